Source: an optimization exercise on an open RTL-to-GDS flow (aim: small area). Production flows keep margins and buffers that such runs may drop. Only simulation tests tie the RTL to the original design; equivalence was not proved. Order is by start time. A run may have started before the one above it ended, and the first run may already hold edits. Some runs may be left out. An edit can pass the tests and still lose a function that they never use. Power figures rest on the tool's default switching activity, not on a simulated workload.

`flow/run.sh`:
```
#!/bin/bash
# synth_recipe.tcl (not shown) runs the flow's synth.tcl, then flattens the netlist and writes it again
# the make line also repeats each setting of config.mk as NAME=value (left out here)
make -C /OpenROAD-flow-scripts/flow DESIGN_CONFIG=/design/flow/config.mk WORK_HOME=/design/flow/orfs CLKGATE_MAP_FILE= SYNTH_SCRIPT=/design/flow/synth_recipe.tcl finish
```
`flow/config.mk`:
```
export PLATFORM = sky130hd
export DESIGN_NAME = oneshot_scoreboard
export DESIGN_NICKNAME = oneshot_scoreboard
export VERILOG_FILES = /design/flow/design.v
export SDC_FILE = /design/flow/constraint.sdc
export NUM_CORES = 4
export LEC_CHECK = 0
export CAP_MARGIN = 10
export CORE_MARGIN = 2
export CORE_UTILIZATION = 50
export CTS_BUF_LIST = sky130_fd_sc_hd__clkbuf_8
export CTS_CLUSTER_DIAMETER = 60
export CTS_CLUSTER_SIZE = 16
export SLEW_MARGIN = 10
export SYNTH_HIERARCHICAL = 1
export SYNTH_MINIMUM_KEEP_SIZE = 0
```
`flow/constraint.sdc`:
```
create_clock -name core_clock -period 5.0 [get_ports {clk}]
set_input_delay 1.0000 -clock core_clock [delete_from_list [all_inputs] [get_ports {clk}]]
set_output_delay 1.0000 -clock core_clock [all_outputs]
set_load 0.01 [all_outputs]
```
`flow/design.v`:
```
module oneshot_scoreboard #(
  parameter int unsigned NUM_CLASSES = 26,
  parameter int unsigned CNT_W       = 16,
  parameter int unsigned LBL_DEPTH   = 4
) (
  input  logic                 clk,
  input  logic                 nrst,
  input  logic                 en,
  input  logic                 start_scoring,
  input  logic                 label_valid,
  input  logic [4:0]           label_class,
  output logic                 label_ready,
  input  logic                 checking_inference,
  input  logic [4:0]           class_inference,
  input  logic                 testing_dataset_finished,
  input  logic [4:0]           class_rd_sel,
  output logic [CNT_W-1:0]     class_rd_total,
  output logic [CNT_W-1:0]     class_rd_correct,
  output logic [CNT_W-1:0]     total_count,
  output logic [CNT_W-1:0]     correct_count,
  output logic [2:0]           err_flags,
  output logic                 scoring_active,
  output logic                 scoring_done
);
  localparam int unsigned CLS_W  = 5;
  localparam int unsigned PTR_W  = 2;   
  localparam int unsigned FCNT_W = 3;
  logic active, done;
  assign scoring_active = active;
  assign scoring_done   = done;
  logic [CLS_W-1:0]  fifo_q [1:LBL_DEPTH-1];
  logic [3:0]        head_hi_n;
  logic [7:0]        head_lo_n;
  logic [FCNT_W-1:0] fifo_count, fifo_count_after, fifo_count_next;
  logic [PTR_W-1:0]  wr_pos;
  logic label_ready_q;
  assign label_ready = label_ready_q;
  logic clear, act_ev, push_req, push_ok, range_err;
  logic infer, pop_ok, miss, hit, finish, extra;
  logic active_next, done_next;
  function automatic logic [CNT_W-1:0] sat_inc(input logic [CNT_W-1:0] v);
    sat_inc = (v == {CNT_W{1'b1}}) ? v : v + CNT_W'(1);
  endfunction
  assign clear  = en & start_scoring;
  assign act_ev = en & ~start_scoring & active;
  assign push_req  = act_ev & label_valid & label_ready_q;
  assign push_ok   = push_req & (label_class < CLS_W'(NUM_CLASSES));
  assign range_err = push_req & ~push_ok;
  assign infer  = act_ev & checking_inference;
  assign pop_ok = infer & (fifo_count != '0);
  assign miss   = infer & (fifo_count == '0);
  assign hit    = pop_ok & ~head_hi_n[class_inference[4:3]] & ~head_lo_n[class_inference[2:0]];
  assign fifo_count_after = fifo_count + FCNT_W'(push_ok) - FCNT_W'(pop_ok);
  assign finish           = act_ev & testing_dataset_finished;
  assign extra            = finish & (fifo_count_after != '0);
  always_comb begin
    if (!en)                 fifo_count_next = fifo_count;
    else if (clear | finish) fifo_count_next = '0;
    else                     fifo_count_next = fifo_count_after;
  end
  assign active_next = en ? (start_scoring | (active & ~testing_dataset_finished)) : active;
  assign done_next   = en ? (~start_scoring & (done | (active & testing_dataset_finished))) : done;
  always_ff @(posedge clk) begin
    if (!nrst) begin
      label_ready_q <= 1'b0;
      active        <= 1'b0;
      done          <= 1'b0;
    end else begin
      label_ready_q <= active_next && (fifo_count_next < FCNT_W'(LBL_DEPTH));
      active        <= active_next;
      done          <= done_next;
    end
  end
  always_ff @(posedge clk) begin
    if (!nrst)   fifo_count <= '0;
    else if (en) fifo_count <= fifo_count_next;
  end
  assign wr_pos = PTR_W'(fifo_count - FCNT_W'(pop_ok));
  always_ff @(posedge clk) begin
    for (int unsigned i = 1; i < LBL_DEPTH; i++) begin
      if (push_ok && wr_pos == PTR_W'(i))    fifo_q[i] <= label_class;
      else if (pop_ok && i < LBL_DEPTH - 1) fifo_q[i] <= fifo_q[(i + 1) % LBL_DEPTH];
    end
  end
  logic       h_load, h_shift, h_hold;
  logic [3:0] lbl_hi_n, nxt_hi_n, nhd_hi_n;
  logic [7:0] lbl_lo_n, nxt_lo_n, nhd_lo_n;
  assign h_load  = push_ok & (wr_pos == '0);
  assign h_shift = pop_ok & ~h_load;
  assign h_hold  = ~(h_load | pop_ok);
  always_comb begin
    for (int unsigned j = 0; j < 4; j++) begin
      lbl_hi_n[j] = ~(label_class[4:3] == 2'(j));
      nxt_hi_n[j] = ~(fifo_q[1][4:3] == 2'(j));
    end
    for (int unsigned j = 0; j < 8; j++) begin
      lbl_lo_n[j] = ~(label_class[2:0] == 3'(j));
      nxt_lo_n[j] = ~(fifo_q[1][2:0] == 3'(j));
    end
  end
  for (genvar j = 0; j < 4; j++) begin : g_hd_hi
    oneshot_scoreboard_ao222 u (
      .a1(h_load), .a2(lbl_hi_n[j]), .b1(h_shift), .b2(nxt_hi_n[j]),
      .c1(h_hold), .c2(head_hi_n[j]), .y(nhd_hi_n[j]));
  end
  for (genvar j = 0; j < 8; j++) begin : g_hd_lo
    oneshot_scoreboard_ao222 u (
      .a1(h_load), .a2(lbl_lo_n[j]), .b1(h_shift), .b2(nxt_lo_n[j]),
      .c1(h_hold), .c2(head_lo_n[j]), .y(nhd_lo_n[j]));
  end
  always_ff @(posedge clk) begin
    head_hi_n <= nhd_hi_n;
    head_lo_n <= nhd_lo_n;
  end
  always_ff @(posedge clk) begin
    if (!nrst) begin
      total_count   <= '0;
      correct_count <= '0;
      err_flags     <= '0;
    end else if (en) begin
      if (clear) begin
        total_count   <= '0;
        correct_count <= '0;
        err_flags     <= '0;
      end else begin
        if (infer) total_count   <= sat_inc(total_count);
        if (hit)   correct_count <= sat_inc(correct_count);
        err_flags <= err_flags | {extra, range_err, miss};
      end
    end
  end
  logic [CNT_W-1:0]       cls_total   [NUM_CLASSES];
  logic [CNT_W-1:0]       cls_correct [NUM_CLASSES];
  logic [CNT_W-1:0]       nxt_total   [NUM_CLASSES];
  logic [CNT_W-1:0]       nxt_correct [NUM_CLASSES];
  logic [NUM_CLASSES-1:0] head_dec, rd_dec;
  logic [NUM_CLASSES-1:0] ld_cls, keep_cls;
  logic [CNT_W-1:0]       rd_total_c, rd_correct_c;
  logic [CNT_W-1:0]       head_total, head_correct;
  logic                   wipe;
  logic [CNT_W-1:0]       bus_total, bus_correct;
  always_comb begin
    for (int unsigned c = 0; c < NUM_CLASSES; c++) begin
      head_dec[c] = ~(head_hi_n[c / 8] | head_lo_n[c % 8]);
      rd_dec[c]   = (class_rd_sel == CLS_W'(c));
    end
  end
  for (genvar i = 0; i < CNT_W; i++) begin : g_bit
    logic [NUM_CLASSES-1:0] t_col, c_col;
    for (genvar c = 0; c < NUM_CLASSES; c++) begin : g_col
      assign t_col[c] = cls_total[c][i];
      assign c_col[c] = cls_correct[c][i];
    end
    oneshot_scoreboard_mux26 u_ht (.sel(head_dec), .d(t_col), .y(head_total[i]));
    oneshot_scoreboard_mux26 u_hc (.sel(head_dec), .d(c_col), .y(head_correct[i]));
    oneshot_scoreboard_mux26 u_rt (.sel(rd_dec),   .d(t_col), .y(rd_total_c[i]));
    oneshot_scoreboard_mux26 u_rc (.sel(rd_dec),   .d(c_col), .y(rd_correct_c[i]));
  end
  assign wipe        = ~nrst | clear;
  assign bus_total   = wipe ? '0 : sat_inc(head_total);
  assign bus_correct = wipe ? '0 : (hit ? sat_inc(head_correct) : head_correct);
  always_comb begin
    for (int unsigned c = 0; c < NUM_CLASSES; c++) begin
      ld_cls[c]   = wipe | (pop_ok & head_dec[c]);
      keep_cls[c] = ~ld_cls[c];
    end
  end
  for (genvar c = 0; c < NUM_CLASSES; c++) begin : g_cls
    for (genvar i = 0; i < CNT_W; i++) begin : g_bit
      oneshot_scoreboard_ao22 u_t (
        .a1(bus_total[i]), .a2(ld_cls[c]), .b1(cls_total[c][i]), .b2(keep_cls[c]),
        .y(nxt_total[c][i]));
      oneshot_scoreboard_ao22 u_c (
        .a1(bus_correct[i]), .a2(ld_cls[c]), .b1(cls_correct[c][i]), .b2(keep_cls[c]),
        .y(nxt_correct[c][i]));
    end
  end
  always_ff @(posedge clk) begin
    for (int unsigned c = 0; c < NUM_CLASSES; c++) begin
      cls_total[c]   <= nxt_total[c];
      cls_correct[c] <= nxt_correct[c];
    end
  end
  always_ff @(posedge clk) begin
    if (!nrst) begin
      class_rd_total   <= '0;
      class_rd_correct <= '0;
    end else if (en) begin
      class_rd_total   <= rd_total_c;
      class_rd_correct <= rd_correct_c;
    end
  end
endmodule
module oneshot_scoreboard_mux26 (
  input  logic [25:0] sel,
  input  logic [25:0] d,
  output logic        y
);
  logic [7:0] g;
  logic [1:0] t;
  logic [2:0] n;
  for (genvar k = 0; k < 8; k++) begin : g_aoi
    oneshot_scoreboard_aoi222 u (
      .a1(d[3*k]), .a2(sel[3*k]), .b1(d[3*k+1]), .b2(sel[3*k+1]),
      .c1(d[3*k+2]), .c2(sel[3*k+2]), .y(g[k]));
  end
  oneshot_scoreboard_nand2 u_t0 (.a(d[24]), .b(sel[24]), .y(t[0]));
  oneshot_scoreboard_nand2 u_t1 (.a(d[25]), .b(sel[25]), .y(t[1]));
  oneshot_scoreboard_nand3 u_n0 (.a(g[0]), .b(g[1]), .c(g[2]), .y(n[0]));
  oneshot_scoreboard_nand3 u_n1 (.a(g[3]), .b(g[4]), .c(g[5]), .y(n[1]));
  oneshot_scoreboard_nand4 u_n2 (.a(g[6]), .b(g[7]), .c(t[0]), .d(t[1]), .y(n[2]));
  oneshot_scoreboard_or3   u_o  (.a(n[0]), .b(n[1]), .c(n[2]), .y(y));
endmodule
module oneshot_scoreboard_ao22 (input logic a1, a2, b1, b2, output logic y);
  assign y = (a1 & a2) | (b1 & b2);
endmodule
module oneshot_scoreboard_nand2 (input logic a, b, output logic y);
  assign y = ~(a & b);
endmodule
module oneshot_scoreboard_ao222 (input logic a1, a2, b1, b2, c1, c2, output logic y);
  assign y = (a1 & a2) | (b1 & b2) | (c1 & c2);
endmodule
module oneshot_scoreboard_aoi222 (input logic a1, a2, b1, b2, c1, c2, output logic y);
  assign y = ~((a1 & a2) | (b1 & b2) | (c1 & c2));
endmodule
module oneshot_scoreboard_nand3 (input logic a, b, c, output logic y);
  assign y = ~(a & b & c);
endmodule
module oneshot_scoreboard_nand4 (input logic a, b, c, d, output logic y);
  assign y = ~(a & b & c & d);
endmodule
module oneshot_scoreboard_or3 (input logic a, b, c, output logic y);
  assign y = a | b | c;
endmodule
```
==> reports/qor.txt, run 1 <==
status - complete, no violations
clk latency of the worst-skew pair - 750 ps
FF+latch count, synth - 932
Routed WL per cell - 36.29 um
PostCTS Resize Cnt - 0
initial antenna violation count - 14
worst IR drop on VDD - 243.8 uV
dominant delay contributor by cell family on the critical path - simple AND/OR/NAND/NOR gates
CP startpoint kind - flip-flop
layout cell share with drive strength beyond 1 - 0.1282
# IOs - 92
Cells after Synth - 3311
core region area - 73210 sq um
Worst EP required - 5680 ps
hold buffers post-CTS - 0
power density over the cells - 388.4 nW/um^2
Setup Viol. Count Final - 0
Syn. warnings - 15
# clock sinks - 932
clk buf depth - 3
port buffer count - 91
CP endpoint kind - flip-flop
vias - 37673
Slowest-stage cell, CP - nor2_2
Final Critical Period - 4750 ps
Hold Violations, Final - 0
leakage power - 16.52 nW
ys async rst share - 0
syn_area_per_cell - 11.20 sq um
1st-iter DRT viols - 8723
worst path cell trace - nor2_2, buf_4, a222oi_1, nand3_1, or3_1, ha_1, nand4_1, nor4_2, buf_4, nor3_1, xnor2_1, nor2_2, buf_4, a22o_1
Slew HR - 0.1821
first-pass GRT wire length - 243.4 mm
Post-synth EDFFs - 15
Syn Nets - 3341
DRC viols - 0
die area - 76340 sq um
Critical Path AT - 5430 ps
H-tree depth - 3
CP Buf/Inv Count - 3
Overflow after GRT - 0
Num CTS Buffers - 75
die height - 276.3 um
fin area - 42970 sq um
# rows - 99
number of setup buffers added after CTS - 0
Detailed Routing Iterations Pass 1 - 14
worst slew pin tran - 1225 ps
post-DP HPWL - 106.9 mm
Die Wd - 276.3 um
final net count - 3697
Area growth, synth to finish - 15.90%
clock slew at reported path FFs - 110 ps
Post-Route WL - 169.0 mm
CP most frequent cell - buf_4
Worst Hold Class - flip-flop to flip-flop
final std cells w/o fill - 4657
period utilisation layout - 0.9499
count of different cell masters after synthesis - 58
largest fanout on the critical path - 14
CP peak stage delay - 790 ps
sequential-to-total area share from yosys stat - 0.5074
Synth Flop Type - dfxtp_1
commonest non-fill, non-tap cell in the layout - dfxtp_1
most frequent cells in the layout - dfxtp_1 (917), a22o_1 (832), a222oi_1 (524), buf_4 (220), nand2_1 (170)
largest net degree at the start of global routing - 39
Crit Path Category - flip-flop to flip-flop
RSZ-0062 raised after global routing - false
Post-Syn Area - 37070 sq um
fmax - 210.5 MHz
routability cong. - 0.9593
Global Route Usage Sum - 0.4208
DRT antenna net count - 0
Post-DP Area - 41580 sq um
Max Cap Viol - 0
effective utilization at floorplan - 0.5064
Worst Skew - 41.72 ps
vias in the first global route - 35697
Final Max Tran Viols - 0
CTS tree - done
vias per cell - 8.090
DP Cell Count - 4549
root buffer cell - clkbuf_8
report_power, final:
group | switching, mW | leakage (nW) | internal (mW)
Combinational | 2.33 | 8.08 | 1.33
Sequential | 0.573 | 7.74 | 8.09
Clock | 2.67 | 0.706 | 1.70
per-layer routing:
metal	vias up	global-route usage	part of all wire
met5	-	0	0.00053
met1	18240	0.5348	0.36
met2	3500	0.6120	0.41
met3	721	0.1227	0.14
met4	12	0.2989	0.082
li1	15200	-	-
cell type report:
type	instances	area (sq um)
clock inverters	27	290.3
fillers	6072	30240
diodes	2	5.005
repair buffers	327	2873
multi-input cells	2280	18510
flip-flops and latches	932	18810
clock buffers	79	1087
well taps	959	1200
inverters	51	191.4
state kept, by name (all words and copies together) (netlist names):
signal	flops
total_count	16
head_hi_n	4
done	1
head_lo_n	8
cls_total	416
cls_correct	416
fifo_q	15
label_ready_q	1
correct_count	16
err_flags	3
fifo_count	3
active	1
class_rd_correct	16
class_rd_total	16
worst register-to-register path, stage by stage, from the launching register on:
cell	delay, ps
dfxtp_1	540
nor2_2	800
buf_4	420
a222oi_1	170
nand3_1	150
or3_1	250
ha_1	300
nand4_1	150
nor4_2	390
buf_4	260
nor3_1	80
xnor2_1	140
nor2_2	550
buf_4	300
a22o_1	170
modules after synthesis, one instance, submodules excluded, a selection:
module,times used,cell area [sq um]
oneshot_scoreboard_aoi222,512,10.01
oneshot_scoreboard_ao222,12,13.76
oneshot_scoreboard_or3,64,6.256
oneshot_scoreboard_nand4,64,6.256
oneshot_scoreboard,1,22570
oneshot_scoreboard_nand3,128,5.005
oneshot_scoreboard_ao22,832,8.758
oneshot_scoreboard_nand2,128,3.754
path summary, 6_finish.rpt:
path,start,endpoint,slack [ps],cells past startpoint
min reg2reg,done$_SDFFE_PN0P_,done$_SDFFE_PN0P_,480,2
max reg2reg,head_hi_n[1]$_DFF_P_,cls_total[19][7]$_DFF_P_,250,14
min,done$_SDFFE_PN0P_,done$_SDFFE_PN0P_,480,2
max,head_hi_n[1]$_DFF_P_,cls_total[19][7]$_DFF_P_,250,14
per-stage QoR:
stage / TNS (ps) / hold slack (ps) / power, mW / util / worst slack [ps]
finish: 0 / 475.5 / 16.69 / 0.5869 / 250.4
global placement: 0 / 457.0 / 12.15 / 0.5680 / 559.3
global route: 0 / 522.8 / 17.08 / 0.5869 / 154.8
CTS: 0 / 481.4 / 16.46 / 0.5869 / 395.9
floorplan: -19920 / 445.7 / 10.48 / - / -25.94
detailed placement: 0 / 459.1 / 12.24 / 0.5680 / 424.6
logic make-up after synthesis:
group | after synthesis | synth area share
buffers and inverters | 99 | 0.01053
AOI/OAI and AO/OA | 1464 | 0.3554
and+or+nand+nor | 733 | 0.1025
muxes | 52 | 0.01583
xor gates and xnor gates | 23 | 0.005434
adders and majority gates | 8 | 0.002903
DFF | 932 | 0.5074
synthesized netlist by cell type (20+ instances only):
master | n | area share
a21oi_1 | 33 | 0.0045
a222oi_1 | 524 | 0.14
a22o_1 | 832 | 0.20
clkbuf_1 | 36 | 0.0036
dfxtp_1 | 917 | 0.50
inv_1 | 50 | 0.0051
mux2i_1 | 38 | 0.010
nand2_1 | 171 | 0.017
nand3_1 | 157 | 0.021
nand4_1 | 80 | 0.014
nor2_1 | 93 | 0.0094
nor2b_1 | 37 | 0.0062
nor3_1 | 20 | 0.0027
o21ai_0 | 36 | 0.0049
or3_1 | 83 | 0.014
xnor2_1 | 20 | 0.0047
==> run 2, diff against run 1 <==
==> flow/flow/run.sh (new file) <==
#!/bin/bash
# Own layout flow: the standard flow with the standard synthesis unchanged, except that
# - every port is buffered by a minimum-size buffer (sky130_fd_sc_hd__buf_1) instead of a
#   delay buffer; the resizer still upsizes it where a port drives a large load,
# - the clock tree is built without dummy balancing loads.
# Each step's full output goes to a log file in this folder.
set -uo pipefail
bash standard.sh synth > synth.log 2>&1 || exit 1
bash standard.sh \
  "BUFFER_PORTS_ARGS=-buffer_cell sky130_fd_sc_hd__buf_1" \
  "CTS_ARGS=-sink_clustering_enable -repair_clock_nets -sink_clustering_size 16 -sink_clustering_max_diameter 60 -buf_list sky130_fd_sc_hd__clkbuf_8 -dont_use_dummy_load" \
  finish > layout.log 2>&1 || exit 1
==> flow/standard.sh (new file) <==
#!/bin/bash
# synth_recipe.tcl (not shown) runs the flow's synth.tcl, then flattens the netlist and writes it again
# the make line also repeats each setting of config.mk as NAME=value (left out here)
make -C /OpenROAD-flow-scripts/flow DESIGN_CONFIG=/design/flow/config.mk WORK_HOME=/design/flow/orfs CLKGATE_MAP_FILE= SYNTH_SCRIPT=/design/flow/synth_recipe.tcl "${@:-finish}"
removed: flow/run.sh
==> reports/qor.txt, run 2 <==
CTS tree - done (unchanged)
vias in the first global route - 35518 (was 35697)
dominant delay contributor by cell family on the critical path - simple AND/OR/NAND/NOR gates (unchanged)
Synth Flop Type - dfxtp_1 (unchanged)
Core Util, Final - 0.5749 (was 0.5869)
Setup TNS - 0 ps (unchanged)
# clock sinks - 932 (unchanged)
Syn. warnings - 15 (unchanged)
Num CTS Buffers - 78 (was 75)
syn_area_per_cell - 11.20 sq um (unchanged)
worst path cell trace - nor2_2, buf_12, a222oi_1, nand4_1, or3_1, and3_1, nand2_1, nor3_2, buf_4, or4_1, a21oi_2, buf_4, a22o_1 (was nor2_2, buf_4, a222oi_1, nand3_1, or3_1, ha_1, nand4_1, nor4_2, buf_4, nor3_1, xnor2_1, nor2_2, buf_4, a22o_1)
multiplexer share of the synthesized area - 0.01583 (unchanged)
effective utilization at floorplan - 0.5064 (unchanged)
Crit Path Category - flip-flop to flip-flop (unchanged)
first-pass GRT wire length - 245.3 mm (was 243.4 mm)
RSZ-0062 raised after global routing - false (unchanged)
Power Total - 16.21 mW (was 16.69 mW)
top-count cell post-synth - dfxtp_1 (unchanged)
final net count - 3694 (was 3697)
port buffer count - 91 (unchanged)
routability cong. - 0.9697 (was 0.9593)
leakage power - 16.15 nW (was 16.52 nW)
clk buf depth - 3 (unchanged)
root buffer cell - clkbuf_8 (unchanged)
most instantiated cells after synthesis - dfxtp_1 (917), a22o_1 (832), a222oi_1 (524), nand2_1 (171), nand3_1 (157) (unchanged)
Worst Skew - 80.87 ps (was 41.72 ps)
DP Cell Count - 4541 (was 4549)
CP peak stage delay - 760 ps (was 790 ps)
layout cell share with drive strength beyond 1 - 0.1229 (was 0.1282)
DRC viols - 0 (unchanged)
H-tree depth - 3 (unchanged)
most frequent cells in the layout - dfxtp_1 (914), a22o_1 (832), a222oi_1 (524), buf_4 (215), nand2_1 (170) (was dfxtp_1 (917), a22o_1 (832), a222oi_1 (524), buf_4 (220), nand2_1 (170))
DRT antenna net count - 0 (unchanged)
Detailed Routing Iterations Pass 1 - 11 (was 14)
CP startpoint kind - flip-flop (unchanged)
sequential-to-total area share from yosys stat - 0.5074 (unchanged)
Cells after Synth - 3311 (unchanged)
compound-gate portion of the synthesized area - 0.3554 (unchanged)
count of different cell masters after synthesis - 58 (unchanged)
# rows - 99 (unchanged)
main combinational cell family by area after synthesis - compound AO/OA/AOI/OAI gates (unchanged)
post-DP HPWL - 106.5 mm (was 106.9 mm)
worst slew pin tran - 1383 ps (was 1225 ps)
Area growth, synth to finish - 13.52% (was 15.90%)
Syn Nets - 3341 (unchanged)
final std cells w/o fill - 4626 (was 4657)
simple-gate share of the synthesized area - 0.1025 (unchanged)
largest net degree at the start of global routing - 39 (unchanged)
leading registers by flop count - cls_correct x416, cls_total x416 (unchanged)
Post-Syn Area - 37070 sq um (unchanged)
Adder-Cell Fraction of Synth Area - 0.002903 (unchanged)
Setup Viol. Count Final - 0 (unchanged)
Worst Hold Class - flip-flop to flip-flop (unchanged)
FF+latch count, synth - 932 (unchanged)
period utilisation layout - 0.9836 (was 0.9499)
CP Buf/Inv Count - 3 (unchanged)
ys async rst share - 0 (unchanged)
number of setup buffers added after CTS - 0 (unchanged)
Final Max Tran Viols - 0 (unchanged)
hold buffers post-CTS - 0 (unchanged)
core region area - 73210 sq um (unchanged)
die height - 276.3 um (unchanged)
fmax - 203.3 MHz (was 210.5 MHz)
Final Critical Period - 4918 ps (was 4750 ps)
post-synthesis xor/xnor area fraction - 0.005434 (unchanged)
Slowest-stage cell, CP - dfxtp_1 (was nor2_2)
Overflow after GRT - 0 (unchanged)
Max Cap Viol - 0 (unchanged)
# IOs - 92 (unchanged)
post-synth top area cell - dfxtp_1 (unchanged)
clock slew at reported path FFs - 100 ps (was 110 ps)
Synth area leaders - dfxtp_1 (50%), a22o_1 (20%), a222oi_1 (14%) (unchanged)
Slew HR - 0.07722 (was 0.1821)
Routed WL per cell - 37.31 um (was 36.29 um)
commonest non-fill, non-tap cell in the layout - dfxtp_1 (unchanged)
CP endpoint kind - flip-flop (unchanged)
Post-synth EDFFs - 15 (unchanged)
status - complete, no violations (unchanged)
worst IR drop on VDD - 252.8 uV (was 243.8 uV)
power density over the cells - 385.2 nW/um^2 (was 388.4 nW/um^2)
1st-iter DRT viols - 8199 (was 8723)
Worst EP required - 5640 ps (was 5680 ps)
Global Route Usage Sum - 0.4281 (was 0.4208)
initial antenna violation count - 16 (was 14)
Critical Path AT - 5560 ps (was 5430 ps)
die area - 76340 sq um (unchanged)
largest fanout on the critical path - 26 (was 14)
vias per cell - 8.114 (was 8.090)
Hold Violations, Final - 0 (unchanged)
Die Wd - 276.3 um (unchanged)
Post-Route WL - 172.6 mm (was 169.0 mm)
vias - 37534 (was 37673)
clk latency of the worst-skew pair - 760 ps (was 750 ps)
area share of the largest cell type after synthesis - 0.4952 (unchanged)
CP most frequent cell - buf_4 (unchanged)
[run 2: cell types whose count changed in the layout (fill, tap and decap cells not counted), moves of 4 or more]
cell,change
buf_1,+89
buf_4,-5
bufinv_16,-4
clkdlybuf4s50_1,-89
clkinvlp_4,-7
inv_1,-6
inv_6,-5
o21ai_2,-4
o21ai_4,+4
[run 2: repair_timing]
item / in CTS / in global routing
setup endpoints to repair: 0 / 54
hold endpoints to repair: 0 / 0
gates resized for setup: 0 / 5
[run 2: modules after synthesis (local to each module, per instance), excerpt]
module	cells	area (sq um)
oneshot_scoreboard_ao222	2	13.76
oneshot_scoreboard_aoi222	1	10.01
oneshot_scoreboard_nand4	1	6.256
oneshot_scoreboard_ao22	1	8.758
oneshot_scoreboard_nand2	1	3.754
oneshot_scoreboard_or3	1	6.256
oneshot_scoreboard_nand3	1	5.005
oneshot_scoreboard	1559	22570
[run 2: area by class of cell]
cell class | instances | area [sq um]
diodes | 5 | 12.51
multi-input cells | 2282 | 18580
flip-flops and latches | 932 | 18810
well taps | 959 | 1200
clock buffers | 78 | 1074
inverters | 51 | 191.4
repair buffers | 319 | 2218
fillers | 6262 | 31120
[run 2: per-layer routing]
| layer | up-vias | wire [um] | track usage |
|---|---|---|---|
| li1 | 15150 | - | - |
| met1 | 18259 | 61380 | 0.5341 |
| met2 | 3361 | 72660 | 0.6275 |
| met3 | 748 | 24070 | 0.1284 |
| met4 | 16 | 14390 | 0.3139 |
| met5 | - | 108 | 0 |
[run 2: cell families after synthesis]
kind of cell | after synthesis
xor gates and xnor gates | 23
adders and majority gates | 8
AOI/OAI and AO/OA | 1464
buffers and inverters | 99
and+or+nand+nor | 733
DFF | 932
muxes | 52
[run 2: path summary, 6_finish.rpt]
path | startpoint | to | slack [ps] | depth (start not counted)
min reg2reg | err_flags[2]$_SDFFE_PN0P_ | err_flags[2]$_SDFFE_PN0P_ | 480 | 2
max reg2reg | head_lo_n[5]$_DFF_P_ | cls_correct[4][6]$_DFF_P_ | 80 | 13
min | err_flags[2]$_SDFFE_PN0P_ | err_flags[2]$_SDFFE_PN0P_ | 480 | 2
max | head_lo_n[5]$_DFF_P_ | cls_correct[4][6]$_DFF_P_ | 80 | 13
[run 2: tightest hold or removal path: stages, from the launching register on]
cell and delay [ps]:
dfxtp_1 340, a41oi_1 40, nor2_1 70
[run 2: where the power goes]
part,switching (mW),internal [mW]
logic,2.35,1.30
clock network,2.50,1.40
registers,0.575,8.09
[run 2: per-stage QoR]
| stage | hold WS (ps) | cell area (sq um) | setup slack [ps] |
|---|---|---|---|
| after floorplan | 445.7 | 37080 | -25.94 |
| after global placement | 453.5 | 40970 | 223.7 |
| after detailed placement | 463.4 | 40970 | 153.2 |
| after CTS | 488.3 | 42050 | 90.26 |
| after global routing | 496.7 | 42070 | 5.635 |
| final | 484.4 | 42080 | 81.82 |
==> run 3, diff against run 2 <==
--- a/flow/design.v
+++ b/flow/design.v
@@ -77,9 +77,28 @@
   end
   assign wr_pos = PTR_W'(fifo_count - FCNT_W'(pop_ok));
-  always_ff @(posedge clk) begin
+  logic [LBL_DEPTH-1:1] e_load, e_shift, e_hold;
+  logic [CLS_W-1:0]     e_next [1:LBL_DEPTH-1];
+  always_comb begin
     for (int unsigned i = 1; i < LBL_DEPTH; i++) begin
-      if (push_ok && wr_pos == PTR_W'(i))    fifo_q[i] <= label_class;
-      else if (pop_ok && i < LBL_DEPTH - 1) fifo_q[i] <= fifo_q[(i + 1) % LBL_DEPTH];
-    end
+      e_load[i]  = push_ok & (wr_pos == PTR_W'(i));
+      e_shift[i] = pop_ok & ~e_load[i] & (i < LBL_DEPTH - 1);
+      e_hold[i]  = ~(e_load[i] | e_shift[i]);
+    end
+  end
+  for (genvar i = 1; i < LBL_DEPTH; i++) begin : g_ent
+    for (genvar b = 0; b < CLS_W; b++) begin : g_b
+      if (i < LBL_DEPTH - 1) begin : g_mid
+        oneshot_scoreboard_ao222 u (
+          .a1(e_load[i]), .a2(label_class[b]), .b1(e_shift[i]), .b2(fifo_q[i+1][b]),
+          .c1(e_hold[i]), .c2(fifo_q[i][b]), .y(e_next[i][b]));
+      end else begin : g_last
+        oneshot_scoreboard_ao22 u (
+          .a1(e_load[i]), .a2(label_class[b]), .b1(e_hold[i]), .b2(fifo_q[i][b]),
+          .y(e_next[i][b]));
+      end
+    end
+  end
+  always_ff @(posedge clk) begin
+    for (int unsigned i = 1; i < LBL_DEPTH; i++) fifo_q[i] <= e_next[i];
   end
   logic       h_load, h_shift, h_hold;
@@ -137,4 +156,7 @@
   logic [NUM_CLASSES-1:0] ld_cls, keep_cls;
   logic [CNT_W-1:0]       rd_total_c, rd_correct_c;
+  logic                   rd_load, rd_keep;
+  assign rd_load = nrst & en;
+  assign rd_keep = nrst & ~en;
   logic [CNT_W-1:0]       head_total, head_correct;
   logic                   wipe;
@@ -143,5 +165,5 @@
     for (int unsigned c = 0; c < NUM_CLASSES; c++) begin
       head_dec[c] = ~(head_hi_n[c / 8] | head_lo_n[c % 8]);
-      rd_dec[c]   = (class_rd_sel == CLS_W'(c));
+      rd_dec[c]   = rd_load & (class_rd_sel == CLS_W'(c));
     end
   end
@@ -152,8 +174,13 @@
       assign c_col[c] = cls_correct[c][i];
     end
-    oneshot_scoreboard_mux26 u_ht (.sel(head_dec), .d(t_col), .y(head_total[i]));
-    oneshot_scoreboard_mux26 u_hc (.sel(head_dec), .d(c_col), .y(head_correct[i]));
-    oneshot_scoreboard_mux26 u_rt (.sel(rd_dec),   .d(t_col), .y(rd_total_c[i]));
-    oneshot_scoreboard_mux26 u_rc (.sel(rd_dec),   .d(c_col), .y(rd_correct_c[i]));
+    logic [2:0] ht_part, hc_part;
+    oneshot_scoreboard_mux26p u_ht (.sel(head_dec), .d(t_col), .p(ht_part));
+    oneshot_scoreboard_mux26p u_hc (.sel(head_dec), .d(c_col), .p(hc_part));
+    assign head_total[i]   = |ht_part;
+    assign head_correct[i] = |hc_part;
+    oneshot_scoreboard_mux27 u_rt (
+      .sel({rd_keep, rd_dec}), .d({class_rd_total[i], t_col}), .y(rd_total_c[i]));
+    oneshot_scoreboard_mux27 u_rc (
+      .sel({rd_keep, rd_dec}), .d({class_rd_correct[i], c_col}), .y(rd_correct_c[i]));
   end
   assign wipe        = ~nrst | clear;
@@ -183,21 +210,15 @@
   end
   always_ff @(posedge clk) begin
-    if (!nrst) begin
-      class_rd_total   <= '0;
-      class_rd_correct <= '0;
-    end else if (en) begin
-      class_rd_total   <= rd_total_c;
-      class_rd_correct <= rd_correct_c;
-    end
-  end
-endmodule
-module oneshot_scoreboard_mux26 (
+    class_rd_total   <= rd_total_c;
+    class_rd_correct <= rd_correct_c;
+  end
+endmodule
+module oneshot_scoreboard_mux26p (
   input  logic [25:0] sel,
   input  logic [25:0] d,
-  output logic        y
+  output logic [2:0]  p
 );
   logic [7:0] g;
   logic [1:0] t;
-  logic [2:0] n;
   for (genvar k = 0; k < 8; k++) begin : g_aoi
     oneshot_scoreboard_aoi222 u (
@@ -207,14 +228,30 @@
   oneshot_scoreboard_nand2 u_t0 (.a(d[24]), .b(sel[24]), .y(t[0]));
   oneshot_scoreboard_nand2 u_t1 (.a(d[25]), .b(sel[25]), .y(t[1]));
+  oneshot_scoreboard_nand3 u_n0 (.a(g[0]), .b(g[1]), .c(g[2]), .y(p[0]));
+  oneshot_scoreboard_nand3 u_n1 (.a(g[3]), .b(g[4]), .c(g[5]), .y(p[1]));
+  oneshot_scoreboard_nand4 u_n2 (.a(g[6]), .b(g[7]), .c(t[0]), .d(t[1]), .y(p[2]));
+endmodule
+module oneshot_scoreboard_ao22 (input logic a1, a2, b1, b2, output logic y);
+  assign y = (a1 & a2) | (b1 & b2);
+endmodule
+module oneshot_scoreboard_nand2 (input logic a, b, output logic y);
+  assign y = ~(a & b);
+endmodule
+module oneshot_scoreboard_mux27 (
+  input  logic [26:0] sel,
+  input  logic [26:0] d,
+  output logic        y
+);
+  logic [8:0] g;
+  logic [2:0] n;
+  for (genvar k = 0; k < 9; k++) begin : g_aoi
+    oneshot_scoreboard_aoi222 u (
+      .a1(d[3*k]), .a2(sel[3*k]), .b1(d[3*k+1]), .b2(sel[3*k+1]),
+      .c1(d[3*k+2]), .c2(sel[3*k+2]), .y(g[k]));
+  end
   oneshot_scoreboard_nand3 u_n0 (.a(g[0]), .b(g[1]), .c(g[2]), .y(n[0]));
   oneshot_scoreboard_nand3 u_n1 (.a(g[3]), .b(g[4]), .c(g[5]), .y(n[1]));
-  oneshot_scoreboard_nand4 u_n2 (.a(g[6]), .b(g[7]), .c(t[0]), .d(t[1]), .y(n[2]));
+  oneshot_scoreboard_nand3 u_n2 (.a(g[6]), .b(g[7]), .c(g[8]), .y(n[2]));
   oneshot_scoreboard_or3   u_o  (.a(n[0]), .b(n[1]), .c(n[2]), .y(y));
-endmodule
-module oneshot_scoreboard_ao22 (input logic a1, a2, b1, b2, output logic y);
-  assign y = (a1 & a2) | (b1 & b2);
-endmodule
-module oneshot_scoreboard_nand2 (input logic a, b, output logic y);
-  assign y = ~(a & b);
 endmodule
 module oneshot_scoreboard_ao222 (input logic a1, a2, b1, b2, c1, c2, output logic y);
--- a/flow/config.mk
+++ b/flow/config.mk
@@ -12,4 +12,5 @@
 export CTS_CLUSTER_DIAMETER = 60
 export CTS_CLUSTER_SIZE = 16
+export SETUP_SLACK_MARGIN = 0.2
 export SLEW_MARGIN = 10
 export SYNTH_HIERARCHICAL = 1
==> reports/qor.txt, run 3 <==
Final Critical Period - 4753 ps (was 4918 ps)
Power Total - 16.21 mW (about the same)
Post-Syn Area - 36270 sq um (was 37070 sq um)
Sw Share - 0.3300 (was 0.3346)
Int Power - 10.86 mW (was 10.79 mW)
DRT antenna net count - 0 (unchanged)
Cells after Synth - 3202 (was 3311)
sequential share of power - 0.548 (was 0.535)
Area growth, synth to finish - 14.17% (was 13.52%)
CTS tree - done (unchanged)
initial antenna violation count - 4 (was 16)
vias per cell - 8.163 (was 8.114)
# IOs - 92 (unchanged)
post-DP HPWL - 95.77 mm (was 106.5 mm)
Post-synth EDFFs - 0 (was 15)
first-pass GRT wire length - 235.2 mm (was 245.3 mm)
Worst Skew - 73.58 ps (was 80.87 ps)
largest net degree at the start of global routing - 61 (was 39)
clock slew at reported path FFs - 90 ps (was 100 ps)
Hold Violations, Final - 0 (unchanged)
root buffer cell - clkbuf_8 (unchanged)
worst slew pin tran - 1324 ps (was 1383 ps)
count of different cell masters after synthesis - 56 (was 58)
DRC viols - 0 (unchanged)
Overflow after GRT - 0 (unchanged)
most frequent cells in the layout - dfxtp_1 (930), a22o_1 (837), a222oi_1 (566), nand3_1 (187), buf_4 (183) (was dfxtp_1 (914), a22o_1 (832), a222oi_1 (524), buf_4 (215), nand2_1 (170))
Num CTS Buffers - 75 (was 78)
die area - 74720 sq um (was 76340 sq um)
vias in the first global route - 35204 (was 35518)
top-count cell post-synth - dfxtp_1 (unchanged)
fmax - 210.4 MHz (was 203.3 MHz)
Worst Hold Class - flip-flop to flip-flop (unchanged)
Max Cap Viol - 0 (unchanged)
worst IR drop on VDD - 232.0 uV (was 252.8 uV)
Synth Flop Type - dfxtp_1 (unchanged)
final net count - 3583 (was 3694)
Critical Path AT - 5400 ps (was 5560 ps)
post-synth top area cell - dfxtp_1 (unchanged)
clock share of power - 0.235 (was 0.241)
FF+latch count, synth - 932 (unchanged)
most instantiated cells after synthesis - dfxtp_1 (932), a22o_1 (837), a222oi_1 (566), nand3_1 (187), nor2_1 (115) (was dfxtp_1 (917), a22o_1 (832), a222oi_1 (524), nand2_1 (171), nand3_1 (157))
commonest non-fill, non-tap cell in the layout - dfxtp_1 (unchanged)
Final Max Tran Viols - 0 (unchanged)
die height - 273.4 um (was 276.3 um)
vias - 36759 (was 37534)
routability cong. - 0.9438 (was 0.9697)
ys async rst share - 0 (unchanged)
Global Route Usage Sum - 0.4190 (was 0.4281)
Routed WL per cell - 36.37 um (was 37.31 um)
layout cell share with drive strength beyond 1 - 0.1183 (was 0.1229)
leading registers by flop count - cls_correct x416, cls_total x416 (unchanged)
effective utilization at floorplan - 0.5066 (was 0.5064)
Die Wd - 273.4 um (was 276.3 um)
core region area - 71610 sq um (was 73210 sq um)
area share of the largest cell type after synthesis - 0.5143 (was 0.4952)
Post-Route WL - 163.8 mm (was 172.6 mm)
clk buf depth - 3 (unchanged)
Syn. warnings - 16 (was 15)
Worst EP required - 5650 ps (was 5640 ps)
power density over the cells - 391.4 nW/um^2 (was 385.2 nW/um^2)
CP endpoint kind - flip-flop (unchanged)
Sw Pwr - 5.348 mW (was 5.424 mW)
syn_area_per_cell - 11.33 sq um (was 11.20 sq um)
period utilisation layout - 0.9506 (was 0.9836)
clk latency of the worst-skew pair - 720 ps (was 760 ps)
Syn Nets - 3232 (was 3341)
Synth area leaders - dfxtp_1 (51%), a22o_1 (20%), a222oi_1 (16%) (was dfxtp_1 (50%), a22o_1 (20%), a222oi_1 (14%))
# clock sinks - 932 (unchanged)
leakage power - 16.16 nW (was 16.15 nW)
port buffer count - 91 (unchanged)
Crit Path Category - flip-flop to flip-flop (unchanged)
Slew HR - 0.1141 (was 0.07722)
H-tree depth - 3 (unchanged)
Detailed Routing Iterations Pass 1 - 13 (was 11)
RSZ-0062 raised after global routing - true (was false)
# rows - 98 (was 99)
status - complete, no violations (unchanged)
Logic pwr share - 0.217 (was 0.225)
1st-iter DRT viols - 8461 (was 8199)
Worst Hold Slack - 481.3 ps (was 484.4 ps)
CP startpoint kind - flip-flop (unchanged)
sequential-to-total area share from yosys stat - 0.5143 (was 0.5074)
Setup Viol. Count Final - 0 (unchanged)
largest fanout on the critical path - 13 (was 26)
## run 3: cell types whose count changed after synthesis, moves of 20 or more
cell	change
nor3_1	+44
nand4_1	-32
or3_1	-30
a222oi_1	+42
a21oi_1	-20
nand3_1	+30
nor2b_1	-31
nor2_1	+22
xor2_1	+20
mux2i_1	-36
nand2_1	-70
## run 3: cells by family (layout without fill, tap and decap cells)
| logic type | after synthesis | count (layout) | synth area share |
|---|---|---|---|
| compound gates | 1493 | 1493 | 0.3742 |
| flops | 932 | 932 | 0.5143 |
| simple gates | 640 | 644 | 0.08816 |
| buf+inv | 89 | 434 | 0.009485 |
| xor+xnor | 35 | 35 | 0.008450 |
| fa+ha+maj | 8 | 8 | 0.002966 |
| mux | 5 | 5 | 0.002414 |
| other cells | 0 | 2 | 0 |
## run 3: final timing paths
| path | cells past startpoint | start | to | slack, ps |
|---|---|---|---|---|
| worst max register to register | 14 | head_hi_n[1]$_DFF_P_ | cls_total[8][4]$_DFF_P_ | 250 |
| worst min-delay path | 1 | fifo_q[3][3]$_DFF_P_ | fifo_q[3][3]$_DFF_P_ | 480 |
| worst max-delay path | 14 | head_hi_n[1]$_DFF_P_ | cls_total[8][4]$_DFF_P_ | 250 |
| worst min register to register | 1 | fifo_q[3][3]$_DFF_P_ | fifo_q[3][3]$_DFF_P_ | 480 |
## run 3: metal layers
layer  global-route usage  wire, um
met3               0.1116     22740
met1               0.5438     59260
met5                    0        46
met2               0.6089     69100
met4               0.2846     12610
## run 3: final cells by class
| class | instances | area (sq um) |
|---|---|---|
| Antenna cell | 2 | 5.005 |
| Clock buffer | 75 | 1032 |
| Fill cell | 6036 | 30190 |
| Inverter | 61 | 229.0 |
| Multi-Input combinational cell | 2185 | 18110 |
| Sequential cell | 932 | 18660 |
| Tap cell | 950 | 1189 |
| Timing Repair Buffer | 298 | 2191 |
## run 3: repair_timing
action	in CTS	in global routing
hold buffers	0	0
cloned	1	3
pin swaps	1	3
endpoints found under the setup margin	29	195
setup buffers	0	3
resized for setup	1	10
## run 3: worst max-delay path: stages, from the launching register on
cell	delay [ps]
dfxtp_1	640
nor2_2	270
buf_12	230
buf_4	190
a222oi_1	350
nand3_1	270
nor3_1	670
inv_1	120
ha_1	280
nand2b_1	110
or4b_2	150
nor2_2	70
o31a_1	310
nor3_2	810
a22o_1	260
## run 3: per-module statistics from Yosys (local to each module, per instance), excerpt
| module | cell area (sq um) | flops+latches | cells inside |
|---|---|---|---|
| oneshot_scoreboard_nand3 | 5.005 | 0 | 1 |
| oneshot_scoreboard_ao222 | 13.76 | 0 | 2 |
| oneshot_scoreboard_nand4 | 6.256 | 0 | 1 |
| oneshot_scoreboard | 21750 | 932 | 1489 |
| oneshot_scoreboard_aoi222 | 10.01 | 0 | 1 |
| oneshot_scoreboard_ao22 | 8.758 | 0 | 1 |
| oneshot_scoreboard_nand2 | 3.754 | 0 | 1 |
| oneshot_scoreboard_or3 | 6.256 | 0 | 1 |
## run 3: power by group through the flow
stage	clock network, mW	logic, mW	registers, mW
after detailed placement	0	3.31	9.00
final	3.81	3.51	8.89
after global placement	0	3.24	8.97
after CTS	3.83	3.31	8.85
after global routing	4.09	3.58	8.97
after floorplan	0	1.85	8.81
## run 3: stage by stage
stage | setup TNS (ps) | util | area (sq um) | setup slack, ps | cells
4_1_cts | 0 | 0.5759 | 41240 | 239.5 | 4493
3_3_place_gp | 0 | 0.5612 | 40190 | 272.0 | 4417
5_1_grt | 0 | 0.5783 | 41410 | 169.5 | 4502
3_5_place_dp | 0 | 0.5612 | 40190 | 162.0 | 4417
2_1_floorplan | -92410 | - | 36390 | -120.4 | 3202
6_report | 0 | 0.5783 | 41410 | 246.8 | 4503
==> run 4, diff against run 3 <==
--- a/flow/config.mk
+++ b/flow/config.mk
@@ -12,5 +12,5 @@
 export CTS_CLUSTER_DIAMETER = 60
 export CTS_CLUSTER_SIZE = 16
-export SETUP_SLACK_MARGIN = 0.2
+export SETUP_SLACK_MARGIN = 0.1
 export SLEW_MARGIN = 10
 export SYNTH_HIERARCHICAL = 1
==> reports/qor.txt, run 4 <==
Detailed Routing Iterations Pass 1 - 14 (was 13)
vias in the first global route - 35300 (was 35204)
DRT antenna net count - 0 (unchanged)
FF-to-FF End - cls_correct[20][3]$_DFF_P_ (was cls_total[8][4]$_DFF_P_)
power density over the cells - 392.0 nW/um^2 (was 391.4 nW/um^2)
# IOs - 92 (unchanged)
fin area - 41460 sq um (was 41410 sq um)
clock slew at reported path FFs - 100 ps (was 90 ps)
Post-DP Area - 40420 sq um (was 40190 sq um)
fillers - 6085 (was 6036)
dominant delay contributor by cell family on the critical path - simple AND/OR/NAND/NOR gates (unchanged)
Int Power - 10.88 mW (was 10.86 mW)
Setup TNS - 0 ps (unchanged)
clk buf depth - 3 (unchanged)
largest fanout on the critical path - 26 (was 13)
RSZ-0062 raised after global routing - false (was true)
# rows - 98 (unchanged)
syn_area_per_cell - 11.33 sq um (unchanged)
post-synth top area cell - dfxtp_1 (unchanged)
worst path cell trace - nor2_2, buf_12, a222oi_1, nand3_1, nor3_1, or4_1, or4_4, o211ai_2, xnor2_1, nor2_2, a22o_1 (was nor2_2, buf_12, buf_4, a222oi_1, nand3_1, nor3_1, inv_1, ha_1, nand2b_1, or4b_2, nor2_2, o31a_1, nor3_2, a22o_1)
effective utilization at floorplan - 0.5066 (unchanged)
CP startpoint kind - flip-flop (unchanged)
compound-gate portion of the synthesized area - 0.3742 (unchanged)
met3 Use GR - 0.1142 (was 0.1116)
Final Critical Period - 4753 ps (about the same)
CP peak stage delay - 880 ps (was 810 ps)
core region area - 71610 sq um (unchanged)
Area growth, synth to finish - 14.31% (was 14.17%)
Crit Path Category - flip-flop to flip-flop (unchanged)
Critical Path AT - 5380 ps (was 5400 ps)
clk latency of the worst-skew pair - 730 ps (was 720 ps)
Max Cap Viol - 0 (unchanged)
CP Buf/Inv Count - 1 (was 3)
area occupied by multi-input gates - 18030 sq um (was 18110 sq um)
Reg area - 18660 sq um (about the same)
DP Cell Count - 4435 (was 4417)
worst slew pin tran - 1352 ps (was 1324 ps)
Adder-Cell Fraction of Synth Area - 0.002966 (unchanged)
sequential-to-total area share from yosys stat - 0.5143 (unchanged)
die height - 273.4 um (unchanged)
Synth area leaders - dfxtp_1 (51%), a22o_1 (20%), a222oi_1 (16%) (unchanged)
hold buffers post-CTS - 0 (unchanged)
commonest non-fill, non-tap cell in the layout - dfxtp_1 (unchanged)
Final Max Tran Viols - 0 (unchanged)
leakage power - 16.21 nW (was 16.16 nW)
CP most frequent cell - nor2_2 (unchanged)
status - complete, no violations (unchanged)
1st-iter DRT viols - 8767 (was 8461)
# clock sinks - 932 (unchanged)
Worst Hold Class - flip-flop to flip-flop (unchanged)
Worst Hold Slack - 472.4 ps (was 481.3 ps)
first-pass GRT wire length - 233.6 mm (was 235.2 mm)
hold endpoint - fifo_q[1][3]$_DFF_P_ (was fifo_q[3][3]$_DFF_P_)
area share of the largest cell type after synthesis - 0.5143 (unchanged)
global route hottest layer - met2 (unchanged)
sequential share of power - 0.547 (was 0.548)
count of different cell masters after synthesis - 56 (unchanged)
vias per cell - 8.119 (was 8.163)
vias - 36632 (was 36759)
Logic pwr share - 0.219 (was 0.217)
Worst EP required - 5630 ps (was 5650 ps)
CTS tree - done (unchanged)
Post-synth EDFFs - 0 (unchanged)
final std cells w/o fill - 4512 (was 4503)
Hold Path Origin - fifo_q[2][3]$_DFF_P_ (was fifo_q[3][3]$_DFF_P_)
ys async rst share - 0 (unchanged)
Setup Viol. Count Final - 0 (unchanged)
Post-Route WL - 162.0 mm (was 163.8 mm)
Routed WL per cell - 35.91 um (was 36.37 um)
Worst Skew - 72.08 ps (was 73.58 ps)
Slowest-stage cell, CP - nor2_2 (was nor3_2)
Cells after Synth - 3202 (unchanged)
met2 Resource Use GR - 0.6039 (was 0.6089)
multiplexer share of the synthesized area - 0.002414 (unchanged)
CP endpoint kind - flip-flop (unchanged)
die area - 74720 sq um (unchanged)
post-synthesis xor/xnor area fraction - 0.008451 (unchanged)
simple-gate share of the synthesized area - 0.08816 (unchanged)
Syn. warnings - 16 (unchanged)
Synth Flop Type - dfxtp_1 (unchanged)
largest net degree at the start of global routing - 60 (was 61)
layout cell share with drive strength beyond 1 - 0.1191 (was 0.1183)
clock share of power - 0.234 (was 0.235)
final net count - 3592 (was 3583)
DRC viols - 0 (unchanged)
root buffer cell - clkbuf_8 (unchanged)
most frequent cells in the layout - dfxtp_1 (932), a22o_1 (837), a222oi_1 (566), buf_4 (193), nand3_1 (187) (was dfxtp_1 (930), a22o_1 (837), a222oi_1 (566), nand3_1 (187), buf_4 (183))
Slew HR - 0.09624 (was 0.1141)
Syn Nets - 3232 (unchanged)
Power Total - 16.25 mW (was 16.21 mW)
Hold Violations, Final - 0 (unchanged)
FF+latch count, synth - 932 (unchanged)
Overflow after GRT - 0 (unchanged)
worst reg2reg path depth - 11 (was 14)
M1 GR Usage - 0.5351 (was 0.5438)
period utilisation layout - 0.9507 (was 0.9506)
most instantiated cells after synthesis - dfxtp_1 (932), a22o_1 (837), a222oi_1 (566), nand3_1 (187), nor2_1 (115) (unchanged)
Post-Syn Area - 36270 sq um (unchanged)
Sw Share - 0.3308 (was 0.3300)
Num CTS Buffers - 74 (was 75)
initial antenna violation count - 2 (was 4)
Die Wd - 273.4 um (unchanged)
worst IR drop on VDD - 241.5 uV (was 232.0 uV)
routability cong. - 0.9636 (was 0.9438)
top-count cell post-synth - dfxtp_1 (unchanged)
port buffer count - 91 (unchanged)
FF-to-FF setup slack - 250 ps (about the same)
hold path depth - 2 (was 1)
Sw Pwr - 5.376 mW (was 5.348 mW)
H-tree depth - 3 (unchanged)
leading registers by flop count - cls_correct x416, cls_total x416 (unchanged)
RR Startpoint - head_lo_n[1]$_DFF_P_ (was head_hi_n[1]$_DFF_P_)
Global Route Usage Sum - 0.4152 (was 0.4190)
post-DP HPWL - 97.56 mm (was 95.77 mm)
main combinational cell family by area after synthesis - compound AO/OA/AOI/OAI gates (unchanged)
fmax - 210.4 MHz (about the same)
run 4: cell counts after synthesis:
No cell type changed its count.
run 4: power by group through the flow:
stage	Clock (mW)	Combinational (mW)	Sequential, mW
4_1_cts	3.83	3.38	8.85
3_3_place_gp	0	3.31	8.99
6_report	3.80	3.56	8.89
5_1_grt	4.09	3.61	8.97
2_1_floorplan	0	1.84	8.81
3_5_place_dp	0	3.37	9.01
run 4: kinds of logic (layout without fill, tap and decap cells):
group           count (synthesis)  in the layout
compound gates               1493           1493
xor+xnor                       35             35
fa+ha+maj                       8              8
buf+inv                        89            446
flops                         932            932
mux                             5              5
other cells                     0              2
simple gates                  640            641
run 4: final cells by class:
cell class	instances	area share
diodes	2	0.0001207
clock buffers	74	0.02456
inverters	61	0.005522
multi-input cells	2182	0.4349
flip-flops and latches	932	0.4500
well taps	950	0.02867
repair buffers	311	0.05622
run 4: tightest hold or removal path, cell delays in order, from the launching register on:
cell      delay [ps]
dfxtp_1          340
a222oi_1          60
inv_1             60
run 4: modules after synthesis (local to each module, per instance), a selection:
module                     cell area [sq um]  flops+latches  times used
oneshot_scoreboard_aoi222              10.01              0         544
oneshot_scoreboard_nand3               5.005              0         160
oneshot_scoreboard_ao22                8.758              0         837
oneshot_scoreboard_nand2               3.754              0          64
oneshot_scoreboard                     21750            932           1
oneshot_scoreboard_or3                 6.256              0          32
oneshot_scoreboard_nand4               6.256              0          32
oneshot_scoreboard_ao222               13.76              0          22
run 4: worst max path at each step:
stage / start / endpoint / slack [ps] / cells after the start
3_3_place_gp: head_hi_n[1]$_DFF_P_ / cls_total[4][12]$_DFF_P_ / 250 / 12
6_report: head_lo_n[1]$_DFF_P_ / cls_correct[20][3]$_DFF_P_ / 250 / 11
2_1_floorplan: start_scoring / cls_correct[0][0]$_DFF_P_ / -120 / 7
5_1_grt: head_lo_n[1]$_DFF_P_ / cls_correct[22][3]$_DFF_P_ / 130 / 11
4_1_cts: head_hi_n[1]$_DFF_P_ / cls_total[25][12]$_DFF_P_ / 220 / 12
3_5_place_dp: head_hi_n[1]$_DFF_P_ / cls_total[6][12]$_DFF_P_ / 180 / 11
run 4: metal layers:
metal	up-vias	share of wire
li1	14873	-
met1	17657	0.36
met2	3404	0.42
met3	696	0.14
met4	2	0.081
met5	-	0.000080
run 4: repair_timing:
action / 4_1_cts / 5_1_grt
resized for setup: 0 / 2
setup endpoints to repair: 0 / 52
setup buffers: 0 / 0
run 4: stage by stage:
stage	setup WS, ps	utilization
after floorplan	-120.4	-
after global placement	250.2	0.5645
after detailed placement	183.8	0.5645
after CTS	215.8	0.5787
after global routing	134.9	0.5790
final	246.6	0.5790
==> run 5, diff against run 4 <==
--- a/flow/design.v
+++ b/flow/design.v
@@ -185,10 +185,10 @@
   end
   assign wipe        = ~nrst | clear;
-  assign bus_total   = wipe ? '0 : sat_inc(head_total);
-  assign bus_correct = wipe ? '0 : (hit ? sat_inc(head_correct) : head_correct);
+  assign bus_total   = sat_inc(head_total);
+  assign bus_correct = hit ? sat_inc(head_correct) : head_correct;
   always_comb begin
     for (int unsigned c = 0; c < NUM_CLASSES; c++) begin
-      ld_cls[c]   = wipe | (pop_ok & head_dec[c]);
-      keep_cls[c] = ~ld_cls[c];
+      ld_cls[c]   = nrst & pop_ok & head_dec[c];
+      keep_cls[c] = ~wipe & ~(pop_ok & head_dec[c]);
     end
   end
--- a/flow/config.mk
+++ b/flow/config.mk
@@ -12,5 +12,5 @@
 export CTS_CLUSTER_DIAMETER = 60
 export CTS_CLUSTER_SIZE = 16
-export SETUP_SLACK_MARGIN = 0.1
+export SETUP_SLACK_MARGIN = 0.2
 export SLEW_MARGIN = 10
 export SYNTH_HIERARCHICAL = 1
==> reports/qor.txt, run 5 <==
Placement Setup Slack - 375.9 ps (was 183.8 ps)
Power Total - 12.82 mW (was 16.25 mW)
largest fanout on the critical path - 15 (was 26)
Crit Path Category - flip-flop to flip-flop (unchanged)
die area - 74820 sq um (was 74720 sq um)
count of different cell masters after synthesis - 53 (was 56)
DRT antenna net count - 0 (unchanged)
Hold Violations, Final - 0 (unchanged)
initial antenna violation count - 21 (was 2)
Syn Nets - 3245 (was 3232)
Num CTS Buffers - 74 (unchanged)
Sw Pwr - 3.747 mW (was 5.376 mW)
Worst Hold Slack - 485.2 ps (was 472.4 ps)
leading registers by flop count - cls_correct x416, cls_total x416 (unchanged)
Overflow after GRT - 0 (unchanged)
hold buffers post-CTS - 0 (unchanged)
Cells after Synth - 3215 (was 3202)
worst reg2reg path depth - 14 (was 11)
sequential-to-total area share from yosys stat - 0.5136 (was 0.5143)
RSZ-0062 raised after global routing - false (unchanged)
CP startpoint kind - flip-flop (unchanged)
Reg area - 18660 sq um (about the same)
vias - 37098 (was 36632)
CP most frequent cell - buf_4 (was nor2_2)
Global Route Usage Sum - 0.4391 (was 0.4152)
area share of the largest cell type after synthesis - 0.5136 (was 0.5143)
root buffer cell - clkbuf_8 (unchanged)
status - complete, no violations (unchanged)
Logic pwr share - 0.120 (was 0.219)
fin area - 41610 sq um (was 41460 sq um)
fillers - 6134 (was 6085)
Post-synth EDFFs - 0 (unchanged)
final std cells w/o fill - 4536 (was 4512)
leakage power - 15.42 nW (was 16.21 nW)
sequential share of power - 0.584 (was 0.547)
Final Critical Period - 4729 ps (was 4753 ps)
commonest non-fill, non-tap cell in the layout - dfxtp_1 (unchanged)
ys async rst share - 0 (unchanged)
1st-iter DRT viols - 8951 (was 8767)
FF+latch count, synth - 932 (unchanged)
Slew HR - 0.04541 (was 0.09624)
worst IR drop on VDD - 265.2 uV (was 241.5 uV)
fmax - 211.5 MHz (was 210.4 MHz)
layout cell share with drive strength beyond 1 - 0.1319 (was 0.1191)
effective utilization at floorplan - 0.5064 (was 0.5066)
Post-Syn Area - 36330 sq um (was 36270 sq um)
Syn. warnings - 16 (unchanged)
CP startpoint - head_lo_n[5]$_DFF_P_ (was head_lo_n[1]$_DFF_P_)
routability cong. - 1.005 (was 0.9636)
# IOs - 92 (unchanged)
DP Cell Count - 4454 (was 4435)
post-DP HPWL - 106.1 mm (was 97.56 mm)
post-synth top area cell - dfxtp_1 (unchanged)
clock share of power - 0.296 (was 0.234)
Core Util, Final - 0.5801 (was 0.5790)
vias per cell - 8.179 (was 8.119)
Setup Viol. Count Final - 0 (unchanged)
RR Startpoint - head_lo_n[5]$_DFF_P_ (was head_lo_n[1]$_DFF_P_)
clk buf depth - 3 (unchanged)
period utilisation layout - 0.9458 (was 0.9507)
Sw Share - 0.2923 (was 0.3308)
CTS tree - done (unchanged)
Area growth, synth to finish - 14.55% (was 14.31%)
Int Power - 9.072 mW (was 10.88 mW)
core region area - 71730 sq um (was 71610 sq um)
Slowest-stage cell, CP - dfxtp_1 (was nor2_2)
Max Cap Viol - 0 (unchanged)
Worst EP required - 5650 ps (was 5630 ps)
Final Max Tran Viols - 0 (unchanged)
power density over the cells - 308.1 nW/um^2 (was 392.0 nW/um^2)
clk latency of the worst-skew pair - 730 ps (about the same)
Post-Route WL - 171.0 mm (was 162.0 mm)
vias in the first global route - 35529 (was 35300)
Detailed Routing Iterations Pass 1 - 15 (was 14)
die height - 273.5 um (was 273.4 um)
top-count cell post-synth - dfxtp_1 (unchanged)
clock slew at reported path FFs - 100 ps (about the same)
Synth Flop Type - dfxtp_1 (unchanged)
CP endpoint kind - flip-flop (unchanged)
CP peak stage delay - 840 ps (was 880 ps)
final net count - 3611 (was 3592)
syn_area_per_cell - 11.30 sq um (was 11.33 sq um)
Post-DP Area - 40550 sq um (was 40420 sq um)
Critical Path AT - 5380 ps (about the same)
largest net degree at the start of global routing - 34 (was 60)
# clock sinks - 932 (unchanged)
most frequent cells in the layout - dfxtp_1 (931), a22o_1 (837), a222oi_1 (566), buf_4 (212), nand3_1 (181) (was dfxtp_1 (932), a22o_1 (837), a222oi_1 (566), buf_4 (193), nand3_1 (187))
most instantiated cells after synthesis - dfxtp_1 (932), a22o_1 (837), a222oi_1 (566), nand3_1 (181), nor2_1 (173) (was dfxtp_1 (932), a22o_1 (837), a222oi_1 (566), nand3_1 (187), nor2_1 (115))
Worst Skew - 66.81 ps (was 72.08 ps)
worst slew pin tran - 1432 ps (was 1352 ps)
DRC viols - 0 (unchanged)
worst path cell trace - nor2_4, buf_4, a222oi_1, nand3_1, nor3_1, buf_4, inv_1, ha_1, nand4_1, o21ba_2, nand4_1, xor2_2, buf_4, a22o_1 (was nor2_2, buf_12, a222oi_1, nand3_1, nor3_1, or4_1, or4_4, o211ai_2, xnor2_1, nor2_2, a22o_1)
Routed WL per cell - 37.70 um (was 35.91 um)
# rows - 98 (unchanged)
Die Wd - 273.5 um (was 273.4 um)
Setup TNS - 0 ps (unchanged)
fin worst setup slack - 270.9 ps (was 246.6 ps)
area occupied by multi-input gates - 18290 sq um (was 18030 sq um)
first-pass GRT wire length - 243.7 mm (was 233.6 mm)
port buffer count - 91 (unchanged)
Synth area leaders - dfxtp_1 (51%), a22o_1 (20%), a222oi_1 (16%) (unchanged)
Hold Path Origin - fifo_q[2][2]$_DFF_P_ (was fifo_q[2][3]$_DFF_P_)
hold path depth - 2 (unchanged)
H-tree depth - 3 (unchanged)
Worst Hold Class - flip-flop to flip-flop (unchanged)
==> run 5: cell count changes after synthesis, sizes merged, moves of 8 or more <==
| cell | previous run | this run |
|---|---|---|
| nor2 | 116 | 174 |
| nand2 | 101 | 118 |
| o21ai | 41 | 9 |
| xnor2 | 12 | 22 |
| inv | 61 | 35 |
| a21oi | 13 | 21 |
==> run 5: cell type report <==
cell class              count  share of cell area
multi-input cells        2216              0.4396
flip-flops and latches    932              0.4484
diodes                      7           0.0004210
clock buffers              74             0.02448
repair buffers            322             0.05539
inverters                  35            0.003157
well taps                 950             0.02856
==> run 5: path summary, 6_finish.rpt <==
check | end | slack, ps
hold / removal | fifo_q[1][2]$_DFF_P_ | 490
setup reg to reg | cls_correct[4][11]$_DFF_P_ | 270
setup / recovery | cls_correct[4][11]$_DFF_P_ | 270
hold reg to reg | fifo_q[1][2]$_DFF_P_ | 490
==> run 5: repair_timing <==
action | in CTS | in global routing
endpoints found under the setup margin | 0 | 22
gates resized for setup | 0 | 2
setup buffers | 0 | 0
==> run 5: per-module statistics from Yosys, one instance, submodules excluded, excerpt <==
module / cell area [sq um] / flops+latches
oneshot_scoreboard_aoi222: 10.01 / 0
oneshot_scoreboard_nand4: 6.256 / 0
oneshot_scoreboard: 21810 / 932
oneshot_scoreboard_ao222: 13.76 / 0
oneshot_scoreboard_or3: 6.256 / 0
oneshot_scoreboard_ao22: 8.758 / 0
oneshot_scoreboard_nand3: 5.005 / 0
oneshot_scoreboard_nand2: 3.754 / 0
==> run 5: critical path, delay by kind of cell, from the launching register on <==
family | cells | cell delay (ps)
flops | 1 | 840
simple gates | 5 | 1460
compound gates | 3 | 820
buf+inv | 4 | 850
xor+xnor | 1 | 450
fa+ha+maj | 1 | 250
==> run 5: cells by family (layout without fill, tap and decap cells) <==
group	count (synthesis)	count (layout)	synth area share
AO/OA/AOI/OAI	1448	1448	0.3653
flip-flops	932	932	0.5136
AND/OR/NAND/NOR	703	703	0.09534
adder cells (fa/ha/maj)	8	8	0.002962
XOR/XNOR	46	46	0.01109
other	0	7	0
multiplexers	11	11	0.004202
buffers and inverters	67	431	0.007509
==> run 5: power groups by stage <==
stage | registers [mW] | logic [mW] | clock network (mW)
4_1_cts | 7.49 | 1.41 | 3.79
2_1_floorplan | 7.61 | 0.516 | 0
3_3_place_gp | 7.66 | 1.40 | 0
3_5_place_dp | 7.66 | 1.41 | 0
6_report | 7.49 | 1.54 | 3.79
5_1_grt | 7.49 | 1.48 | 4.06
==> run 5: routing by layer <==
metal / vias to the layer above / GRT usage / part of all wire / routed length (um)
li1: 14853 / - / - / -
met1: 18024 / 0.5618 / 0.36 / 61400
met2: 3421 / 0.6110 / 0.40 / 67970
met3: 780 / 0.1675 / 0.16 / 27860
met4: 20 / 0.2941 / 0.080 / 13650
met5: - / 0 / 0.00082 / 141
==> run 6, diff against run 5 <==
--- a/flow/design.v
+++ b/flow/design.v
@@ -185,10 +185,10 @@
   end
   assign wipe        = ~nrst | clear;
-  assign bus_total   = sat_inc(head_total);
-  assign bus_correct = hit ? sat_inc(head_correct) : head_correct;
+  assign bus_total   = wipe ? '0 : sat_inc(head_total);
+  assign bus_correct = wipe ? '0 : (hit ? sat_inc(head_correct) : head_correct);
   always_comb begin
     for (int unsigned c = 0; c < NUM_CLASSES; c++) begin
-      ld_cls[c]   = nrst & pop_ok & head_dec[c];
-      keep_cls[c] = ~wipe & ~(pop_ok & head_dec[c]);
+      ld_cls[c]   = wipe | (pop_ok & head_dec[c]);
+      keep_cls[c] = ~ld_cls[c];
     end
   end
--- a/flow/config.mk
+++ b/flow/config.mk
@@ -12,4 +12,5 @@
 export CTS_CLUSTER_DIAMETER = 60
 export CTS_CLUSTER_SIZE = 16
+export PLACE_DENSITY = 0.72
 export SETUP_SLACK_MARGIN = 0.2
 export SLEW_MARGIN = 10
==> reports/qor.txt, run 6 <==
worst path cell trace - nor2_2, buf_4, a222oi_1, nand3_1, nor3_1, or3_1, or4b_2, buf_4, nor2_2, nor4_1, nor3_2, buf_4, a22o_1 (was nor2_4, buf_4, a222oi_1, nand3_1, nor3_1, buf_4, inv_1, ha_1, nand4_1, o21ba_2, nand4_1, xor2_2, buf_4, a22o_1)
# clock sinks - 932 (unchanged)
clock share of power - 0.233 (was 0.296)
Detailed Routing Iterations Pass 1 - 14 (was 15)
DRC viols - 0 (unchanged)
Post-Syn Area - 36270 sq um (was 36330 sq um)
Worst Hold Class - flip-flop to flip-flop (unchanged)
CP peak stage delay - 860 ps (was 840 ps)
FF+latch count, synth - 932 (unchanged)
Sw Share - 0.3290 (was 0.2923)
Setup Viol. Count Final - 0 (unchanged)
sequential share of power - 0.554 (was 0.584)
Final Max Tran Viols - 0 (unchanged)
commonest non-fill, non-tap cell in the layout - dfxtp_1 (unchanged)
layout cell share with drive strength beyond 1 - 0.1183 (was 0.1319)
largest fanout on the critical path - 18 (was 15)
# rows - 98 (unchanged)
core region area - 71610 sq um (was 71730 sq um)
clk latency of the worst-skew pair - 720 ps (was 730 ps)
worst slew pin tran - 1452 ps (was 1432 ps)
fmax - 205.0 MHz (was 211.5 MHz)
post-DP HPWL - 92.73 mm (was 106.1 mm)
Power Total - 16.11 mW (was 12.82 mW)
port buffer count - 91 (unchanged)
post-synth top area cell - dfxtp_1 (unchanged)
Int Power - 10.81 mW (was 9.072 mW)
worst IR drop on VDD - 233.1 uV (was 265.2 uV)
largest net degree at the start of global routing - 35 (was 34)
most instantiated cells after synthesis - dfxtp_1 (932), a22o_1 (837), a222oi_1 (566), nand3_1 (187), nor2_1 (115) (was dfxtp_1 (932), a22o_1 (837), a222oi_1 (566), nand3_1 (181), nor2_1 (173))
Slowest-stage cell, CP - nor2_2 (was dfxtp_1)
Post-Route WL - 157.7 mm (was 171.0 mm)
leading registers by flop count - cls_correct x416, cls_total x416 (unchanged)
first-pass GRT wire length - 230.6 mm (was 243.7 mm)
DP Cell Count - 4417 (was 4454)
Die Wd - 273.4 um (was 273.5 um)
Synth Flop Type - dfxtp_1 (unchanged)
Crit Path Category - flip-flop to flip-flop (unchanged)
power density over the cells - 392.1 nW/um^2 (was 308.1 nW/um^2)
CTS tree - done (unchanged)
1st-iter DRT viols - 9104 (was 8951)
Slew HR - 0.03025 (was 0.04541)
initial antenna violation count - 4 (was 21)
Area growth, synth to finish - 13.29% (was 14.55%)
CP startpoint kind - flip-flop (unchanged)
fin worst setup slack - 123.1 ps (was 270.9 ps)
RSZ-0062 raised after global routing - false (unchanged)
die area - 74720 sq um (was 74820 sq um)
Worst Hold Slack - 471.3 ps (was 485.2 ps)
Max Cap Viol - 0 (unchanged)
top-count cell post-synth - dfxtp_1 (unchanged)
# IOs - 92 (unchanged)
area share of the largest cell type after synthesis - 0.5143 (was 0.5136)
ys async rst share - 0 (unchanged)
vias in the first global route - 35805 (was 35529)
Worst EP required - 5650 ps (about the same)
Synth area leaders - dfxtp_1 (51%), a22o_1 (20%), a222oi_1 (16%) (unchanged)
Global Route Usage Sum - 0.4039 (was 0.4391)
Worst Skew - 76.45 ps (was 66.81 ps)
Hold Violations, Final - 0 (unchanged)
Cells after Synth - 3202 (was 3215)
CP most frequent cell - buf_4 (unchanged)
Syn Nets - 3232 (was 3245)
Critical Path AT - 5530 ps (was 5380 ps)
count of different cell masters after synthesis - 56 (was 53)
Overflow after GRT - 0 (unchanged)
DRT antenna net count - 0 (unchanged)
vias per cell - 8.266 (was 8.179)
leakage power - 16.06 nW (was 15.42 nW)
effective utilization at floorplan - 0.5066 (was 0.5064)
met3 Use GR - 0.1232 (was 0.1675)
final std cells w/o fill - 4501 (was 4536)
syn_area_per_cell - 11.33 sq um (was 11.30 sq um)
hold buffers post-CTS - 0 (unchanged)
vias - 37206 (was 37098)
Syn. warnings - 16 (unchanged)
CP endpoint kind - flip-flop (unchanged)
M1 GR Usage - 0.5094 (was 0.5618)
global route hottest layer - met2 (unchanged)
Sw Pwr - 5.302 mW (was 3.747 mW)
final net count - 3582 (was 3611)
clock slew at reported path FFs - 100 ps (about the same)
root buffer cell - clkbuf_8 (unchanged)
Final Critical Period - 4877 ps (was 4729 ps)
most frequent cells in the layout - dfxtp_1 (928), a22o_1 (837), a222oi_1 (566), buf_4 (198), nand3_1 (187) (was dfxtp_1 (931), a22o_1 (837), a222oi_1 (566), buf_4 (212), nand3_1 (181))
met2 Resource Use GR - 0.5743 (was 0.6110)
Num CTS Buffers - 73 (was 74)
Post-synth EDFFs - 0 (unchanged)
Logic pwr share - 0.213 (was 0.120)
die height - 273.4 um (was 273.5 um)
sequential-to-total area share from yosys stat - 0.5143 (was 0.5136)
routability cong. - 0.9560 (was 1.005)
status - complete, no violations (unchanged)
Routed WL per cell - 35.03 um (was 37.70 um)
Placement Setup Slack - -25.02 ps (was 375.9 ps)
H-tree depth - 3 (unchanged)
period utilisation layout - 0.9754 (was 0.9458)
clk buf depth - 3 (unchanged)
[run 6: cell types whose count changed after synthesis, sizes merged, moves of 5 or more]
| cell | delta |
|---|---|
| nor2 | -58 |
| o21ai | +32 |
| inv | +26 |
| nand2 | -17 |
| xnor2 | -10 |
| a21oi | -8 |
| nand3 | +6 |
| a211oi | +5 |
| and3 | +5 |
[run 6: logic make-up after synthesis]
group / synth area share
buf+inv: 0.009485
simple gates: 0.08816
compound gates: 0.3742
mux: 0.002414
flops: 0.5143
xor+xnor: 0.008450
fa+ha+maj: 0.002966
[run 6: power by group through the flow]
stage / combinational (mW) / clock [mW] / sequential [mW]
floorplan: 1.85 / 0 / 8.81
global placement: 3.12 / 0 / 8.97
detailed placement: 3.19 / 0 / 9.02
CTS: 3.21 / 3.76 / 8.87
global route: 3.48 / 4.01 / 9.00
finish: 3.43 / 3.76 / 8.92
[run 6: area by class of cell]
| cell class | count | area (sq um) |
|---|---|---|
| Antenna cell | 1 | 2.502 |
| Clock buffer | 73 | 1005 |
| Fill cell | 5978 | 30510 |
| Inverter | 61 | 229.0 |
| Multi-Input combinational cell | 2185 | 17960 |
| Sequential cell | 932 | 18660 |
| Tap cell | 950 | 1189 |
| Timing Repair Buffer | 299 | 2051 |
[run 6: repair_timing]
action | 4_1_cts | 5_1_grt
pin swaps | 2 | 2
setup buffers | 0 | 3
resized for setup | 10 | 19
cloned | 3 | 1
endpoints found under the setup margin | 256 | 489
hold endpoints to repair | 0 | 0
[run 6: layer usage]
layer,vias to the layer above,wire length [um]
met5,-,0
met2,3647,64100
met1,17860,54770
met3,853,24390
li1,14846,-
met4,0,14430
[run 6: per-module statistics from Yosys, one instance, submodules excluded, excerpt]
| module | copies in the design | flip-flops and latches | area [sq um] |
|---|---|---|---|
| oneshot_scoreboard | 1 | 932 | 21750 |
| oneshot_scoreboard_ao22 | 837 | 0 | 8.758 |
| oneshot_scoreboard_ao222 | 22 | 0 | 13.76 |
| oneshot_scoreboard_aoi222 | 544 | 0 | 10.01 |
| oneshot_scoreboard_nand2 | 64 | 0 | 3.754 |
| oneshot_scoreboard_nand3 | 160 | 0 | 5.005 |
| oneshot_scoreboard_nand4 | 32 | 0 | 6.256 |
| oneshot_scoreboard_or3 | 32 | 0 | 6.256 |
[run 6: metrics by stage]
step / area, sq um / utilization / setup TNS, ps
floorplan: 36390 / - / -92410
global placement: 39780 / 0.5556 / 0
detailed placement: 39780 / 0.5556 / -344.9
CTS: 40870 / 0.5708 / 0
global route: 41100 / 0.5739 / 0
finish: 41100 / 0.5739 / 0
[run 6: worst max-delay path, delay by kind of cell (launching register included)]
family                 cells  cell delay, ps
AOI/OAI and AO/OA          2             270
buffers and inverters      3             810
DFF                        1             460
and+or+nand+nor            8            3240
[run 6: final timing paths]
path,slack [ps],startpoint,to,depth (start not counted)
worst max-delay path,120,head_hi_n[1]$_DFF_P_,cls_total[21][4]$_DFF_P_,13
worst min-delay path,470,fifo_q[3][2]$_DFF_P_,fifo_q[2][2]$_DFF_P_,2
worst max register to register,120,head_hi_n[1]$_DFF_P_,cls_total[21][4]$_DFF_P_,13
worst min register to register,470,fifo_q[3][2]$_DFF_P_,fifo_q[2][2]$_DFF_P_,2

==> separate check: timing with driven ports <==
Ports are ideal in the flow. The routed layouts listed here were re-timed in OpenROAD.
Step 1 sets driving cells, clkbuf_16 on the clock port and buf_2 on the other inputs (assumed; they add their load-dependent delay and slew).
Step 2 moves the port delays by t, midway between the first and last clock arrival at a register: inputs arrive t later, outputs are due t later. That takes back most of the time a late clock gives input paths.
a / b / c = ideal / step 1 / step 2; a / b = the first two.
run	t, ns	slack for setup (ns)	worst setup path after step 2
run 1	0.797	0.250 / 0.250 / 0.250	register to register
run 2	0.772	0.082 / 0.082 / 0.082	register to register
run 3	0.750	0.247 / 0.247 / 0.247	register to register
run 4	0.762	0.247 / 0.247 / 0.247	register to register
run 5	0.768	0.271 / 0.271 / 0.271	register to register
run 6	0.749	0.123 / 0.123 / 0.123	register to register
After both steps every run listed still meets setup and hold.
